This is an optimization exercise on Yosys and OpenROAD, whose aim is small area, not a production implementation.
In this exercise RTL edits were held to simulation tests only and were not proved equivalent to the original.
The runs stand in the order in which they began. Some may have run side by side, so a run need not build on the results above it, and the first need not be the original design.
The series may have gaps, and a smaller design here may also do less where the tests do not look.
No activity file was given, so power comes from the tool's default toggle rates. The clock port is modelled as an ideal driver; clocking choices that lean on that would not hold on a real chip.

**flow/run.sh**
```bash
#!/bin/bash
# synth_recipe.tcl (not shown) runs the flow's synth.tcl, then flattens the netlist and writes it again
# the make line also repeats each setting of config.mk as NAME=value (left out here)
make -C /OpenROAD-flow-scripts/flow DESIGN_CONFIG=/design/flow/config.mk WORK_HOME=/design/flow/orfs CLKGATE_MAP_FILE= SYNTH_SCRIPT=/design/flow/synth_recipe.tcl finish
```
**flow/config.mk**
```make
export PLATFORM = sky130hd
export DESIGN_NAME = key_schedule
export DESIGN_NICKNAME = key_schedule
export VERILOG_FILES = /design/flow/design.v
export SDC_FILE = /design/flow/constraint.sdc
export NUM_CORES = 4
export LEC_CHECK = 0
export CAP_MARGIN = 20
export CORE_MARGIN = 2
export CORE_UTILIZATION = 40
export SLEW_MARGIN = 20
```
**flow/design.v**
```verilog
package key_schedule_pkg;
  localparam logic [3:0] NUM_ROUNDS = 4'd10;
  localparam logic [79:0] RCON_TABLE = 80'h36_1b_80_40_20_10_08_04_02_01;
  localparam logic [2047:0] SBOX_TABLE = {
    128'h637c777bf26b6fc53001672bfed7ab76,
    128'hca82c97dfa5947f0add4a2af9ca472c0,
    128'hb7fd9326363ff7cc34a5e5f171d83115,
    128'h04c723c31896059a071280e2eb27b275,
    128'h09832c1a1b6e5aa0523bd6b329e32f84,
    128'h53d100ed20fcb15b6acbbe394a4c58cf,
    128'hd0efaafb434d338545f9027f503c9fa8,
    128'h51a3408f929d38f5bcb6da2110fff3d2,
    128'hcd0c13ec5f974417c4a77e3d645d1973,
    128'h60814fdc222a908846eeb814de5e0bdb,
    128'he0323a0a4906245cc2d3ac629195e479,
    128'he7c8376d8dd54ea96c56f4ea657aae08,
    128'hba78252e1ca6b4c6e8dd741f4bbd8b8a,
    128'h703eb5664803f60e613557b986c11d9e,
    128'he1f8981169d98e949b1e87e9ce5528df,
    128'h8ca1890dbfe6426841992d0fb054bb16
  };
  typedef enum logic {
    ST_IDLE = 1'b0,
    ST_EMIT = 1'b1
  } ks_state_t;
  function automatic logic [7:0] sbox(input logic [7:0] b);
    sbox = SBOX_TABLE[{~b, 3'b000} +: 8];
  endfunction
  function automatic logic [7:0] rcon(input logic [3:0] rnd);
    logic [3:0] idx;
    idx = rnd - 4'd1;
    if (rnd >= 4'd1 && rnd <= NUM_ROUNDS) rcon = RCON_TABLE[{idx, 3'b000} +: 8];
    else rcon = 8'h00;
  endfunction
endpackage
import key_schedule_pkg::*;
module aes_subword
(
  input  logic [31:0] word,
  output logic [31:0] sub_word
);
  assign sub_word[7:0]   = key_schedule_pkg::sbox(word[7:0]);
  assign sub_word[15:8]  = key_schedule_pkg::sbox(word[15:8]);
  assign sub_word[23:16] = key_schedule_pkg::sbox(word[23:16]);
  assign sub_word[31:24] = key_schedule_pkg::sbox(word[31:24]);
endmodule
import key_schedule_pkg::*;
module key_schedule_expand
(
  input  logic [3:0]   rnd,
  input  logic [127:0] key,
  input  logic [31:0]  sub_word,
  output logic [127:0] next_key
);
  logic [31:0] rot_word;
  logic [31:0] w0, w1, w2, w3;
  assign rot_word = {sub_word[7:0], sub_word[31:8]};
  assign w0 = rot_word ^ key[31:0] ^ {24'h000000, key_schedule_pkg::rcon(rnd)};
  assign w1 = w0 ^ key[63:32];
  assign w2 = w1 ^ key[95:64];
  assign w3 = w2 ^ key[127:96];
  assign next_key = {w3, w2, w1, w0};
endmodule
import key_schedule_pkg::*;
module key_schedule
#(
  parameter int STORE_KEYS = 1
) (
  input  logic         clk_in,
  input  logic         rst_in,
  input  logic         start_in,
  input  logic [127:0] key_in,
  output logic         busy_out,
  output logic         rk_valid_out,
  input  logic         rk_ready_in,
  output logic [3:0]   rk_round_out,
  output logic [127:0] rk_out,
  output logic         done_out,
  input  logic [3:0]   rd_addr_in,
  output logic [127:0] rd_data_out
);
  key_schedule_pkg::ks_state_t state_q, state_d;
  logic [127:0] cur_key, key_d;
  logic [3:0]   round_q, round_d;
  logic         done_q, done_d;
  logic [31:0]  sub_word;
  logic [127:0] next_key;
  logic         wr_en;
  logic [3:0]   wr_addr;
  logic [127:0] wr_data;
  aes_subword u_subword (
    .word     (cur_key[127:96]),
    .sub_word (sub_word)
  );
  key_schedule_expand u_expand (
    .rnd      (round_q + 4'd1),
    .key      (cur_key),
    .sub_word (sub_word),
    .next_key (next_key)
  );
  always_ff @(posedge clk_in) begin
    if (rst_in) begin
      state_q <= ST_IDLE;
      cur_key <= '0;
      round_q <= '0;
      done_q  <= 1'b0;
    end else begin
      state_q <= state_d;
      cur_key <= key_d;
      round_q <= round_d;
      done_q  <= done_d;
    end
  end
  always_comb begin
    state_d = state_q;
    key_d   = cur_key;
    round_d = round_q;
    done_d  = 1'b0;
    wr_en   = 1'b0;
    wr_addr = round_q + 4'd1;
    wr_data = next_key;
    case (state_q)
      ST_IDLE: begin
        if (start_in) begin
          state_d = ST_EMIT;
          key_d   = key_in;
          round_d = 4'd0;
          wr_en   = 1'b1;
          wr_addr = 4'd0;
          wr_data = key_in;
        end
      end
      ST_EMIT: begin
        if (rk_ready_in) begin
          if (round_q == NUM_ROUNDS) begin
            state_d = ST_IDLE;
            done_d  = 1'b1;
          end else begin
            key_d   = next_key;
            round_d = round_q + 4'd1;
            wr_en   = 1'b1;
          end
        end
      end
      default: state_d = ST_IDLE;
    endcase
  end
  assign busy_out     = (state_q != ST_IDLE);
  assign rk_valid_out = (state_q == ST_EMIT);
  assign rk_round_out = round_q;
  assign rk_out       = cur_key;
  assign done_out     = done_q;
  if (STORE_KEYS != 0) begin : g_store
    logic [127:0] key_buf [0:10];
    logic [127:0] rd_q;
    always_ff @(posedge clk_in) begin
      if (wr_en && !rst_in) key_buf[wr_addr] <= wr_data;
    end
    always_ff @(posedge clk_in) begin
      if (rst_in) rd_q <= '0;
      else if (rd_addr_in <= NUM_ROUNDS) rd_q <= key_buf[rd_addr_in];
      else rd_q <= '0;
    end
    assign rd_data_out = rd_q;
  end else begin : g_no_store
    assign rd_data_out = '0;
  end
endmodule
```
**flow/constraint.sdc**
```tcl
create_clock -name core_clock -period 6.5 [get_ports {clk_in}]
set_input_delay 1.3000 -clock core_clock [delete_from_list [all_inputs] [get_ports {clk_in}]]
set_output_delay 1.3000 -clock core_clock [all_outputs]
set_load 0.01 [all_outputs]
```
==> results of run 1 <==
per-stage QoR:
step                area [um2]  total power, mW
CTS                      96800             37.5
floorplan                83500             21.7
global route             96800             38.9
finish                   96900             37.8
global placement         91200             27.7
detailed placement       91200             27.8
area by class of cell:
class                      count  share of cell area [%]
inverter                      73                   0.285
tap                         2788                    3.60
sequential                  1670                    49.1
multi-input combinational   4370                    34.3
clock inverter                99                    1.25
timing repair buffer         704                    6.93
antenna                       10                  0.0258
clock buffer                 205                    4.51
critical path, stage by stage, from the launching register on:
cell	delay (ns)
dfxtp_1	0.44
buf_4	0.50
ha_1	0.76
nand2b_1	0.16
a211oi_1	0.43
nor4_1	0.10
nor4_1	0.45
nand4_1	0.39
xor2_2	0.33
xnor2_1	0.68
xnor2_1	0.13
o21ai_0	0.82
synthesized netlist by cell type (24+ instances only):
| cell | number | area [um2] |
|---|---|---|
| nor3b_1 | 26 | 195 |
| o21ai_0 | 285 | 1430 |
| clkbuf_1 | 423 | 1590 |
| a2111oi_0 | 29 | 254 |
| o311ai_0 | 26 | 228 |
| buf_2 | 103 | 515 |
| and3_1 | 35 | 219 |
| buf_1 | 83 | 312 |
| a21o_1 | 36 | 270 |
| o22ai_1 | 36 | 225 |
| a311oi_1 | 55 | 482 |
| a22oi_1 | 25 | 188 |
| a211oi_1 | 329 | 2470 |
| a211o_1 | 27 | 236 |
| ha_1 | 68 | 851 |
| nor2b_1 | 255 | 1600 |
| nor2_1 | 476 | 1790 |
| a21oi_1 | 405 | 2030 |
| nand3_1 | 126 | 631 |
| mux4_2 | 299 | 6730 |
| or2_2 | 34 | 213 |
| xnor2_1 | 113 | 990 |
| a31oi_1 | 87 | 544 |
| mux2i_1 | 185 | 1850 |
| or3_1 | 57 | 357 |
| edfxtp_1 | 1408 | 42300 |
| o31ai_1 | 54 | 405 |
| dfxtp_1 | 262 | 5250 |
| and2_1 | 35 | 219 |
| nand2_1 | 387 | 1450 |
| xor2_1 | 49 | 429 |
| inv_1 | 61 | 229 |
| nor4_1 | 48 | 300 |
| nand2b_1 | 110 | 688 |
| nor3_1 | 141 | 706 |
| o2111ai_1 | 24 | 210 |
| nand4_1 | 28 | 175 |
| o211ai_1 | 61 | 458 |
cell families (layout without fill, tap and decap cells):
logic type / after synthesis / after routing
XOR/XNOR: 189 / 189
buffers and inverters: 711 / 1081
AND/OR/NAND/NOR: 1849 / 1849
AO/OA/AOI/OAI: 1759 / 1759
other: 0 / 10
multiplexers: 504 / 504
flip-flops: 1670 / 1670
adder cells (fa/ha/maj): 69 / 69
path summary, 6_finish.rpt:
path | depth (start not counted) | slack (ns) | startpoint | end
setup / recovery | 11 | 0.90 | cur_key[104] | g_store.key_buf[4][98]
setup reg to reg | 11 | 0.90 | cur_key[104] | g_store.key_buf[4][98]
hold / removal | 2 | 0.53 | cur_key[55] | cur_key[55]
hold reg to reg | 2 | 0.53 | cur_key[55] | cur_key[55]
layer usage:
metal	vias to the layer above	wire length, um	track usage (%)
li1	26709	-	-
met1	31747	127000	39.3
met2	3611	143000	44.5
met3	764	28400	5.95
met4	10	24000	19.2
met5	-	84	0
power by group through the flow:
| stage | sequential, mW | clock (mW) | combinational, mW |
|---|---|---|---|
| 2_1_floorplan | 14.2 | 0 | 7.45 |
| 3_3_place_gp | 14.5 | 0 | 13.2 |
| 3_5_place_dp | 14.5 | 0 | 13.2 |
| 4_1_cts | 14.3 | 9.95 | 13.3 |
| 5_1_grt | 14.3 | 10.3 | 14.2 |
| 6_report | 14.3 | 9.80 | 13.7 |
registers in the layout (all words and copies together), names as in the netlist:
name and flops:
cur_key 128, done_q 1, g_store.key_buf 1408, g_store.rd_q 128, round_q 4, state_q 1
==> run_results.csv, run 1 <==
group,metric,value,unit
sta,finalClockSkew,0.0674,ns
clock_network,cts-htree-levels,4,
job,max-cap-violations,0,
synthesis,synth_cell_types,106,
synthesis,synth-main-ff-cell,"edfxtp_1",
power_and_ir_drop,pwr-share-seq,37.9,%
synthesis,ys_seq_area_share,57.0,%
drt,first_iter_violations,7818,
setup_path,critical_path_required,6.97,ns
drt,drc,0,
synthesis,synthCells,6751,
drt,wire_per_inst,32.5,um
finish,stdcell_count,9919,
power_and_ir_drop,leakagePower,31.8,nW
synthesis,synthSimpleGateAreaFrac,11.1,%
global_route,antenna_found_initial,21,
global_route,grt_pass1_wl,452,mm
global_route,grt_max_degree,110,
floorplan,dieArea,0.212,mm2
setup_path,startpoint_type,"flip-flop",
synthesis,synth_comb_area_leader,"compound AO/OA/AOI/OAI gates",
sta,timing.fmax,179,MHz
finish,drive_gt1_share,14.3,%
floorplan,start_util,40.2,%
floorplan,io_pins,399,
synthesis,netlist_area,0.0834,mm2
finish,layout_commonest_cell,"edfxtp_1",
synthesis,ys_warn_count,3,
clock_network,cts_hold_buf,0,
drt,drtAntennaViolNets,0,
power_and_ir_drop,swShare,37.4,%
global_route,overflow,0,
floorplan,coreArea,0.207,mm2
sta,period_needed,5.60,ns
finish,n_fill_cell,18611,
power_and_ir_drop,power.share.combinational,36.2,%
place,post-place-cells,9604,
clock_network,cts_sinks,1670,
sta,fin_ws,0.902,ns
floorplan,die_w,461,um
clock_network,numCtsBuffers,162,
hold_path,hold_class,"reg2reg",
synthesis,synth_mux_area_share,10.6,%
sta,finalHoldViolCount,0,
setup_path,arrival,6.07,ns
drt,drt-total-wl,322,mm
setup_path,path_class,"reg2reg",
setup_path,crit_path_end_kind,"flip-flop",
synthesis,synth-edff-count,1408,
synthesis,ys_ff_latch,1670,
power_and_ir_drop,power_density,390,mW/mm2
global_route,grt_usage,29.7,%
sta,finalSetupViolCount,0,
clock_network,clock_latency,0.85,ns
drt,num_vias,62841,
clock_network,cts.clk_slew.worst_paths,0.07,ns
finish,fin_nets,7185,
power_and_ir_drop,power.share.clock,25.9,%
status,status,"finished clean",
finish,final_core_util,46.7,%
synthesis,synth_xor_xnor_area_share,2.40,%
global_route,grt_pass1_vias,59163,
setup_path,cp_max_fo,33,
drt,dr.pass1.iters,7,
power_and_ir_drop,peakVddDrop,0.200,mV
sta,drv_slew,0,
clock_network,ctsLongestPathBuffers,3,
clock_network,post-cts-setup-buffers,0,
place,dpl_worst_slack,1.09,ns
floorplan,die_h,461,um
clock_network,postCtsResizedCells,0,
synthesis,synth_compound_area_share,14.4,%
floorplan,rows,167,
place,io_buffers,398,
finish,syn_to_final_growth,16.1,%
sta,hold_slack,0.532,ns
power_and_ir_drop,power.switching,14.1,mW
power_and_ir_drop,internal-power,23.7,mW
synthesis,synthArstFlopShare,0,%
place,dp_hpwl,215,mm
finish,multi_input_area,0.0332,mm2
finish,ff_latch_area,0.0476,mm2
sta,rsz0062_at_grt,"false",
place,globalplace.congestion,1.03,
clock_network,cts_root_buffer,"clkbuf_16",
clock_network,cts_tree,"built",
sta,finalCritPeriodShare,86.1,%
synthesis,avgSynthCellArea,12.4,um2
synthesis,synth-adder-area-share,1.03,%
synthesis,syn-num-nets,6955,
drt,via_per_inst,6.34,
finish,final_cell_mix,"edfxtp_1 (1408), nor2_1 (468), a21oi_1 (399)",
sta,slew_headroom,11.3,%
sta,setup_tns,0,ns
sta,worst_slew_pin_slew,1.32,ns
==> run 2: changes to the inputs <==
==> flow/design.v (replaced) <==
package key_schedule_pkg;
  localparam logic [3:0] NUM_ROUNDS = 4'd10;
endpackage
module ks_xor2  (input logic a, b, output logic y); assign y = a ^ b;     endmodule
module ks_xnor2 (input logic a, b, output logic y); assign y = ~(a ^ b);  endmodule
module ks_nand2 (input logic a, b, output logic y); assign y = ~(a & b);  endmodule
module aes_sbox
(
  input  logic [7:0] a,
  output logic [7:0] s
);
  logic x0, x1, x2, x3, x4, x5, x6, x7;
  logic s0, s1, s2, s3, s4, s5, s6, s7;
  logic y14, y13, y9, y8, t0, y1, y4, y12, y2, y5, y3, t1;
  logic y15, y20, y6, y10, y11, y7, y17, y19, y16, y21, y18, t2;
  logic t3, t4, t5, t6, t7, t8, t9, t10, t11, t12, t13, t14;
  logic t15, t16, t17, t18, t19, t20, t21, t22, t23, t24, t25, t26;
  logic t27, t28, t29, t30, t31, t32, t33, t34, t35, t36, t37, t38;
  logic t39, t40, t41, t42, t43, t44, t45, z0, z1, z2, z3, z4;
  logic z5, z6, z7, z8, z9, z10, z11, z12, z13, z14, z15, z16;
  logic z17, t46, t47, t48, t49, t50, t51, t52, t53, t54, t55, t56;
  logic t57, t58, t59, t60, t61, t62, t63, t64, t65, t66, t67;
  assign {x0, x1, x2, x3, x4, x5, x6, x7} = a;
  assign s = {s0, s1, s2, s3, s4, s5, s6, s7};
  ks_xor2 g1 (.a(x3), .b(x5), .y(y14));
  ks_xor2 g2 (.a(x0), .b(x6), .y(y13));
  ks_xor2 g3 (.a(x0), .b(x3), .y(y9));
  ks_xor2 g4 (.a(x0), .b(x5), .y(y8));
  ks_xor2 g5 (.a(x1), .b(x2), .y(t0));
  ks_xor2 g6 (.a(t0), .b(x7), .y(y1));
  ks_xor2 g7 (.a(y1), .b(x3), .y(y4));
  ks_xor2 g8 (.a(y13), .b(y14), .y(y12));
  ks_xor2 g9 (.a(y1), .b(x0), .y(y2));
  ks_xor2 g10 (.a(y1), .b(x6), .y(y5));
  ks_xor2 g11 (.a(y5), .b(y8), .y(y3));
  ks_xor2 g12 (.a(x4), .b(y12), .y(t1));
  ks_xor2 g13 (.a(t1), .b(x5), .y(y15));
  ks_xor2 g14 (.a(t1), .b(x1), .y(y20));
  ks_xor2 g15 (.a(y15), .b(x7), .y(y6));
  ks_xor2 g16 (.a(y15), .b(t0), .y(y10));
  ks_xor2 g17 (.a(y20), .b(y9), .y(y11));
  ks_xor2 g18 (.a(x7), .b(y11), .y(y7));
  ks_xor2 g19 (.a(y10), .b(y11), .y(y17));
  ks_xor2 g20 (.a(y10), .b(y8), .y(y19));
  ks_xor2 g21 (.a(t0), .b(y11), .y(y16));
  ks_xor2 g22 (.a(y13), .b(y16), .y(y21));
  ks_xor2 g23 (.a(x0), .b(y16), .y(y18));
  ks_nand2 g24 (.a(y12), .b(y15), .y(t2));
  ks_nand2 g25 (.a(y3), .b(y6), .y(t3));
  ks_xor2 g26 (.a(t3), .b(t2), .y(t4));
  ks_nand2 g27 (.a(y4), .b(x7), .y(t5));
  ks_xor2 g28 (.a(t5), .b(t2), .y(t6));
  ks_nand2 g29 (.a(y13), .b(y16), .y(t7));
  ks_nand2 g30 (.a(y5), .b(y1), .y(t8));
  ks_xor2 g31 (.a(t8), .b(t7), .y(t9));
  ks_nand2 g32 (.a(y2), .b(y7), .y(t10));
  ks_xor2 g33 (.a(t10), .b(t7), .y(t11));
  ks_nand2 g34 (.a(y9), .b(y11), .y(t12));
  ks_nand2 g35 (.a(y14), .b(y17), .y(t13));
  ks_xor2 g36 (.a(t13), .b(t12), .y(t14));
  ks_nand2 g37 (.a(y8), .b(y10), .y(t15));
  ks_xor2 g38 (.a(t15), .b(t12), .y(t16));
  ks_xor2 g39 (.a(t4), .b(t14), .y(t17));
  ks_xor2 g40 (.a(t6), .b(t16), .y(t18));
  ks_xor2 g41 (.a(t9), .b(t14), .y(t19));
  ks_xor2 g42 (.a(t11), .b(t16), .y(t20));
  ks_xor2 g43 (.a(t17), .b(y20), .y(t21));
  ks_xor2 g44 (.a(t18), .b(y19), .y(t22));
  ks_xor2 g45 (.a(t19), .b(y21), .y(t23));
  ks_xor2 g46 (.a(t20), .b(y18), .y(t24));
  ks_xor2 g47 (.a(t21), .b(t22), .y(t25));
  ks_nand2 g48 (.a(t21), .b(t23), .y(t26));
  ks_xnor2 g49 (.a(t24), .b(t26), .y(t27));
  ks_nand2 g50 (.a(t25), .b(t27), .y(t28));
  ks_xnor2 g51 (.a(t28), .b(t22), .y(t29));
  ks_xor2 g52 (.a(t23), .b(t24), .y(t30));
  ks_xnor2 g53 (.a(t22), .b(t26), .y(t31));
  ks_nand2 g54 (.a(t31), .b(t30), .y(t32));
  ks_xnor2 g55 (.a(t32), .b(t24), .y(t33));
  ks_xor2 g56 (.a(t23), .b(t33), .y(t34));
  ks_xor2 g57 (.a(t27), .b(t33), .y(t35));
  ks_nand2 g58 (.a(t24), .b(t35), .y(t36));
  ks_xnor2 g59 (.a(t36), .b(t34), .y(t37));
  ks_xnor2 g60 (.a(t27), .b(t36), .y(t38));
  ks_nand2 g61 (.a(t29), .b(t38), .y(t39));
  ks_xnor2 g62 (.a(t25), .b(t39), .y(t40));
  ks_xor2 g63 (.a(t40), .b(t37), .y(t41));
  ks_xor2 g64 (.a(t29), .b(t33), .y(t42));
  ks_xor2 g65 (.a(t29), .b(t40), .y(t43));
  ks_xor2 g66 (.a(t33), .b(t37), .y(t44));
  ks_xor2 g67 (.a(t42), .b(t41), .y(t45));
  ks_nand2 g68 (.a(t44), .b(y15), .y(z0));
  ks_nand2 g69 (.a(t37), .b(y6), .y(z1));
  ks_nand2 g70 (.a(t33), .b(x7), .y(z2));
  ks_nand2 g71 (.a(t43), .b(y16), .y(z3));
  ks_nand2 g72 (.a(t40), .b(y1), .y(z4));
  ks_nand2 g73 (.a(t29), .b(y7), .y(z5));
  ks_nand2 g74 (.a(t42), .b(y11), .y(z6));
  ks_nand2 g75 (.a(t45), .b(y17), .y(z7));
  ks_nand2 g76 (.a(t41), .b(y10), .y(z8));
  ks_nand2 g77 (.a(t44), .b(y12), .y(z9));
  ks_nand2 g78 (.a(t37), .b(y3), .y(z10));
  ks_nand2 g79 (.a(t33), .b(y4), .y(z11));
  ks_nand2 g80 (.a(t43), .b(y13), .y(z12));
  ks_nand2 g81 (.a(t40), .b(y5), .y(z13));
  ks_nand2 g82 (.a(t29), .b(y2), .y(z14));
  ks_nand2 g83 (.a(t42), .b(y9), .y(z15));
  ks_nand2 g84 (.a(t45), .b(y14), .y(z16));
  ks_nand2 g85 (.a(t41), .b(y8), .y(z17));
  ks_xor2 g86 (.a(z15), .b(z16), .y(t46));
  ks_xor2 g87 (.a(z10), .b(z11), .y(t47));
  ks_xor2 g88 (.a(z5), .b(z13), .y(t48));
  ks_xor2 g89 (.a(z9), .b(z10), .y(t49));
  ks_xor2 g90 (.a(z2), .b(z12), .y(t50));
  ks_xor2 g91 (.a(z2), .b(z5), .y(t51));
  ks_xor2 g92 (.a(z7), .b(z8), .y(t52));
  ks_xor2 g93 (.a(z0), .b(z3), .y(t53));
  ks_xor2 g94 (.a(z6), .b(z7), .y(t54));
  ks_xor2 g95 (.a(z16), .b(z17), .y(t55));
  ks_xnor2 g96 (.a(z12), .b(t48), .y(t56));
  ks_xor2 g97 (.a(t50), .b(t53), .y(t57));
  ks_xnor2 g98 (.a(z4), .b(t46), .y(t58));
  ks_xnor2 g99 (.a(z3), .b(t54), .y(t59));
  ks_xor2 g100 (.a(t46), .b(t57), .y(t60));
  ks_xnor2 g101 (.a(z14), .b(t57), .y(t61));
  ks_xor2 g102 (.a(t52), .b(t58), .y(t62));
  ks_xor2 g103 (.a(t49), .b(t58), .y(t63));
  ks_xnor2 g104 (.a(z4), .b(t59), .y(t64));
  ks_xor2 g105 (.a(t61), .b(t62), .y(t65));
  ks_xnor2 g106 (.a(z1), .b(t63), .y(t66));
  ks_xor2 g107 (.a(t59), .b(t63), .y(s0));
  ks_xnor2 g108 (.a(t56), .b(t62), .y(s6));
  ks_xnor2 g109 (.a(t48), .b(t60), .y(s7));
  ks_xor2 g110 (.a(t64), .b(t65), .y(t67));
  ks_xor2 g111 (.a(t53), .b(t66), .y(s3));
  ks_xor2 g112 (.a(t51), .b(t66), .y(s4));
  ks_xor2 g113 (.a(t47), .b(t65), .y(s5));
  ks_xnor2 g114 (.a(t64), .b(s3), .y(s1));
  ks_xnor2 g115 (.a(t55), .b(t67), .y(s2));
endmodule
module aes_subword
(
  input  logic [31:0] word,
  output logic [31:0] sub_word
);
  aes_sbox u_sb0 (.a(word[7:0]),   .s(sub_word[7:0]));
  aes_sbox u_sb1 (.a(word[15:8]),  .s(sub_word[15:8]));
  aes_sbox u_sb2 (.a(word[23:16]), .s(sub_word[23:16]));
  aes_sbox u_sb3 (.a(word[31:24]), .s(sub_word[31:24]));
endmodule
module key_schedule_expand
(
  input  logic [3:0]   round,      
  input  logic [127:0] key,
  input  logic [31:0]  sub_word,
  output logic [127:0] next_key
);
  logic [7:0]  rc;
  logic [7:0]  k0rc;
  logic [31:0] rot_word;
  logic [31:0] k0;
  always_comb begin
    case (round)
      4'd0:    rc = 8'h01;
      4'd1:    rc = 8'h02;
      4'd2:    rc = 8'h04;
      4'd3:    rc = 8'h08;
      4'd4:    rc = 8'h10;
      4'd5:    rc = 8'h20;
      4'd6:    rc = 8'h40;
      4'd7:    rc = 8'h80;
      4'd8:    rc = 8'h1b;
      4'd9:    rc = 8'h36;
      default: rc = 8'h00;
    endcase
  end
  for (genvar i = 0; i < 8; i++) begin : g_rc
    ks_xor2 u_rc (.a(key[i]), .b(rc[i]), .y(k0rc[i]));
  end
  assign k0 = {key[31:8], k0rc};
  assign rot_word = {sub_word[7:0], sub_word[31:8]};
  for (genvar i = 0; i < 32; i++) begin : g_w
    ks_xor2 u_w0 (.a(rot_word[i]),      .b(k0[i]),        .y(next_key[i]));
    ks_xor2 u_w1 (.a(next_key[i]),      .b(key[32 + i]),  .y(next_key[32 + i]));
    ks_xor2 u_w2 (.a(next_key[32 + i]), .b(key[64 + i]),  .y(next_key[64 + i]));
    ks_xor2 u_w3 (.a(next_key[64 + i]), .b(key[96 + i]),  .y(next_key[96 + i]));
  end
endmodule
module ks_inv    (input logic a, output logic y);           assign y = ~a;             endmodule
module ks_nand4  (input logic a, b, c, d, output logic y);  assign y = ~(a & b & c & d); endmodule
module ks_aoi22  (input logic a0, b0, a1, b1, output logic y);
  assign y = ~((a0 & b0) | (a1 & b1));
endmodule
module ks_aoi222 (input logic a0, b0, a1, b1, a2, b2, output logic y);
  assign y = ~((a0 & b0) | (a1 & b1) | (a2 & b2));
endmodule
module key_schedule
(
  input  logic         clk_in,
  input  logic         rst_in,
  input  logic         start_in,
  input  logic [127:0] key_in,
  output logic         busy_out,
  output logic         rk_valid_out,
  input  logic         rk_ready_in,
  output logic [3:0]   rk_round_out,
  output logic [127:0] rk_out,
  output logic         done_out,
  input  logic [3:0]   rd_addr_in,
  output logic [127:0] rd_data_out
);
  logic         busy_q;
  logic         done_q;
  logic [3:0]   round_q;
  logic [127:0] cur_key;
  logic [127:0] key_d_n, key_d;
  logic [3:0]   addr_q;
  logic [31:0]  sub_word;
  logic [127:0] next_key;
  logic         last, ld, adv, hold;
  aes_subword u_subword (
    .word     (cur_key[127:96]),
    .sub_word (sub_word)
  );
  key_schedule_expand u_expand (
    .round    (round_q),
    .key      (cur_key),
    .sub_word (sub_word),
    .next_key (next_key)
  );
  assign last = (round_q == key_schedule_pkg::NUM_ROUNDS);
  assign ld   = !rst_in && !busy_q && start_in;
  assign adv  = !rst_in && busy_q && rk_ready_in && !last;
  assign hold = !rst_in && !ld && !adv;
  always_ff @(posedge clk_in) begin
    if (rst_in) begin
      busy_q  <= 1'b0;
      done_q  <= 1'b0;
      round_q <= 4'd0;
    end else begin
      done_q <= busy_q && rk_ready_in && last;
      if (!busy_q) begin
        if (start_in) begin
          busy_q  <= 1'b1;
          round_q <= 4'd0;
        end
      end else if (rk_ready_in) begin
        if (last) busy_q <= 1'b0;
        else round_q <= round_q + 4'd1;
      end
    end
  end
  for (genvar i = 0; i < 128; i++) begin : g_key
    ks_aoi222 u_sel (.a0(ld), .b0(key_in[i]), .a1(adv), .b1(next_key[i]),
                     .a2(hold), .b2(cur_key[i]), .y(key_d_n[i]));
    ks_inv    u_inv (.a(key_d_n[i]), .y(key_d[i]));
  end
  always_ff @(posedge clk_in) begin
    cur_key <= key_d;
  end
  always_ff @(posedge clk_in) begin
    addr_q <= rst_in ? 4'hf : rd_addr_in;
  end
  logic [127:0] key_buf [0:10];
  logic [10:0]  sel;
  always_ff @(posedge clk_in) begin
    for (int e = 0; e <= 10; e++) begin
      if (busy_q && round_q == 4'(e)) key_buf[e] <= cur_key;
    end
  end
  for (genvar e = 0; e <= 10; e++) begin : g_sel
    assign sel[e] = (addr_q == 4'(e));
  end
  for (genvar i = 0; i < 128; i++) begin : g_rd
    logic [3:0] part_n;
    ks_aoi222 u_p0 (.a0(sel[0]), .b0(key_buf[0][i]), .a1(sel[1]), .b1(key_buf[1][i]),
                    .a2(sel[2]), .b2(key_buf[2][i]), .y(part_n[0]));
    ks_aoi222 u_p1 (.a0(sel[3]), .b0(key_buf[3][i]), .a1(sel[4]), .b1(key_buf[4][i]),
                    .a2(sel[5]), .b2(key_buf[5][i]), .y(part_n[1]));
    ks_aoi222 u_p2 (.a0(sel[6]), .b0(key_buf[6][i]), .a1(sel[7]), .b1(key_buf[7][i]),
                    .a2(sel[8]), .b2(key_buf[8][i]), .y(part_n[2]));
    ks_aoi22  u_p3 (.a0(sel[9]), .b0(key_buf[9][i]), .a1(sel[10]), .b1(key_buf[10][i]),
                    .y(part_n[3]));
    ks_nand4  u_or (.a(part_n[0]), .b(part_n[1]), .c(part_n[2]), .d(part_n[3]),
                    .y(rd_data_out[i]));
  end
  assign busy_out     = busy_q;
  assign rk_valid_out = busy_q;
  assign rk_round_out = round_q;
  assign rk_out       = cur_key;
  assign done_out     = done_q;
endmodule
--- a/flow/config.mk
+++ b/flow/config.mk
@@ -11 +11,3 @@
 export SLEW_MARGIN = 20
+export SYNTH_HIERARCHICAL = 1
+export SYNTH_MINIMUM_KEEP_SIZE = 0
==> run 2 against run 1 <==
Final cell count fell by 37%. Critical path depth rose by 27. Synthesized area fell by 30%. Critical endpoint is now cur_key[102]. First-iteration DRC count fell by 31%. Highest routed layer unchanged. Now fails the layout checks on negative setup slack. Non-clock buffer count rose by 166. Count of clock-buffer cells in the layout rose by 9. Design area fell by 21%.
==> run_results.csv, run 2 <==
group,metric,value,unit
status,status,"failed layout checks",
status,violations,"negative setup slack",
floorplan,rows,140,
floorplan,dieArea,0.149,mm2
finish,syn_to_final_growth,31.6,%
finish,multi_input_area,0.0154,mm2
sta,rsz0062_at_grt,"true",
synthesis,synth_top_area_share,72.4,%
sta,finalSetupViolCount,71,
floorplan,die_h,386,um
synthesis,synthArstFlopShare,0,%
finish,top_register,"key_buf",
finish,fin_nets,4297,
sta,drv_slew,0,
synthesis,synth_cell_types,37,
finish,final_area,0.0768,mm2
synthesis,synth.area.top_cells,"edfxtp_1 (72%), a222oi_1 (8.8%), xor2_1 (6.0%)",
drt,num_vias,36409,
sta,finalClockSkew,0.0318,ns
global_route,grt_usage,24.0,%
finish,largest_reg_flops,1408,
synthesis,netlist_area,0.0584,mm2
finish,reg.largest.list,"key_buf x1408, cur_key x128",
synthesis,ys_warn_count,10,
clock_network,clock_latency,0.81,ns
place,place_area,0.0687,mm2
clock_network,cts_sinks,1546,
sta,period_needed,7.13,ns
sta,timing.fmax,140,MHz
finish,drive_gt1_share,26.6,%
setup_path,crit_path_end_kind,"flip-flop",
drt,drtAntennaViolNets,0,
setup_path,arrival,7.82,ns
floorplan,die_w,386,um
setup_path,startpoint_type,"flip-flop",
global_route,grt_pass1_wl,256,mm
drt,dr.pass1.iters,9,
synthesis,synthCells,3162,
sta,worst_slew_pin_slew,1.11,ns
synthesis,synth-main-ff-cell,"edfxtp_1",
sta,slew_headroom,26.0,%
drt,drt-total-wl,183,mm
synthesis,netlist_top_cells_count,"edfxtp_1 (1408), a222oi_1 (512), xor2_1 (400)",
synthesis,ys_seq_area_share,77.1,%
sta,fin_ws,-0.633,ns
finish,layout_commonest_cell,"edfxtp_1",
drt,wire_per_inst,29.4,um
drt,via_per_inst,5.86,
global_route,grt_pass1_vias,36361,
place,dpl_worst_slack,-0.738,ns
setup_path,critical_path_required,7.18,ns
synthesis,post-synth-top-area-cell,"edfxtp_1",
clock_network,cts_root_buffer,"clkbuf_16",
clock_network,cts_tree,"built",
hold_path,hold_class,"reg2reg",
setup_path,cp_max_fo,2,
synthesis,syn-num-nets,3302,
clock_network,cts.clk_slew.worst_paths,0.06,ns
synthesis,synth-edff-count,1408,
finish,n_fill_cell,11689,
job,max-cap-violations,0,
drt,drc,0,
sta,finalCritPeriodShare,110,%
setup_path,cp_top_family,"XOR/XNOR gates",
floorplan,io_pins,399,
setup_path,worst_path_max_delay_cell,"dfxtp_4",
drt,first_iter_violations,5418,
floorplan,start_util,40.2,%
finish,ff_latch_area,0.0451,mm2
clock_network,numCtsBuffers,160,
floorplan,coreArea,0.145,mm2
synthesis,yosysMostFrequentCell,"edfxtp_1",
setup_path,path_buf_inv,5,
finish,final_core_util,52.9,%
sta,finalHoldViolCount,0,
synthesis,avgSynthCellArea,18.5,um2
place,dp_hpwl,96.9,mm
setup_path,crit_top_cell,"xor2_2",
global_route,overflow,0,
finish,final_cell_mix,"edfxtp_1 (1408), a222oi_1 (512), buf_4 (412)",
clock_network,cts-htree-levels,4,
global_route,grt_max_degree,104,
place,globalplace.congestion,0.819,
setup_path,path_class,"reg2reg",
place,io_buffers,398,
sta,hold_slack,0.577,ns
setup_path,max_stage_delay,0.37,ns
clock_network,ctsLongestPathBuffers,3,
synthesis,ys_ff_latch,1546,
global_route,antenna_found_initial,6,
==> run 2: cell count changes after synthesis, sizes merged, moves of 185 or more <==
| cell | before | now |
|---|---|---|
| xor2 | 52 | 400 |
| a21oi | 405 | 3 |
| a222oi | 4 | 512 |
| nor2 | 478 | 16 |
| clkbuf | 423 | 1 |
| nand2 | 387 | 137 |
| nor2b | 255 | 0 |
| mux2i | 185 | 0 |
| o21ai | 288 | 3 |
| mux4 | 299 | 0 |
| a211oi | 331 | 0 |
==> run 2: logic make-up after synthesis <==
family / share of synthesized area, %
adders and majority gates: 0.0857
xor gates and xnor gates: 7.02
DFF: 77.1
and+or+nand+nor: 2.82
AOI/OAI and AO/OA: 11.6
buffers and inverters: 1.31
==> run 2: stage by stage <==
stage,std cells,setup TNS [ns]
finish,6214,-18.98
global route,6214,-73.63
CTS,6192,-14.65
detailed placement,5836,-25.74
global placement,5836,-18.51
floorplan,3162,-17.05
==> run 2: timing repair <==
item	4_1_cts	5_1_grt
resized for setup	158	119
setup endpoints to repair	82	125
gates cloned	0	0
setup buffers	86	60
hold buffers	0	0
pin swaps	123	155
==> run 2: worst reg2reg max path: cells and delay by family, from the launching register on <==
kind            cells  cell delay, ns
compound gates      1            0.22
flops               1            0.37
xor+xnor           26            5.06
buf+inv             5            0.71
simple gates        6            0.65
==> run 2: worst paths after layout <==
check | from | endpoint | slack (ns) | depth (start not counted)
setup / recovery | cur_key[105] | cur_key[102] | -0.63 | 38
setup reg to reg | cur_key[105] | cur_key[102] | -0.63 | 38
hold / removal | cur_key[126] | key_buf[1][126] | 0.58 | 0
hold reg to reg | cur_key[126] | key_buf[1][126] | 0.58 | 0
==> run 2: layout make-up <==
class	count	area share (%)
inverters	132	0.655
repair buffers	870	10.4
flip-flops and latches	1546	58.7
clock inverters	85	1.35
clock buffers	214	5.72
well taps	1917	3.12
multi-input cells	1447	20.0
diodes	3	0.00977
==> run 2: Yosys stat by module, one instance, submodules excluded, excerpt <==
module	cell area, um2	flops+latches
ks_inv	3.75	0
aes_sbox	60.1	0
ks_nand4	6.26	0
ks_xor2	8.76	0
ks_xnor2	8.76	0
key_schedule	45500	1546
key_schedule_expand	108	0
==> run 2: per-layer routing <==
| layer | GRT usage [%] | vias to the layer above | part of all wire, % |
|---|---|---|---|
| met5 | 0 | - | 0.013 |
| met4 | 6.99 | 4 | 2.4 |
| met3 | 4.87 | 240 | 9.5 |
| met2 | 38.4 | 1850 | 48 |
| met1 | 33.3 | 18893 | 40 |
| li1 | - | 15422 | - |
Power of run 2 is left out: the tool's default activity adds up to more than one toggle a clock period on the data nets, which glitch-free logic cannot reach.
==> run 3: changes to the inputs <==
==> flow/design.v (replaced) <==
package key_schedule_pkg;
  localparam logic [3:0] NUM_ROUNDS = 4'd10;
endpackage
module ks_xor2  (input logic a, b, output logic y); assign y = a ^ b;     endmodule
module ks_xnor2 (input logic a, b, output logic y); assign y = ~(a ^ b);  endmodule
module ks_nand2 (input logic a, b, output logic y); assign y = ~(a & b);  endmodule
module ks_nor2  (input logic a, b, output logic y); assign y = ~(a | b);  endmodule
module aes_sbox
(
  input  logic [7:0] a,
  output logic [7:0] s
);
  logic U0, U1, U2, U3, U4, U5, U6, U7;
  logic S0, S1, S2, S3, S4, S5, S6, S7;
  logic T1, T2, T3, T4, T5, T6, T7, T8, T9, T10, T11, T12;
  logic T13, T14, T15, T16, T17, T18, T19, T20, T21, T22, T23, T24;
  logic T25, T26, T27, M1, M2, M3, M4, M5, M6, M7, M8, M9;
  logic M10, M11, M12, M13, M14, M15, M16, M17, M18, M19, M20, M21;
  logic M22, M23, M24, M25, M26, M27, M28, M29, M30, M31, M32, M33;
  logic M34, M35, M36, M37, M38, M39, M40, M41, M42, M43, M44, M45;
  logic M46, M47, M48, M49, M50, M51, M52, M53, M54, M55, M56, M57;
  logic M58, M59, M60, M61, M62, M63, L0, L1, L2, L3, L4, L5;
  logic L6, L7, L8, L9, L10, L11, L12, L13, L14, L15, L16, L17;
  logic L18, L19, L20, L21, L22, L23, L24, L25, L26, L27, L28, L29;
  assign {U0, U1, U2, U3, U4, U5, U6, U7} = a;
  assign s = {S0, S1, S2, S3, S4, S5, S6, S7};
  ks_xor2  g1 (.a(U0), .b(U3), .y(T1));
  ks_xor2  g2 (.a(U0), .b(U5), .y(T2));
  ks_xor2  g3 (.a(U0), .b(U6), .y(T3));
  ks_xor2  g4 (.a(U3), .b(U5), .y(T4));
  ks_xor2  g5 (.a(U4), .b(U6), .y(T5));
  ks_xor2  g6 (.a(T1), .b(T5), .y(T6));
  ks_xor2  g7 (.a(U1), .b(U2), .y(T7));
  ks_xor2  g8 (.a(U7), .b(T6), .y(T8));
  ks_xor2  g9 (.a(U7), .b(T7), .y(T9));
  ks_xor2  g10 (.a(T6), .b(T7), .y(T10));
  ks_xor2  g11 (.a(U1), .b(U5), .y(T11));
  ks_xor2  g12 (.a(U2), .b(U5), .y(T12));
  ks_xor2  g13 (.a(T3), .b(T4), .y(T13));
  ks_xor2  g14 (.a(T6), .b(T11), .y(T14));
  ks_xor2  g15 (.a(T5), .b(T11), .y(T15));
  ks_xor2  g16 (.a(T5), .b(T12), .y(T16));
  ks_xor2  g17 (.a(T9), .b(T16), .y(T17));
  ks_xor2  g18 (.a(U3), .b(U7), .y(T18));
  ks_xor2  g19 (.a(T7), .b(T18), .y(T19));
  ks_xor2  g20 (.a(T1), .b(T19), .y(T20));
  ks_xor2  g21 (.a(U6), .b(U7), .y(T21));
  ks_xor2  g22 (.a(T7), .b(T21), .y(T22));
  ks_xor2  g23 (.a(T2), .b(T22), .y(T23));
  ks_xor2  g24 (.a(T2), .b(T10), .y(T24));
  ks_xor2  g25 (.a(T20), .b(T17), .y(T25));
  ks_xor2  g26 (.a(T3), .b(T16), .y(T26));
  ks_xor2  g27 (.a(T1), .b(T12), .y(T27));
  ks_nand2 g28 (.a(T13), .b(T6), .y(M1));
  ks_nand2 g29 (.a(T23), .b(T8), .y(M2));
  ks_xnor2 g30 (.a(T14), .b(M1), .y(M3));
  ks_nand2 g31 (.a(T19), .b(U7), .y(M4));
  ks_xor2  g32 (.a(M4), .b(M1), .y(M5));
  ks_nand2 g33 (.a(T3), .b(T16), .y(M6));
  ks_nand2 g34 (.a(T22), .b(T9), .y(M7));
  ks_xnor2 g35 (.a(T26), .b(M6), .y(M8));
  ks_nand2 g36 (.a(T20), .b(T17), .y(M9));
  ks_xor2  g37 (.a(M9), .b(M6), .y(M10));
  ks_nand2 g38 (.a(T1), .b(T15), .y(M11));
  ks_nand2 g39 (.a(T4), .b(T27), .y(M12));
  ks_xor2  g40 (.a(M12), .b(M11), .y(M13));
  ks_nand2 g41 (.a(T2), .b(T10), .y(M14));
  ks_xor2  g42 (.a(M14), .b(M11), .y(M15));
  ks_xnor2 g43 (.a(M3), .b(M2), .y(M16));
  ks_xor2  g44 (.a(M5), .b(T24), .y(M17));
  ks_xnor2 g45 (.a(M8), .b(M7), .y(M18));
  ks_xor2  g46 (.a(M10), .b(M15), .y(M19));
  ks_xor2  g47 (.a(M16), .b(M13), .y(M20));
  ks_xor2  g48 (.a(M17), .b(M15), .y(M21));
  ks_xor2  g49 (.a(M18), .b(M13), .y(M22));
  ks_xor2  g50 (.a(M19), .b(T25), .y(M23));
  ks_xnor2 g51 (.a(M22), .b(M23), .y(M24));
  ks_nand2 g52 (.a(M22), .b(M20), .y(M25));
  ks_xor2  g53 (.a(M21), .b(M25), .y(M26));
  ks_xnor2 g54 (.a(M20), .b(M21), .y(M27));
  ks_xor2  g55 (.a(M23), .b(M25), .y(M28));
  ks_nor2  g56 (.a(M28), .b(M27), .y(M29));
  ks_nor2  g57 (.a(M26), .b(M24), .y(M30));
  ks_nand2 g58 (.a(M20), .b(M23), .y(M31));
  ks_nor2  g59 (.a(M27), .b(M31), .y(M32));
  ks_xor2  g60 (.a(M27), .b(M25), .y(M33));
  ks_nand2 g61 (.a(M21), .b(M22), .y(M34));
  ks_nor2  g62 (.a(M24), .b(M34), .y(M35));
  ks_xor2  g63 (.a(M24), .b(M25), .y(M36));
  ks_xor2  g64 (.a(M21), .b(M29), .y(M37));
  ks_xor2  g65 (.a(M32), .b(M33), .y(M38));
  ks_xor2  g66 (.a(M23), .b(M30), .y(M39));
  ks_xor2  g67 (.a(M35), .b(M36), .y(M40));
  ks_xor2  g68 (.a(M38), .b(M40), .y(M41));
  ks_xor2  g69 (.a(M37), .b(M39), .y(M42));
  ks_xor2  g70 (.a(M37), .b(M38), .y(M43));
  ks_xor2  g71 (.a(M39), .b(M40), .y(M44));
  ks_xor2  g72 (.a(M42), .b(M41), .y(M45));
  ks_nand2 g73 (.a(M44), .b(T6), .y(M46));
  ks_nand2 g74 (.a(M40), .b(T8), .y(M47));
  ks_nand2 g75 (.a(M39), .b(U7), .y(M48));
  ks_nand2 g76 (.a(M43), .b(T16), .y(M49));
  ks_nand2 g77 (.a(M38), .b(T9), .y(M50));
  ks_nand2 g78 (.a(M37), .b(T17), .y(M51));
  ks_nand2 g79 (.a(M42), .b(T15), .y(M52));
  ks_nand2 g80 (.a(M45), .b(T27), .y(M53));
  ks_nand2 g81 (.a(M41), .b(T10), .y(M54));
  ks_nand2 g82 (.a(M44), .b(T13), .y(M55));
  ks_nand2 g83 (.a(M40), .b(T23), .y(M56));
  ks_nand2 g84 (.a(M39), .b(T19), .y(M57));
  ks_nand2 g85 (.a(M43), .b(T3), .y(M58));
  ks_nand2 g86 (.a(M38), .b(T22), .y(M59));
  ks_nand2 g87 (.a(M37), .b(T20), .y(M60));
  ks_nand2 g88 (.a(M42), .b(T1), .y(M61));
  ks_nand2 g89 (.a(M45), .b(T4), .y(M62));
  ks_nand2 g90 (.a(M41), .b(T2), .y(M63));
  ks_xor2  g91 (.a(M61), .b(M62), .y(L0));
  ks_xor2  g92 (.a(M50), .b(M56), .y(L1));
  ks_xor2  g93 (.a(M46), .b(M48), .y(L2));
  ks_xor2  g94 (.a(M47), .b(M55), .y(L3));
  ks_xor2  g95 (.a(M54), .b(M58), .y(L4));
  ks_xor2  g96 (.a(M49), .b(M61), .y(L5));
  ks_xnor2 g97 (.a(M62), .b(L5), .y(L6));
  ks_xnor2 g98 (.a(M46), .b(L3), .y(L7));
  ks_xor2  g99 (.a(M51), .b(M59), .y(L8));
  ks_xor2  g100 (.a(M52), .b(M53), .y(L9));
  ks_xnor2 g101 (.a(M53), .b(L4), .y(L10));
  ks_xnor2 g102 (.a(M60), .b(L2), .y(L11));
  ks_xor2  g103 (.a(M48), .b(M51), .y(L12));
  ks_xnor2 g104 (.a(M50), .b(L0), .y(L13));
  ks_xor2  g105 (.a(M52), .b(M61), .y(L14));
  ks_xnor2 g106 (.a(M55), .b(L1), .y(L15));
  ks_xnor2 g107 (.a(M56), .b(L0), .y(L16));
  ks_xnor2 g108 (.a(M57), .b(L1), .y(L17));
  ks_xnor2 g109 (.a(M58), .b(L8), .y(L18));
  ks_xnor2 g110 (.a(M63), .b(L4), .y(L19));
  ks_xor2  g111 (.a(L0), .b(L1), .y(L20));
  ks_xor2  g112 (.a(L1), .b(L7), .y(L21));
  ks_xor2  g113 (.a(L3), .b(L12), .y(L22));
  ks_xor2  g114 (.a(L18), .b(L2), .y(L23));
  ks_xor2  g115 (.a(L15), .b(L9), .y(L24));
  ks_xor2  g116 (.a(L6), .b(L10), .y(L25));
  ks_xor2  g117 (.a(L7), .b(L9), .y(L26));
  ks_xor2  g118 (.a(L8), .b(L10), .y(L27));
  ks_xor2  g119 (.a(L11), .b(L14), .y(L28));
  ks_xor2  g120 (.a(L11), .b(L17), .y(L29));
  ks_xor2  g121 (.a(L6), .b(L24), .y(S0));
  ks_xnor2 g122 (.a(L16), .b(L26), .y(S1));
  ks_xnor2 g123 (.a(L19), .b(L28), .y(S2));
  ks_xor2  g124 (.a(L6), .b(L21), .y(S3));
  ks_xor2  g125 (.a(L20), .b(L22), .y(S4));
  ks_xor2  g126 (.a(L25), .b(L29), .y(S5));
  ks_xnor2 g127 (.a(L13), .b(L27), .y(S6));
  ks_xnor2 g128 (.a(L6), .b(L23), .y(S7));
endmodule
module aes_subword
(
  input  logic [31:0] word,
  output logic [31:0] sub_word
);
  aes_sbox u_sb0 (.a(word[7:0]),   .s(sub_word[7:0]));
  aes_sbox u_sb1 (.a(word[15:8]),  .s(sub_word[15:8]));
  aes_sbox u_sb2 (.a(word[23:16]), .s(sub_word[23:16]));
  aes_sbox u_sb3 (.a(word[31:24]), .s(sub_word[31:24]));
endmodule
module key_schedule_expand
(
  input  logic [3:0]   round,      
  input  logic [127:0] key,
  input  logic [31:0]  sub_word,
  output logic [127:0] next_key
);
  logic [7:0]  rc;
  logic [7:0]  k0rc;
  logic [31:0] rot_word;
  logic [31:0] k0;
  always_comb begin
    case (round)
      4'd0:    rc = 8'h01;
      4'd1:    rc = 8'h02;
      4'd2:    rc = 8'h04;
      4'd3:    rc = 8'h08;
      4'd4:    rc = 8'h10;
      4'd5:    rc = 8'h20;
      4'd6:    rc = 8'h40;
      4'd7:    rc = 8'h80;
      4'd8:    rc = 8'h1b;
      4'd9:    rc = 8'h36;
      default: rc = 8'h00;
    endcase
  end
  for (genvar i = 0; i < 8; i++) begin : g_rc
    ks_xor2 u_rc (.a(key[i]), .b(rc[i]), .y(k0rc[i]));
  end
  assign k0 = {key[31:8], k0rc};
  assign rot_word = {sub_word[7:0], sub_word[31:8]};
  for (genvar i = 0; i < 32; i++) begin : g_w
    ks_xor2 u_w0 (.a(rot_word[i]),      .b(k0[i]),        .y(next_key[i]));
    ks_xor2 u_w1 (.a(next_key[i]),      .b(key[32 + i]),  .y(next_key[32 + i]));
    ks_xor2 u_w2 (.a(next_key[32 + i]), .b(key[64 + i]),  .y(next_key[64 + i]));
    ks_xor2 u_w3 (.a(next_key[64 + i]), .b(key[96 + i]),  .y(next_key[96 + i]));
  end
endmodule
module ks_inv    (input logic a, output logic y);           assign y = ~a;             endmodule
module ks_nand3  (input logic a, b, c, output logic y);     assign y = ~(a & b & c);     endmodule
module ks_ao221  (input logic a0, b0, a1, b1, c, output logic y);
  assign y = (a0 & b0) | (a1 & b1) | c;
endmodule
module ks_aoi222 (input logic a0, b0, a1, b1, a2, b2, output logic y);
  assign y = ~((a0 & b0) | (a1 & b1) | (a2 & b2));
endmodule
module key_schedule
(
  input  logic         clk_in,
  input  logic         rst_in,
  input  logic         start_in,
  input  logic [127:0] key_in,
  output logic         busy_out,
  output logic         rk_valid_out,
  input  logic         rk_ready_in,
  output logic [3:0]   rk_round_out,
  output logic [127:0] rk_out,
  output logic         done_out,
  input  logic [3:0]   rd_addr_in,
  output logic [127:0] rd_data_out
);
  logic         busy_q;
  logic         done_q;
  logic [3:0]   round_q;
  logic [127:0] cur_key;
  logic [127:0] key_d_n, key_d;
  logic [3:0]   addr_q;
  logic [31:0]  sub_word;
  logic [127:0] next_key;
  logic         last, ld, adv, hold;
  aes_subword u_subword (
    .word     (cur_key[127:96]),
    .sub_word (sub_word)
  );
  key_schedule_expand u_expand (
    .round    (round_q),
    .key      (cur_key),
    .sub_word (sub_word),
    .next_key (next_key)
  );
  assign last = (round_q == key_schedule_pkg::NUM_ROUNDS);
  assign ld   = !rst_in && !busy_q && start_in;
  assign adv  = !rst_in && busy_q && rk_ready_in && !last;
  assign hold = !rst_in && !ld && !adv;
  always_ff @(posedge clk_in) begin
    if (rst_in) begin
      busy_q  <= 1'b0;
      done_q  <= 1'b0;
      round_q <= 4'd0;
    end else begin
      done_q <= busy_q && rk_ready_in && last;
      if (!busy_q) begin
        if (start_in) begin
          busy_q  <= 1'b1;
          round_q <= 4'd0;
        end
      end else if (rk_ready_in) begin
        if (last) busy_q <= 1'b0;
        else round_q <= round_q + 4'd1;
      end
    end
  end
  for (genvar i = 0; i < 128; i++) begin : g_key
    ks_aoi222 u_sel (.a0(ld), .b0(key_in[i]), .a1(adv), .b1(next_key[i]),
                     .a2(hold), .b2(cur_key[i]), .y(key_d_n[i]));
    ks_inv    u_inv (.a(key_d_n[i]), .y(key_d[i]));
  end
  always_ff @(posedge clk_in) begin
    cur_key <= key_d;
  end
  always_ff @(posedge clk_in) begin
    addr_q <= rst_in ? 4'hf : rd_addr_in;
  end
  logic [127:0] key_buf [0:10];
  logic [10:0]  sel;
  always_ff @(posedge clk_in) begin
    for (int e = 0; e <= 10; e++) begin
      if (busy_q && round_q == 4'(e)) key_buf[e] <= cur_key;
    end
  end
  for (genvar e = 0; e <= 10; e++) begin : g_sel
    assign sel[e] = (addr_q == 4'(e));
  end
  for (genvar i = 0; i < 128; i++) begin : g_rd
    logic [2:0] part_n;
    logic       part;
    ks_aoi222 u_p0 (.a0(sel[0]), .b0(key_buf[0][i]), .a1(sel[1]), .b1(key_buf[1][i]),
                    .a2(sel[2]), .b2(key_buf[2][i]), .y(part_n[0]));
    ks_aoi222 u_p1 (.a0(sel[3]), .b0(key_buf[3][i]), .a1(sel[4]), .b1(key_buf[4][i]),
                    .a2(sel[5]), .b2(key_buf[5][i]), .y(part_n[1]));
    ks_aoi222 u_p2 (.a0(sel[6]), .b0(key_buf[6][i]), .a1(sel[7]), .b1(key_buf[7][i]),
                    .a2(sel[8]), .b2(key_buf[8][i]), .y(part_n[2]));
    ks_nand3  u_or (.a(part_n[0]), .b(part_n[1]), .c(part_n[2]), .y(part));
    ks_ao221  u_p3 (.a0(sel[9]), .b0(key_buf[9][i]), .a1(sel[10]), .b1(key_buf[10][i]),
                    .c(part), .y(rd_data_out[i]));
  end
  assign busy_out     = busy_q;
  assign rk_valid_out = busy_q;
  assign rk_round_out = round_q;
  assign rk_out       = cur_key;
  assign done_out     = done_q;
endmodule
--- a/flow/config.mk
+++ b/flow/config.mk
@@ -10,2 +10,5 @@
 export CORE_UTILIZATION = 40
+export CTS_BUF_LIST = sky130_fd_sc_hd__clkbuf_8
+export CTS_CLUSTER_DIAMETER = 50
+export CTS_CLUSTER_SIZE = 20
 export SLEW_MARGIN = 20
==> run 3 against run 2 <==
The run now finishes clean. Largest cell class unchanged. Maximum frequency rose by 16%. Design area shrank 9.1%. Synthesized area down 0.11%. Non-clock buffer count down 304. Sequential share of layout area up 5.8 points. Core utilization decreased by 4.8 points. Critical path type unchanged.
==> run_results.csv, run 3 <==
group,metric,value,unit
setup_path,startpoint_type,"flip-flop",
synthesis,yosysMostFrequentCell,"edfxtp_1",
drt,num_vias,35242,
clock_network,postCtsResizedCells,0,
global_route,grt_pass1_vias,34865,
floorplan,die_h,386,um
synthesis,synth-edff-count,1408,
finish,final_area,0.0698,mm2
clock_network,clock_latency,0.94,ns
sta,finalSetupViolCount,0,
synthesis,ys_ff_latch,1546,
drt,first_iter_violations,5681,
sta,finalCritPeriodShare,94.2,%
drt,dr.pass1.iters,8,
setup_path,worst_r2r_endpoint,"cur_key[100]",
synthesis,synth-adder-area-share,0.0858,%
synthesis,synth.area.top_cells,"edfxtp_1 (72%), a222oi_1 (8.8%), xor2_1 (6.5%)",
sta,slew_headroom,24.8,%
synthesis,synthCells,3214,
setup_path,rr_startpoint,"cur_key[111]",
clock_network,cts.clk_slew.worst_paths,0.10,ns
synthesis,synth_xor_xnor_area_share,7.69,%
sta,drv_slew,0,
setup_path,critical_path_required,7.31,ns
finish,final_cell_mix,"edfxtp_1 (1408), a222oi_1 (512), xor2_1 (413)",
synthesis,synthArstFlopShare,0,%
synthesis,synth_comb_area_leader,"compound AO/OA/AOI/OAI gates",
floorplan,start_util,40.2,%
finish,multi_input_area,0.0129,mm2
clock_network,cts_tree,"built",
finish,n_fill_cell,12346,
floorplan,io_pins,399,
clock_network,cts_hold_buf,0,
finish,largest_reg_flops,1408,
sta,period_needed,6.12,ns
floorplan,coreArea,0.145,mm2
drt,wire_per_inst,29.5,um
sta,worst_slew_pin_slew,1.13,ns
setup_path,startpoint,"cur_key[111]",
clock_network,post-cts-setup-buffers,0,
global_route,grt_max_degree,113,
sta,timing.fmax,163,MHz
synthesis,netlist_top_cells_count,"edfxtp_1 (1408), a222oi_1 (512), xor2_1 (432)",
drt,drt-total-wl,175,mm
synthesis,post-synth-top-area-cell,"edfxtp_1",
synthesis,ys_seq_area_share,77.2,%
clock_network,cts-htree-levels,4,
finish,top_register,"key_buf",
finish,drive_gt1_share,11.9,%
job,max-cap-violations,0,
place,place_area,0.0662,mm2
finish,ff_latch_area,0.0450,mm2
place,globalplace.congestion,0.864,
setup_path,crit_path_end_kind,"flip-flop",
place,dp_hpwl,96.2,mm
clock_network,numCtsBuffers,140,
floorplan,die_w,386,um
finish,layout_commonest_cell,"edfxtp_1",
setup_path,arrival,6.93,ns
sta,finalClockSkew,0.0649,ns
synthesis,synth_cell_types,37,
clock_network,cts_root_buffer,"clkbuf_8",
synthesis,synth-main-ff-cell,"edfxtp_1",
setup_path,path_class,"reg2reg",
global_route,grt_pass1_wl,246,mm
setup_path,cp_max_fo,5,
setup_path,rrSetupSlack,0.38,ns
status,status,"finished clean",
synthesis,synth_compound_area_share,11.1,%
finish,final_core_util,48.1,%
setup_path,reg2regPathDepth,25,
synthesis,synth_mux_area_share,0,%
clock_network,ctsLongestPathBuffers,3,
sta,setup_tns,0,ns
synthesis,netlist_area,0.0583,mm2
synthesis,ys_warn_count,10,
drt,drc,0,
finish,syn_to_final_growth,19.7,%
floorplan,dieArea,0.149,mm2
hold_path,hold_class,"reg2reg",
sta,finalHoldViolCount,0,
drt,via_per_inst,5.95,
finish,fin_nets,4025,
setup_path,cp-endpoint,"cur_key[100]",
global_route,grt_usage,23.0,%
drt,drtAntennaViolNets,0,
clock_network,cts_sinks,1546,
global_route,overflow,0,
finish,reg.largest.list,"key_buf x1408, cur_key x128",
synthesis,synth_top_area_share,72.5,%
synthesis,syn-num-nets,3354,
sta,hold_slack,0.491,ns
synthesis,avgSynthCellArea,18.2,um2
synthesis,synthSimpleGateAreaFrac,2.60,%
place,io_buffers,398,
floorplan,rows,140,
global_route,antenna_found_initial,7,
run 3: Yosys stat by module, one instance, submodules excluded, a selection:
| module | times used | flops+latches |
|---|---|---|
| aes_sbox | 4 | 0 |
| key_schedule | 1 | 1546 |
| key_schedule_expand | 1 | 0 |
| ks_ao221 | 128 | 0 |
| ks_aoi222 | 512 | 0 |
| ks_inv | 128 | 0 |
| ks_nand2 | 120 | 0 |
| ks_nand3 | 128 | 0 |
| ks_nor2 | 16 | 0 |
| ks_xnor2 | 80 | 0 |
| ks_xor2 | 432 | 0 |
run 3: worst max-delay path, cell delays in order (launching register included):
cell,delay [ns]
dfxtp_1,0.45
xor2_1,0.25
buf_4,0.22
xor2_1,0.32
xor2_1,0.24
nand2_1,0.09
xor2_1,0.28
xor2_1,0.21
xor2_1,0.28
xnor2_1,0.23
xor2_1,0.21
xor2_1,0.27
buf_4,0.17
xor2_1,0.16
nand2_1,0.14
xor2_1,0.22
xnor2_1,0.32
xor2_1,0.23
xor2_1,0.35
xor2_2,0.30
xor2_1,0.24
xor2_1,0.25
xor2_1,0.10
a222oi_1,0.26
buf_4,0.21
inv_1,0.04
run 3: how the worst min path moves through the flow:
stage / from / end / depth (start not counted) / slack (ns)
floorplan: cur_key[0] / key_buf[0][0] / 0 / 0.62
global placement: cur_key[99] / key_buf[5][99] / 0 / 0.46
finish: cur_key[99] / key_buf[5][99] / 0 / 0.49
detailed placement: cur_key[99] / key_buf[5][99] / 0 / 0.47
CTS: cur_key[99] / key_buf[5][99] / 0 / 0.49
global route: cur_key[99] / key_buf[5][99] / 0 / 0.51
run 3: cells by family (layout without fill, tap and decap cells):
logic type               Yosys count  count (layout)
adder cells (fa/ha/maj)            4               4
flip-flops                      1546            1546
other                              0               2
AND/OR/NAND/NOR                  331             331
buffers and inverters            169             958
AO/OA/AOI/OAI                    652             652
XOR/XNOR                         512             512
run 3: area by class of cell:
class | instances | area share, %
Sequential cell | 1546 | 64.5
Multi-Input combinational cell | 1499 | 18.5
Timing Repair Buffer | 566 | 7.97
Tap cell | 1917 | 3.44
Clock buffer | 143 | 2.82
Clock inverter | 117 | 2.01
Inverter | 132 | 0.717
Antenna cell | 2 | 0.00717
run 3: stage by stage:
stage	worst slack, ns	std cells
after floorplan	-0.354	3214
after global placement	0.391	5659
after detailed placement	0.265	5659
after CTS	0.185	5919
after global routing	-0.0451	5922
final	0.376	5922
run 3: metal layers:
metal  global-route usage (%)  share of wire, %
met2                     35.8                46
met1                     32.2                42
met4                     5.58               1.9
met3                     5.97                10
met5                        0             0.019
Power of run 3 is left out for the same reason.
==> run 4: changes to the inputs <==
==> flow/flow/run.sh (new file) <==
#!/bin/bash
# The standard layout (standard.sh), with two changes:
#  - port buffers are sky130_fd_sc_hd__buf_1 (the standard flow picks a larger
#    delay cell); every input and output port still gets its buffer;
#  - CTS uses clkbuf_8 with sink clusters of up to 20 registers and inserts no
#    dummy loads.
# ORFS writes each step's full log under orfs/logs/; make's own output goes to
# flow.log here.
set -uo pipefail
export BUFFER_PORTS_ARGS="-buffer_cell sky130_fd_sc_hd__buf_1"
export CTS_ARGS="-sink_clustering_enable -repair_clock_nets -dont_use_dummy_load -buf_list sky130_fd_sc_hd__clkbuf_8 -sink_clustering_size 20 -sink_clustering_max_diameter 50"
bash standard.sh > flow.log 2>&1
==> flow/standard.sh (new file) <==
#!/bin/bash
# synth_recipe.tcl (not shown) runs the flow's synth.tcl, then flattens the netlist and writes it again
# the make line also repeats each setting of config.mk as NAME=value (left out here)
make -C /OpenROAD-flow-scripts/flow DESIGN_CONFIG=/design/flow/config.mk WORK_HOME=/design/flow/orfs CLKGATE_MAP_FILE= SYNTH_SCRIPT=/design/flow/synth_recipe.tcl "${@:-finish}"
removed: flow/run.sh
==> run 4 against run 3 <==
First-iteration DRC count fell by 8.4%. Critical path depth unchanged. Synthesized area did not move. Register-to-register slack worse by 0.03 ns. Sequential cell count did not move. Setup slack worse by 0.033 ns. Routed wire length fell by 3.6%. Design area fell by 5.6%. Non-clock buffer count grew 6. Via count shrank 1.3%. Synthesized cell count stayed put. Largest cell class unchanged.
==> run_results.csv, run 4 <==
group,metric,value,unit
setup_path,startpoint_type,"flip-flop",
synthesis,netlist_top_cells_count,"edfxtp_1 (1408), a222oi_1 (512), xor2_1 (432)",
place,io_buffers,398,
floorplan,rows,140,
setup_path,cp_max_fo,9,
finish,drive_gt1_share,9.87,%
floorplan,start_util,40.2,%
finish,syn_to_final_growth,12.9,%
clock_network,cts_sinks,1546,
synthesis,avgSynthCellArea,18.2,um2
clock_network,numCtsBuffers,141,
synthesis,synth-edff-count,1408,
synthesis,yosysMostFrequentCell,"edfxtp_1",
sta,finalHoldViolCount,0,
global_route,grt_usage,22.1,%
job,max-cap-violations,0,
global_route,antenna_found_initial,6,
synthesis,ys_seq_area_share,77.2,%
sta,setup_tns,0,ns
finish,fin_nets,4032,
global_route,grt_max_degree,129,
synthesis,synthArstFlopShare,0,%
synthesis,netlist_area,0.0583,mm2
global_route,grt_pass1_vias,33690,
synthesis,ys_warn_count,10,
clock_network,cts.clk_slew.worst_paths,0.10,ns
clock_network,clock_latency,0.91,ns
sta,finalCritPeriodShare,94.7,%
synthesis,syn-num-nets,3354,
sta,worst_slew_pin_slew,1.05,ns
finish,reg.largest.list,"key_buf x1408, cur_key x128",
sta,finalClockSkew,0.114,ns
synthesis,synth-main-ff-cell,"edfxtp_1",
status,status,"finished clean",
clock_network,cts-htree-levels,4,
sta,finalSetupViolCount,0,
floorplan,die_w,386,um
place,globalplace.congestion,0.846,
setup_path,reg2regPathDepth,25,
finish,layout_commonest_cell,"edfxtp_1",
drt,dr.pass1.iters,9,
finish,largest_reg_flops,1408,
drt,via_per_inst,5.98,
hold_path,worstHoldPathCells,0,
setup_path,critical_path_required,7.22,ns
global_route,grt_pass1_wl,237,mm
synthesis,ys_ff_latch,1546,
floorplan,die_h,386,um
floorplan,dieArea,0.149,mm2
place,dp_hpwl,90.9,mm
clock_network,cts_root_buffer,"clkbuf_8",
floorplan,io_pins,399,
drt,num_vias,34768,
global_route,overflow,0,
synthesis,post-synth-top-area-cell,"edfxtp_1",
sta,slew_headroom,30.0,%
floorplan,coreArea,0.145,mm2
clock_network,cts_tree,"built",
drt,drc,0,
sta,drv_slew,0,
setup_path,arrival,6.88,ns
sta,period_needed,6.16,ns
synthesis,synth_top_area_share,72.5,%
setup_path,crit_path_end_kind,"flip-flop",
finish,final_cell_mix,"edfxtp_1 (1408), a222oi_1 (512), xor2_1 (406)",
synthesis,synthCells,3214,
drt,drt-total-wl,169,mm
setup_path,path_class,"reg2reg",
drt,first_iter_violations,5201,
drt,wire_per_inst,29.0,um
synthesis,synth_cell_types,37,
drt,drtAntennaViolNets,0,
sta,timing.fmax,162,MHz
clock_network,ctsLongestPathBuffers,3,
sta,rsz0062_at_grt,"true",
finish,top_register,"key_buf",
synthesis,synth.area.top_cells,"edfxtp_1 (72%), a222oi_1 (8.8%), xor2_1 (6.5%)",
hold_path,hold_class,"reg2reg",
==> run 4: stage by stage <==
| stage | setup WS (ns) | cells | utilization (%) | hold slack, ns | cell area (um2) |
|---|---|---|---|---|---|
| floorplan | -0.354 | 3214 | - | 0.619 | 58400 |
| global placement | 0.135 | 5665 | 43.9 | 0.515 | 63700 |
| detailed placement | 0.0612 | 5665 | 43.9 | 0.548 | 63700 |
| CTS | 0.107 | 5806 | 45.2 | 0.507 | 65600 |
| global route | -0.0412 | 5810 | 45.4 | 0.569 | 65900 |
| finish | 0.343 | 5811 | 45.4 | 0.566 | 65900 |
==> run 4: repair_timing <==
item / in CTS / in global routing
hold buffers: 0 / 0
resized for setup: 1 / 37
setup endpoints to repair: 1 / 20
pin swaps: 0 / 7
setup buffers: 0 / 0
==> run 4: critical path, stage by stage (launching register included) <==
cell and delay [ns]:
dfxtp_2 0.47, xor2_1 0.32, buf_4 0.24, xor2_2 0.27, xor2_2 0.24, nand2_1 0.10, xor2_1 0.18, xor2_1 0.19
xor2_1 0.24, xnor2_1 0.21, xor2_1 0.26, xor2_2 0.25, buf_4 0.17, xor2_1 0.17, nand2_1 0.15, xor2_2 0.20
xnor2_2 0.25, xor2_1 0.28, xor2_2 0.25, xor2_2 0.25, xor2_1 0.24, xor2_1 0.21, buf_4 0.17, xor2_1 0.07
a222oi_1 0.46, inv_1 0.15
==> run 4: Yosys stat by module, one instance, submodules excluded, excerpt <==
module,cells,flops+latches,area (um2),times used
ks_inv,1,0,3.75,128
ks_nor2,1,0,3.75,16
ks_xnor2,1,0,8.76,80
ks_nand2,1,0,3.75,120
aes_sbox,8,0,60.1,4
ks_aoi222,1,0,10.0,512
ks_ao221,1,0,10.0,128
key_schedule,1621,1546,45500,1
ks_xor2,1,0,8.76,432
key_schedule_expand,17,0,108,1
ks_nand3,1,0,5.00,128
==> run 4: logic make-up (layout without fill, tap and decap cells) <==
logic type / after synthesis / after routing / share of synthesized area, %
buf+inv: 169 / 845 / 1.31
other cells: 0 / 4 / 0
simple gates: 331 / 331 / 2.60
compound gates: 652 / 652 / 11.1
fa+ha+maj: 4 / 4 / 0.0858
xor+xnor: 512 / 512 / 7.69
flops: 1546 / 1546 / 77.2
==> run 4: worst paths after layout <==
check / from / endpoint / slack [ns]
setup / recovery: cur_key[109] / cur_key[98] / 0.34
hold / removal: cur_key[123] / key_buf[2][123] / 0.57
setup reg to reg: cur_key[109] / cur_key[98] / 0.34
hold reg to reg: cur_key[123] / key_buf[2][123] / 0.57
==> run 4: area by class of cell <==
type	instances	area [um2]
antenna	4	10.0
clock buffer	141	1940
fill	12734	79300
inverter	132	500
multi-input combinational	1499	13000
sequential	1546	45100
tap	1917	2400
timing repair buffer	572	3030
==> run 4: metal layers <==
layer	vias to the layer above	global-route usage [%]	wire length (um)
met3	201	5.15	16900
met2	1788	34.0	76700
met5	-	0	0
met4	0	5.87	3710
met1	17894	31.5	71200
li1	14885	-	-
Power of run 4 is left out for the same reason.
==> run 5: changes to the inputs <==
--- a/flow/design.v
+++ b/flow/design.v
@@ -196,7 +196,10 @@
   assign rot_word = {sub_word[7:0], sub_word[31:8]};
+  logic [31:0] k01, k23;
   for (genvar i = 0; i < 32; i++) begin : g_w
-    ks_xor2 u_w0 (.a(rot_word[i]),      .b(k0[i]),        .y(next_key[i]));
-    ks_xor2 u_w1 (.a(next_key[i]),      .b(key[32 + i]),  .y(next_key[32 + i]));
-    ks_xor2 u_w2 (.a(next_key[32 + i]), .b(key[64 + i]),  .y(next_key[64 + i]));
-    ks_xor2 u_w3 (.a(next_key[64 + i]), .b(key[96 + i]),  .y(next_key[96 + i]));
+    ks_xor2 u_k01 (.a(k0[i]),           .b(key[32 + i]),  .y(k01[i]));
+    ks_xor2 u_k23 (.a(key[64 + i]),     .b(key[96 + i]),  .y(k23[i]));
+    ks_xor2 u_w0  (.a(rot_word[i]),     .b(k0[i]),        .y(next_key[i]));
+    ks_xor2 u_w1  (.a(rot_word[i]),     .b(k01[i]),       .y(next_key[32 + i]));
+    ks_xor2 u_w2  (.a(next_key[32 + i]), .b(key[64 + i]), .y(next_key[64 + i]));
+    ks_xor2 u_w3  (.a(next_key[32 + i]), .b(k23[i]),      .y(next_key[96 + i]));
   end
==> flow/run.sh (new file) <==
#!/bin/bash
# synth_recipe.tcl (not shown) runs the flow's synth.tcl, then flattens the netlist and writes it again
# the make line also repeats each setting of config.mk as NAME=value (left out here)
make -C /OpenROAD-flow-scripts/flow DESIGN_CONFIG=/design/flow/config.mk WORK_HOME=/design/flow/orfs CLKGATE_MAP_FILE= SYNTH_SCRIPT=/design/flow/synth_recipe.tcl finish
removed: flow/flow/run.sh
removed: flow/standard.sh
==> run 5 against run 4 <==
Clock skew shrank 0.051 ns. Critical endpoint is now cur_key[103]. Critical path type unchanged. Register-to-register slack improved by 0.06 ns. Sequential share of layout area shrank 4.0 points. Routed wire length increased by 3.4%. Largest cell class unchanged. Via count is 2.2% higher. Worst hold slack worse by 0.021 ns.
==> run_results.csv, run 5 <==
group,metric,value,unit
status,status,"finished clean",
synthesis,ys_ff_latch,1546,
floorplan,rows,140,
floorplan,io_pins,399,
sta,finalClockSkew,0.0627,ns
synthesis,netlist_area,0.0589,mm2
sta,finalHoldViolCount,0,
finish,final_cell_mix,"edfxtp_1 (1408), a222oi_1 (512), xor2_1 (487)",
sta,slew_headroom,34.1,%
synthesis,avgSynthCellArea,18.0,um2
clock_network,cts.clk_slew.worst_paths,0.11,ns
synthesis,synth_cell_types,37,
floorplan,die_h,388,um
sta,finalCritPeriodShare,93.8,%
synthesis,synthArstFlopShare,0,%
drt,first_iter_violations,5215,
clock_network,clock_latency,0.94,ns
global_route,overflow,0,
drt,num_vias,35523,
setup_path,crit_path_end_kind,"flip-flop",
synthesis,yosysMostFrequentCell,"edfxtp_1",
synthesis,synth-main-ff-cell,"edfxtp_1",
sta,drv_slew,0,
place,dp_hpwl,96.8,mm
global_route,grt_usage,22.7,%
finish,fin_nets,4058,
drt,drt-total-wl,174,mm
clock_network,ctsLongestPathBuffers,3,
floorplan,start_util,40.4,%
floorplan,coreArea,0.146,mm2
place,post-place-cells,5691,
floorplan,die_w,388,um
sta,worst_slew_pin_slew,0.989,ns
synthesis,synth-edff-count,1408,
clock_network,numCtsBuffers,141,
finish,syn_to_final_growth,18.9,%
global_route,grt_max_degree,118,
sta,setup_tns,0,ns
finish,reg.largest.list,"key_buf x1408, cur_key x128",
synthesis,synth_top_area_share,71.8,%
synthesis,syn-num-nets,3418,
drt,via_per_inst,5.96,
drt,drtAntennaViolNets,0,
drt,wire_per_inst,29.3,um
clock_network,cts_root_buffer,"clkbuf_8",
clock_network,cts-htree-levels,4,
place,io_buffers,398,
setup_path,path_class,"reg2reg",
global_route,antenna_found_initial,7,
sta,timing.fmax,164,MHz
drt,drc,0,
synthesis,post-synth-top-area-cell,"edfxtp_1",
clock_network,post-cts-setup-buffers,0,
synthesis,synthCells,3278,
clock_network,cts_tree,"built",
place,globalplace.congestion,0.815,
setup_path,arrival,6.89,ns
synthesis,synth.area.top_cells,"edfxtp_1 (72%), a222oi_1 (8.7%), xor2_1 (7.4%)",
job,max-cap-violations,0,
synthesis,ys_seq_area_share,76.5,%
clock_network,cts_hold_buf,0,
sta,finalSetupViolCount,0,
global_route,grt_pass1_wl,249,mm
finish,largest_reg_flops,1408,
finish,top_register,"key_buf",
setup_path,critical_path_required,7.29,ns
finish,layout_commonest_cell,"edfxtp_1",
global_route,grt_pass1_vias,35064,
finish,stdcell_count,5956,
clock_network,cts_sinks,1546,
synthesis,ys_warn_count,10,
sta,period_needed,6.10,ns
hold_path,hold_class,"reg2reg",
setup_path,startpoint_type,"flip-flop",
finish,drive_gt1_share,10.8,%
setup_path,cp_max_fo,12,
floorplan,dieArea,0.150,mm2
drt,dr.pass1.iters,9,
synthesis,netlist_top_cells_count,"edfxtp_1 (1408), a222oi_1 (512), xor2_1 (496)",
-- run 5: per-module statistics from Yosys, one instance, submodules excluded, excerpt --
| module | flops+latches | area (um2) | copies in the design | cells inside |
|---|---|---|---|---|
| ks_nor2 | 0 | 3.75 | 16 | 1 |
| ks_ao221 | 0 | 10.0 | 128 | 1 |
| key_schedule_expand | 0 | 108 | 1 | 17 |
| ks_xor2 | 0 | 8.76 | 496 | 1 |
| key_schedule | 1546 | 45500 | 1 | 1621 |
| aes_sbox | 0 | 60.1 | 4 | 8 |
-- run 5: cells by family after synthesis --
family | synth area share, %
buf+inv | 1.30
compound gates | 11.0
xor+xnor | 8.57
flops | 76.5
simple gates | 2.57
fa+ha+maj | 0.0850
-- run 5: repair_timing --
item	in CTS	in global routing
resized for setup	1	14
cloned	0	0
setup endpoints to repair	1	40
pin swaps	0	1
-- run 5: area by class of cell --
| class | instances | area (um2) |
|---|---|---|
| clock inverter | 115 | 1330 |
| fill | 12467 | 75900 |
| timing repair buffer | 534 | 5300 |
| inverter | 132 | 500 |
| antenna | 3 | 7.51 |
| sequential | 1546 | 45000 |
| multi-input combinational | 1563 | 13400 |
| tap | 1917 | 2400 |
| clock buffer | 146 | 2010 |
-- run 5: per-layer routing --
metal	part of all wire, %	GRT usage, %
met2	46	35.5
met1	42	32.3
met4	2.1	5.89
met3	9.2	4.67
met5	0.025	0
-- run 5: final timing paths --
| check | startpoint | to | slack (ns) | cells past startpoint |
|---|---|---|---|---|
| worst max-delay path | cur_key[110] | cur_key[103] | 0.40 | 20 |
| worst min register to register | cur_key[109] | key_buf[1][109] | 0.55 | 0 |
| worst min-delay path | cur_key[109] | key_buf[1][109] | 0.55 | 0 |
| worst max register to register | cur_key[110] | cur_key[103] | 0.40 | 20 |
-- run 5: worst max-delay path, cell delays in order (launching register included) --
cell	delay (ns)
dfxtp_1	0.54
buf_4	0.33
xor2_1	0.29
xor2_1	0.28
nand2_1	0.14
xor2_1	0.32
xor2_1	0.22
xor2_1	0.40
xnor2_1	0.24
xor2_1	0.22
xor2_1	0.35
xor2_1	0.31
xor2_1	0.23
nand2_1	0.14
xor2_1	0.33
xor2_1	0.23
xor2_1	0.39
xor2_1	0.55
xor2_1	0.13
a222oi_1	0.24
inv_1	0.08
-- run 5: metrics by stage --
| step | util, % | hold WS (ns) | cell area (um2) | setup WS [ns] |
|---|---|---|---|---|
| after floorplan | - | 0.619 | 59000 | -0.354 |
| after global placement | 45.6 | 0.521 | 66500 | 0.0584 |
| after detailed placement | 45.6 | 0.520 | 66500 | 0.0353 |
| after CTS | 47.9 | 0.545 | 69900 | 0.0238 |
| after global routing | 48.0 | 0.568 | 70000 | -0.000982 |
| final | 48.0 | 0.545 | 70000 | 0.403 |
Power of run 5 is left out for the same reason.
==> run 6: changes to the inputs <==
--- a/flow/design.v
+++ b/flow/design.v
@@ -196,10 +196,7 @@
   assign rot_word = {sub_word[7:0], sub_word[31:8]};
-  logic [31:0] k01, k23;
   for (genvar i = 0; i < 32; i++) begin : g_w
-    ks_xor2 u_k01 (.a(k0[i]),           .b(key[32 + i]),  .y(k01[i]));
-    ks_xor2 u_k23 (.a(key[64 + i]),     .b(key[96 + i]),  .y(k23[i]));
-    ks_xor2 u_w0  (.a(rot_word[i]),     .b(k0[i]),        .y(next_key[i]));
-    ks_xor2 u_w1  (.a(rot_word[i]),     .b(k01[i]),       .y(next_key[32 + i]));
-    ks_xor2 u_w2  (.a(next_key[32 + i]), .b(key[64 + i]), .y(next_key[64 + i]));
-    ks_xor2 u_w3  (.a(next_key[32 + i]), .b(k23[i]),      .y(next_key[96 + i]));
+    ks_xor2 u_w0 (.a(rot_word[i]),      .b(k0[i]),        .y(next_key[i]));
+    ks_xor2 u_w1 (.a(next_key[i]),      .b(key[32 + i]),  .y(next_key[32 + i]));
+    ks_xor2 u_w2 (.a(next_key[32 + i]), .b(key[64 + i]),  .y(next_key[64 + i]));
+    ks_xor2 u_w3 (.a(next_key[64 + i]), .b(key[96 + i]),  .y(next_key[96 + i]));
   end
==> flow/flow/run.sh (new file) <==
#!/bin/bash
# The standard layout (standard.sh), with two changes:
#  - port buffers are sky130_fd_sc_hd__buf_1 (the standard flow picks a larger
#    delay cell); every input and output port still gets its buffer;
#  - CTS uses clkbuf_16 with sink clusters of up to 28 registers and inserts no
#    dummy loads.
# ORFS writes each step's full log under orfs/logs/; make's own output goes to
# flow.log here.
set -uo pipefail
export BUFFER_PORTS_ARGS="-buffer_cell sky130_fd_sc_hd__buf_1"
export CTS_ARGS="-sink_clustering_enable -repair_clock_nets -dont_use_dummy_load -buf_list sky130_fd_sc_hd__clkbuf_16 -sink_clustering_size 28 -sink_clustering_max_diameter 70"
bash standard.sh > flow.log 2>&1
==> flow/standard.sh (new file) <==
#!/bin/bash
# synth_recipe.tcl (not shown) runs the flow's synth.tcl, then flattens the netlist and writes it again
# the make line also repeats each setting of config.mk as NAME=value (left out here)
make -C /OpenROAD-flow-scripts/flow DESIGN_CONFIG=/design/flow/config.mk WORK_HOME=/design/flow/orfs CLKGATE_MAP_FILE= SYNTH_SCRIPT=/design/flow/synth_recipe.tcl "${@:-finish}"
--- a/flow/config.mk
+++ b/flow/config.mk
@@ -10,5 +10,2 @@
 export CORE_UTILIZATION = 40
-export CTS_BUF_LIST = sky130_fd_sc_hd__clkbuf_8
-export CTS_CLUSTER_DIAMETER = 50
-export CTS_CLUSTER_SIZE = 20
 export SLEW_MARGIN = 20
removed: flow/run.sh
==> run 6 against run 5 <==
Routed wire length down 3.2%. Non-clock buffer count rose by 38. Sequential share of layout area increased by 3.3 points. Maximum frequency up 0.43%. Synthesized area decreased by 0.95%. Synthesized cell count shrank 2.0%. Count of clock-buffer cells in the layout decreased by 42. Design area fell by 4.9%. Critical path depth is 2 higher. Sequential cell count is the same. Clock skew up 0.038 ns. Global-route usage is 0.64 points lower. Highest routed layer is now met4.
==> run_results.csv, run 6 <==
group,metric,value,unit
place,place_area,0.0637,mm2
synthesis,synth-edff-count,1408,
setup_path,rrSetupSlack,0.43,ns
global_route,grt_max_degree,129,
synthesis,syn-num-nets,3354,
sta,finalClockSkew,0.101,ns
synthesis,netlist_area,0.0583,mm2
sta,setup_tns,0,ns
global_route,grt_usage,22.0,%
global_route,antenna_found_initial,4,
synthesis,synth_cell_types,37,
sta,period_needed,6.07,ns
global_route,overflow,0,
drt,first_iter_violations,5044,
synthesis,synth-main-ff-cell,"edfxtp_1",
floorplan,io_pins,399,
global_route,grt_pass1_vias,33497,
floorplan,rows,140,
drt,num_vias,34710,
drt,wire_per_inst,29.2,um
sta,finalSetupViolCount,0,
clock_network,ctsLongestPathBuffers,3,
drt,drt-total-wl,169,mm
finish,syn_to_final_growth,14.2,%
sta,hold_slack,0.575,ns
clock_network,cts.clk_slew.worst_paths,0.10,ns
synthesis,synth_top_area_share,72.5,%
clock_network,post-cts-setup-buffers,0,
finish,top_register,"key_buf",
finish,largest_reg_flops,1408,
drt,via_per_inst,6.01,
floorplan,dieArea,0.149,mm2
place,post-place-cells,5665,
setup_path,arrival,6.62,ns
finish,layout_commonest_cell,"edfxtp_1",
floorplan,die_h,386,um
clock_network,cts_sinks,1546,
clock_network,cts-htree-levels,3,
synthesis,synthCells,3214,
drt,dr.pass1.iters,9,
sta,worst_slew_pin_slew,1.05,ns
sta,rsz0062_at_grt,"true",
status,status,"finished clean",
synthesis,ys_seq_area_share,77.2,%
sta,timing.fmax,165,MHz
synthesis,netlist_top_cells_count,"edfxtp_1 (1408), a222oi_1 (512), xor2_1 (432)",
synthesis,post-synth-top-area-cell,"edfxtp_1",
synthesis,avgSynthCellArea,18.2,um2
clock_network,cts_root_buffer,"clkbuf_16",
synthesis,yosysMostFrequentCell,"edfxtp_1",
place,globalplace.congestion,0.846,
clock_network,numCtsBuffers,104,
drt,drtAntennaViolNets,0,
clock_network,cts_tree,"built",
synthesis,synth.area.top_cells,"edfxtp_1 (72%), a222oi_1 (8.8%), xor2_1 (6.5%)",
setup_path,path_class,"reg2reg",
sta,drv_slew,0,
floorplan,coreArea,0.145,mm2
place,dp_hpwl,90.9,mm
finish,final_cell_mix,"edfxtp_1 (1408), a222oi_1 (512), xor2_1 (401)",
job,max-cap-violations,0,
floorplan,start_util,40.2,%
sta,finalCritPeriodShare,93.4,%
place,io_buffers,398,
sta,slew_headroom,29.8,%
synthesis,ys_warn_count,10,
setup_path,crit_path_end_kind,"flip-flop",
clock_network,clock_latency,0.76,ns
global_route,grt_pass1_wl,236,mm
floorplan,die_w,386,um
finish,n_fill_cell,12614,
setup_path,startpoint_type,"flip-flop",
drt,drc,0,
finish,reg.largest.list,"key_buf x1408, cur_key x128",
finish,final_area,0.0666,mm2
setup_path,critical_path_required,7.05,ns
hold_path,hold_class,"reg2reg",
synthesis,synthArstFlopShare,0,%
finish,stdcell_count,5772,
finish,drive_gt1_share,9.16,%
synthesis,ys_ff_latch,1546,
finish,fin_nets,3995,
setup_path,cp_max_fo,4,
sta,finalHoldViolCount,0,
[run 6: what timing repair did]
action | in CTS | in global routing
setup endpoints to repair | 1 | 21
gates resized for setup | 1 | 43
hold buffers | 0 | 0
pin swaps | 0 | 9
[run 6: final timing paths]
kind | depth (start not counted) | start | endpoint
worst max-delay path | 22 | cur_key[100] | cur_key[123]
worst min-delay path | 0 | cur_key[125] | key_buf[6][125]
worst max register to register | 22 | cur_key[100] | cur_key[123]
worst min register to register | 0 | cur_key[125] | key_buf[6][125]
[run 6: critical path, cell delays in order, from the launching register on]
cell	delay (ns)
dfxtp_1	0.43
xor2_1	0.24
xor2_1	0.26
xor2_1	0.31
nand2_1	0.11
xor2_1	0.31
xor2_1	0.22
xor2_1	0.25
xnor2_1	0.23
xor2_1	0.29
xor2_2	0.29
xor2_1	0.29
xor2_1	0.22
nand2_1	0.16
xor2_2	0.28
xor2_1	0.26
xor2_2	0.34
xor2_2	0.31
xor2_1	0.36
xor2_1	0.25
xor2_1	0.09
a222oi_1	0.24
inv_1	0.14
[run 6: logic make-up (layout without fill, tap and decap cells)]
logic type,after synthesis,after routing,share of synthesized area (%)
xor+xnor,512,512,7.69
fa+ha+maj,4,4,0.0858
other cells,0,2,0
flops,1546,1546,77.2
compound gates,652,652,11.1
buf+inv,169,808,1.31
simple gates,331,331,2.60
[run 6: metal layers]
metal	share of wire [%]	vias up	GRT usage, %	routed length, um
met3	9.8	208	4.83	16600
li1	-	14846	-	-
met5	0	-	0	0
met1	42	17846	31.5	71300
met2	46	1810	34.3	76700
met4	2.4	0	5.43	4030
[run 6: per-stage QoR]
stage          worst slack, ns  utilization, %
2_1_floorplan           -0.354               -
3_3_place_gp             0.135            43.9
3_5_place_dp            0.0612            43.9
4_1_cts                  0.114            45.7
5_1_grt                -0.0416            45.9
6_report                 0.429            45.9
[run 6: final cells by class]
class | count | area, um2 | share of cell area [%]
Inverter | 132 | 500 | 0.752
Tap cell | 1917 | 2400 | 3.60
Sequential cell | 1546 | 45100 | 67.7
Multi-Input combinational cell | 1499 | 13000 | 19.5
Antenna cell | 2 | 5.00 | 0.00752
Clock buffer | 104 | 2600 | 3.91
Timing Repair Buffer | 572 | 3030 | 4.55
[run 6: per-module statistics from Yosys (local to each module, per instance), excerpt]
module	cells	area (um2)	copies in the design
aes_sbox	8	60.1	4
ks_nand2	1	3.75	120
ks_nand3	1	5.00	128
ks_xor2	1	8.76	432
key_schedule_expand	17	108	1
ks_xnor2	1	8.76	80
ks_ao221	1	10.0	128
key_schedule	1621	45500	1
ks_aoi222	1	10.0	512
ks_inv	1	3.75	128
ks_nor2	1	3.75	16
Power of run 6 is left out for the same reason.
==> run 7: changes to the inputs <==
--- a/flow/config.mk
+++ b/flow/config.mk
@@ -9,3 +9,3 @@
 export CORE_MARGIN = 2
-export CORE_UTILIZATION = 40
+export CORE_UTILIZATION = 60
 export SLEW_MARGIN = 20
==> run 7 against run 6 <==
Critical endpoint is now cur_key[112]. Count of clock-buffer cells in the layout fell by 27. Routed wire length shrank 2.7%. Core utilization increased by 21 points. Setup slack got worse by 0.092 ns.
==> run_results.csv, run 7 <==
group,metric,value,unit
drt,met2_length,80.6,mm
finish,layout_commonest_cell,"edfxtp_1",
clock_network,cts_tree,"built",
synthesis,synth-main-ff-cell,"edfxtp_1",
drt,wl_met1,60.8,mm
clock_network,clock_latency,0.68,ns
setup_path,worst_r2r_endpoint,"cur_key[112]",
drt,top_layer_used,"met5",
synthesis,synth_cell_types,37,
floorplan,die_w,316,um
place,io_buffers,398,
global_route,grt_pass1_vias,35195,
status,status,"finished clean",
sta,slew_headroom,28.1,%
synthesis,synth.area.top_cells,"edfxtp_1 (72%), a222oi_1 (8.8%), xor2_1 (6.5%)",
drt,wire_per_inst,32.4,um
setup_path,arrival,6.65,ns
finish,fin_nets,3921,
clock_network,cts_hold_buf,0,
synthesis,ys_seq_area_share,77.2,%
global_route,grt_max_degree,129,
floorplan,coreArea,0.0966,mm2
setup_path,startpoint_type,"flip-flop",
global_route,overflow,0,
setup_path,startpoint,"cur_key[123]",
synthesis,synthArstFlopShare,0,%
setup_path,rrSetupSlack,0.34,ns
place,dp_hpwl,88.4,mm
floorplan,dieArea,0.0997,mm2
place,post-place-cells,4978,
drt,via_per_inst,6.94,
finish,reg.largest.list,"key_buf x1408, cur_key x128",
sta,finalClockSkew,0.0532,ns
synthesis,netlist_top_cells_count,"edfxtp_1 (1408), a222oi_1 (512), xor2_1 (432)",
floorplan,rows,114,
clock_network,numCtsBuffers,77,
drt,num_vias,35105,
sta,rsz0062_at_grt,"true",
setup_path,rr_startpoint,"cur_key[123]",
sta,timing.fmax,162,MHz
finish,top_register,"key_buf",
setup_path,path_class,"reg2reg",
hold_path,hold_class,"reg2reg",
floorplan,io_pins,399,
drt,wl_met3,18.2,mm
finish,syn_to_final_growth,11.1,%
setup_path,cp-endpoint,"cur_key[112]",
synthesis,avgSynthCellArea,18.2,um2
sta,finalSetupViolCount,0,
setup_path,crit_path_end_kind,"flip-flop",
floorplan,start_util,60.4,%
finish,stdcell_count,5060,
clock_network,ctsLongestPathBuffers,3,
drt,dr.pass1.iters,9,
sta,worst_slew_pin_slew,1.08,ns
synthesis,synth_top_area_share,72.5,%
clock_network,cts_sinks,1546,
sta,finalCritPeriodShare,94.8,%
sta,drv_slew,0,
synthesis,synthCells,3214,
synthesis,yosysMostFrequentCell,"edfxtp_1",
synthesis,syn-num-nets,3354,
clock_network,cts_root_buffer,"clkbuf_16",
synthesis,ys_warn_count,10,
clock_network,post-cts-setup-buffers,0,
finish,final_cell_mix,"edfxtp_1 (1408), a222oi_1 (512), xor2_1 (410)",
drt,drt-total-wl,164,mm
finish,largest_reg_flops,1408,
clock_network,cts.clk_slew.worst_paths,0.10,ns
place,globalplace.congestion,0.849,
synthesis,synth-edff-count,1408,
synthesis,post-synth-top-area-cell,"edfxtp_1",
drt,drtAntennaViolNets,0,
floorplan,die_h,316,um
synthesis,ys_ff_latch,1546,
drt,first_iter_violations,6091,
setup_path,cp_max_fo,15,
finish,drive_gt1_share,7.12,%
clock_network,cts-htree-levels,3,
sta,period_needed,6.16,ns
sta,finalHoldViolCount,0,
job,max-cap-violations,0,
clock_network,postCtsResizedCells,0,
global_route,grt_pass1_wl,234,mm
setup_path,reg2regPathDepth,23,
setup_path,critical_path_required,6.98,ns
synthesis,netlist_area,0.0583,mm2
drt,drc,0,
global_route,antenna_found_initial,8,
global_route,grt_usage,32.4,%
[run 7: cell counts after synthesis]
No cell type changed its count.
[run 7: how the worst min path moves through the flow]
stage                  from               to  cells after the start
6_report       cur_key[117]  key_buf[8][117]                      0
5_1_grt        cur_key[117]  key_buf[4][117]                      0
4_1_cts        cur_key[115]  key_buf[1][115]                      0
3_5_place_dp   cur_key[115]  key_buf[7][115]                      0
3_3_place_gp   cur_key[115]  key_buf[2][115]                      0
2_1_floorplan    cur_key[0]    key_buf[0][0]                      0
[run 7: modules after synthesis (local to each module, per instance), excerpt]
| module | times used | cells inside |
|---|---|---|
| aes_sbox | 4 | 8 |
| key_schedule | 1 | 1621 |
| key_schedule_expand | 1 | 17 |
| ks_ao221 | 128 | 1 |
| ks_aoi222 | 512 | 1 |
| ks_nand2 | 120 | 1 |
| ks_nand3 | 128 | 1 |
| ks_xnor2 | 80 | 1 |
[run 7: cell type report]
class / instances / area, um2
repair buffers: 525 / 2760
flip-flops and latches: 1546 / 45000
inverters: 132 / 500
well taps: 1276 / 1600
multi-input cells: 1499 / 13000
clock buffers: 77 / 1930
diodes: 5 / 12.5
fillers: 6618 / 31800
[run 7: routing by layer]
layer  vias to the layer above  global-route usage [%]
met1                     17944                    43.9
met5                         -                       0
met4                         4                    9.88
met2                      2211                    54.3
met3                       247                    5.82
li1                      14699                       -
[run 7: kinds of logic (layout without fill, tap and decap cells)]
logic type	Yosys count	in the layout	share of synthesized area, %
adder cells (fa/ha/maj)	4	4	0.0858
AND/OR/NAND/NOR	331	331	2.60
buffers and inverters	169	734	1.31
XOR/XNOR	512	512	7.69
other	0	5	0
flip-flops	1546	1546	77.2
AO/OA/AOI/OAI	652	652	11.1
[run 7: per-stage QoR]
step / util, % / instance area [um2] / hold WS [ns] / setup TNS (ns) / setup slack, ns
2_1_floorplan: - / 58400 / 0.619 / -250.00 / -0.354
3_3_place_gp: 64.9 / 62700 / 0.561 / 0 / 0.297
3_5_place_dp: 64.9 / 62700 / 0.574 / 0 / 0.105
4_1_cts: 66.9 / 64600 / 0.588 / 0 / 0.0756
5_1_grt: 67.1 / 64800 / 0.592 / -0.0739 / -0.0739
6_report: 67.1 / 64800 / 0.580 / 0 / 0.337
[run 7: critical path, cell delays in order, from the launching register on]
cell and delay [ns]:
dfxtp_2 0.50, xor2_2 0.31, xor2_1 0.32, buf_4 0.18, xor2_1 0.18, nand2_1 0.09
xnor2_1 0.23, xor2_1 0.28, nand2_1 0.22, xor2_1 0.22, nor2_1 0.23, xor2_2 0.30
xor2_1 0.29, nand2_1 0.20, xor2_1 0.21, xnor2_1 0.28, buf_4 0.20, xnor2_2 0.17
xor2_1 0.30, xor2_1 0.30, xor2_1 0.38, xor2_1 0.11, a222oi_1 0.28, inv_1 0.18
Power of run 7 is left out for the same reason.
==> run 8: changes to the inputs <==
--- a/flow/config.mk
+++ b/flow/config.mk
@@ -7,6 +7,6 @@
 export LEC_CHECK = 0
-export CAP_MARGIN = 20
+export CAP_MARGIN = 5
 export CORE_MARGIN = 2
-export CORE_UTILIZATION = 60
-export SLEW_MARGIN = 20
+export CORE_UTILIZATION = 65
+export SLEW_MARGIN = 5
 export SYNTH_HIERARCHICAL = 1
==> run 8 against run 7 <==
Maximum frequency fell by 1.3%. Routed wire length fell by 1.7%. First-iteration DRC count rose by 11%. Largest cell class unchanged.
==> run_results.csv, run 8 <==
group,metric,value,unit
status,status,"finished clean",
clock_network,cts_root_buffer,"clkbuf_16",
sta,setup_tns,0,ns
synthesis,synth_top_area_share,72.5,%
clock_network,cts_tree,"built",
setup_path,reg2regPathDepth,23,
setup_path,startpoint_type,"flip-flop",
floorplan,die_h,304,um
sta,rsz0062_at_grt,"true",
clock_network,clock_latency,0.66,ns
sta,timing.fmax,160,MHz
floorplan,io_pins,399,
setup_path,arrival,6.76,ns
clock_network,cts.clk_slew.worst_paths,0.11,ns
setup_path,critical_path_required,7.01,ns
drt,first_iter_violations,6763,
setup_path,rrSetupSlack,0.25,ns
synthesis,syn-num-nets,3354,
synthesis,netlist_area,0.0583,mm2
finish,top_register,"key_buf",
synthesis,synth-main-ff-cell,"edfxtp_1",
floorplan,die_w,304,um
synthesis,avgSynthCellArea,18.2,um2
drt,drt-total-wl,161,mm
finish,final_area,0.0645,mm2
finish,reg.largest.list,"key_buf x1408, cur_key x128",
clock_network,cts_hold_buf,0,
place,place_area,0.0624,mm2
synthesis,synthArstFlopShare,0,%
synthesis,ys_ff_latch,1546,
place,dpl_worst_slack,0.0528,ns
hold_path,min_to,"key_buf[6][99]",
drt,drtAntennaViolNets,0,
clock_network,cts-htree-levels,3,
hold_path,worstHoldPathCells,0,
setup_path,worst_r2r_endpoint,"cur_key[98]",
sta,fin_ws,0.255,ns
sta,drv_slew,0,
synthesis,netlist_top_cells_count,"edfxtp_1 (1408), a222oi_1 (512), xor2_1 (432)",
place,globalplace.congestion,0.894,
synthesis,ys_warn_count,10,
synthesis,synth_cell_types,37,
global_route,grt_max_degree,99,
place,dp_hpwl,86.6,mm
global_route,grt_pass1_vias,35124,
floorplan,dieArea,0.0922,mm2
finish,layout_commonest_cell,"edfxtp_1",
sta,finalClockSkew,0.0779,ns
sta,worst_slew_pin_slew,1.13,ns
sta,period_needed,6.25,ns
synthesis,ys_seq_area_share,77.2,%
synthesis,yosysMostFrequentCell,"edfxtp_1",
finish,fin_nets,3911,
place,io_buffers,398,
sta,finalSetupViolCount,0,
drt,drc,0,
synthesis,post-synth-top-area-cell,"edfxtp_1",
global_route,overflow,0,
setup_path,rr_startpoint,"cur_key[107]",
global_route,grt_pass1_wl,231,mm
finish,largest_reg_flops,1408,
drt,wire_per_inst,32.7,um
sta,slew_headroom,24.6,%
global_route,grt_usage,34.5,%
setup_path,cp_max_fo,15,
finish,stdcell_count,4937,
floorplan,coreArea,0.0886,mm2
job,max-cap-violations,0,
drt,dr.pass1.iters,10,
drt,num_vias,35677,
finish,syn_to_final_growth,10.5,%
drt,via_per_inst,7.23,
global_route,antenna_found_initial,5,
synthesis,synth-edff-count,1408,
floorplan,rows,109,
clock_network,cts_sinks,1546,
synthesis,synth.area.top_cells,"edfxtp_1 (72%), a222oi_1 (8.8%), xor2_1 (6.5%)",
setup_path,path_class,"reg2reg",
sta,finalHoldViolCount,0,
finish,final_cell_mix,"edfxtp_1 (1408), a222oi_1 (512), xor2_1 (408)",
place,post-place-cells,4859,
clock_network,ctsLongestPathBuffers,3,
floorplan,start_util,65.8,%
synthesis,synthCells,3214,
setup_path,crit_path_end_kind,"flip-flop",
finish,drive_gt1_share,6.85,%
hold_path,hold_class,"reg2reg",
sta,finalCritPeriodShare,96.1,%
clock_network,numCtsBuffers,72,
hold_path,min-delay-start,"cur_key[99]",
==> run 8: cell types whose count changed in the layout (fill, tap and decap cells not counted), sizes merged <==
cell / change
buf: -5
clkbuf: -5
diode: -2
==> run 8: critical path, stage by stage, from the launching register on <==
cell,delay (ns)
dfxtp_2,0.53
xor2_2,0.31
xor2_1,0.26
xor2_1,0.31
nand2_1,0.14
xor2_2,0.26
xor2_1,0.27
xor2_2,0.14
xnor2_1,0.33
xor2_1,0.22
xor2_1,0.35
xor2_1,0.31
xor2_1,0.22
nand2_1,0.14
xnor2_1,0.27
buf_4,0.18
xor2_1,0.17
xor2_1,0.30
xor2_1,0.29
xor2_1,0.35
xor2_2,0.33
xor2_1,0.13
a222oi_1,0.25
inv_1,0.07
==> run 8: logic make-up (layout without fill, tap and decap cells) <==
kind of cell / after synthesis / count (layout) / synth area share (%)
simple gates: 331 / 331 / 2.60
other cells: 0 / 3 / 0
buf+inv: 169 / 724 / 1.31
compound gates: 652 / 652 / 11.1
flops: 1546 / 1546 / 77.2
fa+ha+maj: 4 / 4 / 0.0858
xor+xnor: 512 / 512 / 7.69
==> run 8: stage by stage <==
step | hold slack, ns | util [%]
after floorplan | 0.619 | -
after global placement | 0.587 | 70.4
after detailed placement | 0.602 | 70.4
after CTS | 0.618 | 72.5
after global routing | 0.573 | 72.7
final | 0.565 | 72.7
==> run 8: timing repair <==
action	4_1_cts	5_1_grt
setup buffers	0	3
gates resized for setup	0	31
endpoints found under the setup margin	0	44
hold endpoints to repair	0	0
==> run 8: Yosys stat by module, one instance, submodules excluded, excerpt <==
| module | cells | flops+latches | times used | cell area [um2] |
|---|---|---|---|---|
| ks_aoi222 | 1 | 0 | 512 | 10.0 |
| ks_nand2 | 1 | 0 | 120 | 3.75 |
| ks_ao221 | 1 | 0 | 128 | 10.0 |
| key_schedule | 1621 | 1546 | 1 | 45500 |
| ks_nand3 | 1 | 0 | 128 | 5.00 |
| ks_nor2 | 1 | 0 | 16 | 3.75 |
| aes_sbox | 8 | 0 | 4 | 60.1 |
| ks_inv | 1 | 0 | 128 | 3.75 |
| ks_xor2 | 1 | 0 | 432 | 8.76 |
| key_schedule_expand | 17 | 0 | 1 | 108 |
==> run 8: layout make-up <==
type / instances / area, um2
fillers: 5476 / 24200
clock buffers: 72 / 1800
inverters: 132 / 500
repair buffers: 520 / 2710
well taps: 1165 / 1460
diodes: 3 / 7.51
flip-flops and latches: 1546 / 45000
multi-input cells: 1499 / 12900
==> run 8: worst max path at each step <==
| stage | to | slack (ns) | cells past startpoint | startpoint |
|---|---|---|---|---|
| finish | cur_key[98] | 0.25 | 23 | cur_key[107] |
| global route | cur_key[98] | -0.07 | 23 | cur_key[107] |
| CTS | cur_key[98] | 0.005 | 23 | cur_key[107] |
| detailed placement | cur_key[111] | 0.05 | 21 | cur_key[117] |
| global placement | cur_key[109] | 0.16 | 22 | cur_key[117] |
| floorplan | done_q | -0.35 | 4 | round_q[1] |
==> run 8: per-layer routing <==
metal | vias to the layer above | GRT usage [%] | wire length, um | share of wire, %
met3 | 322 | 5.69 | 20100 | 12
li1 | 14674 | - | - | -
met5 | - | 0 | 27 | 0.017
met1 | 18037 | 49.0 | 58300 | 36
met2 | 2640 | 55.4 | 77100 | 48
met4 | 4 | 11.5 | 5650 | 3.5
Power of run 8 is left out for the same reason.
==> run 9: changes to the inputs <==
==> flow/flow/run.sh (replaced) <==
#!/bin/bash
# The standard layout (standard.sh), with two changes:
#  - port buffers are sky130_fd_sc_hd__buf_1 (the standard flow picks a larger
#    delay cell); every input and output port still gets its buffer;
#  - CTS uses clkbuf_16 with sink clusters of up to 32 registers and inserts no
#    dummy loads.
# ORFS writes each step's full log under orfs/logs/; make's own output goes to
# flow.log here.
set -uo pipefail
export BUFFER_PORTS_ARGS="-buffer_cell sky130_fd_sc_hd__buf_1"
export CTS_ARGS="-sink_clustering_enable -repair_clock_nets -dont_use_dummy_load -buf_list sky130_fd_sc_hd__clkbuf_16 -sink_clustering_size 32 -sink_clustering_max_diameter 80"
bash standard.sh > flow.log 2>&1
--- a/flow/config.mk
+++ b/flow/config.mk
@@ -7,6 +7,6 @@
 export LEC_CHECK = 0
-export CAP_MARGIN = 5
+export CAP_MARGIN = 20
 export CORE_MARGIN = 2
 export CORE_UTILIZATION = 65
-export SLEW_MARGIN = 5
+export SLEW_MARGIN = 20
 export SYNTH_HIERARCHICAL = 1
==> run 9 against run 8 <==
First-iteration DRC count rose by 1.4%. Non-clock buffer count unchanged. Core utilization is 0.43 points lower. Critical path depth stayed put. Routed wire length shrank 0.31%. Global-route usage down 0.25 points. Clock skew fell by 0.032 ns. Final cell count down 0.30%. Sequential cell count did not move. Synthesized area is the same. Maximum frequency shrank 0.19%. Via count decreased by 0.37%.
==> run_results.csv, run 9 <==
group,metric,value,unit
setup_path,worst_path_max_delay_cell,"dfxtp_1",
setup_path,reg2regPathDepth,23,
finish,final_area,0.0641,mm2
sta,finalClockSkew,0.0456,ns
sta,finalSetupViolCount,0,
finish,largest_reg_flops,1408,
place,dpl_worst_slack,0.0528,ns
floorplan,die_w,304,um
finish,syn_to_final_growth,9.87,%
drt,drtAntennaViolNets,0,
drt,drc,0,
place,io_buffers,398,
sta,setup_tns,0,ns
drt,dr.pass1.iters,10,
hold_path,min-delay-start,"cur_key[99]",
clock_network,cts-htree-levels,2,
setup_path,rrSetupSlack,0.24,ns
sta,period_needed,6.26,ns
setup_path,critical_path_required,7.07,ns
synthesis,ys_warn_count,10,
finish,top_register,"key_buf",
setup_path,crit_path_end_kind,"flip-flop",
setup_path,path_class,"reg2reg",
setup_path,crit_chain,"buf_4, xor2_1, xor2_1, nand2_1, xor2_1, xor2_1, nand2_1, xor2_1, nor2_1, xor2_2, xor2_1, nand2_1, xor2_1, xnor2_1, buf_4, xor2_1, xor2_1, xor2_1, xor2_1, xor2_2, xor2_1, a222oi_1, inv_1",
place,dp_hpwl,86.6,mm
drt,drt-total-wl,161,mm
global_route,grt_max_degree,99,
job,max-cap-violations,0,
sta,timing.fmax,160,MHz
synthesis,yosysMostFrequentCell,"edfxtp_1",
setup_path,rr_startpoint,"cur_key[110]",
finish,fin_nets,3896,
drt,first_iter_violations,6855,
clock_network,clock_latency,0.68,ns
setup_path,cp_top_family,"XOR/XNOR gates",
place,place_area,0.0624,mm2
synthesis,synthArstFlopShare,0,%
clock_network,cts.clk_slew.worst_paths,0.12,ns
clock_network,cts_tree,"built",
global_route,antenna_found_initial,4,
place,globalplace.congestion,0.894,
synthesis,ys_seq_area_share,77.2,%
setup_path,worst_r2r_endpoint,"cur_key[98]",
global_route,overflow,0,
synthesis,avgSynthCellArea,18.2,um2
sta,finalCritPeriodShare,96.3,%
floorplan,start_util,65.8,%
synthesis,synth-main-ff-cell,"edfxtp_1",
synthesis,syn-num-nets,3354,
clock_network,cts_root_buffer,"clkbuf_16",
hold_path,min_to,"key_buf[2][99]",
sta,worst_slew_pin_slew,1.13,ns
floorplan,dieArea,0.0922,mm2
synthesis,post-synth-top-area-cell,"edfxtp_1",
setup_path,cp_max_fo,15,
setup_path,path_buf_inv,3,
floorplan,coreArea,0.0886,mm2
clock_network,cts_hold_buf,0,
sta,slew_headroom,24.2,%
finish,layout_commonest_cell,"edfxtp_1",
synthesis,synth.area.top_cells,"edfxtp_1 (72%), a222oi_1 (8.8%), xor2_1 (6.5%)",
drt,num_vias,35546,
finish,final_cell_mix,"edfxtp_1 (1408), a222oi_1 (512), xor2_1 (409)",
synthesis,synth_top_area_share,72.5,%
synthesis,netlist_area,0.0583,mm2
setup_path,startpoint_type,"flip-flop",
setup_path,max_stage_delay,0.42,ns
synthesis,netlist_top_cells_count,"edfxtp_1 (1408), a222oi_1 (512), xor2_1 (432)",
synthesis,synth_cell_types,37,
clock_network,cts_sinks,1546,
status,status,"finished clean",
drt,via_per_inst,7.22,
sta,drv_slew,0,
synthesis,ys_ff_latch,1546,
hold_path,worstHoldPathCells,0,
clock_network,numCtsBuffers,57,
hold_path,hold_class,"reg2reg",
clock_network,ctsLongestPathBuffers,3,
setup_path,arrival,6.82,ns
floorplan,io_pins,399,
drt,wire_per_inst,32.7,um
setup_path,crit_top_cell,"xor2_1",
global_route,grt_usage,34.3,%
finish,reg.largest.list,"key_buf x1408, cur_key x128",
global_route,grt_pass1_wl,230,mm
floorplan,rows,109,
synthesis,synth-edff-count,1408,
floorplan,die_h,304,um
synthesis,synthCells,3214,
global_route,grt_pass1_vias,34903,
sta,finalHoldViolCount,0,
sta,fin_ws,0.243,ns
finish,drive_gt1_share,6.45,%
run 9: cell types whose count changed in the layout (fill, tap and decap cells not counted), sizes merged:
cell / change
clkbuf: -15
run 9: stage by stage:
stage	hold WS [ns]	util, %	cells
finish	0.572	72.3	4922
global route	0.578	72.3	4921
CTS	0.603	72.1	4916
detailed placement	0.602	70.4	4859
global placement	0.587	70.4	4859
floorplan	0.619	-	3214
run 9: layout make-up:
type | instances | area, um2
inverter | 132 | 500
multi-input combinational | 1499 | 12900
timing repair buffer | 520 | 2710
fill | 5526 | 24600
tap | 1165 | 1460
clock buffer | 57 | 1430
antenna | 3 | 7.51
sequential | 1546 | 45100
run 9: cell families (layout without fill, tap and decap cells):
family | count (synthesis) | in the layout | share of synthesized area [%]
fa+ha+maj | 4 | 4 | 0.0858
xor+xnor | 512 | 512 | 7.69
other cells | 0 | 3 | 0
buf+inv | 169 | 709 | 1.31
flops | 1546 | 1546 | 77.2
compound gates | 652 | 652 | 11.1
simple gates | 331 | 331 | 2.60
run 9: worst max path at each step:
stage	startpoint	endpoint	slack [ns]	depth (start not counted)
floorplan	round_q[1]	done_q	-0.35	4
global route	cur_key[107]	cur_key[98]	-0.03	23
global placement	cur_key[117]	cur_key[109]	0.16	22
detailed placement	cur_key[117]	cur_key[111]	0.05	21
CTS	cur_key[117]	cur_key[111]	0.05	22
finish	cur_key[110]	cur_key[98]	0.24	23
run 9: routing by layer:
layer  wire [um]  vias up  GRT usage [%]
met5          27        -              0
met2       77700     2668           55.5
met1       57400    17928           48.8
met4        5210        4           10.4
met3       20300      288           5.35
li1            -    14658              -
run 9: what timing repair did:
action	in CTS	in global routing
gates resized for setup	2	29
setup buffers	0	3
pin swaps	0	3
endpoints found under the setup margin	2	38
run 9: worst reg2reg max path: stages (launching register included):
cell      delay [ns]
dfxtp_1         0.42
buf_4           0.26
xor2_1          0.32
xor2_1          0.31
nand2_1         0.20
xor2_1          0.38
xor2_1          0.31
nand2_1         0.22
xor2_1          0.21
nor2_1          0.20
xor2_2          0.29
xor2_1          0.31
nand2_1         0.23
xor2_1          0.22
xnor2_1         0.26
buf_4           0.18
xor2_1          0.17
xor2_1          0.29
xor2_1          0.29
xor2_1          0.32
xor2_2          0.33
xor2_1          0.13
a222oi_1        0.25
inv_1           0.07
run 9: per-module statistics from Yosys (local to each module, per instance), excerpt:
| module | copies in the design | flip-flops and latches | cells inside | area [um2] |
|---|---|---|---|---|
| key_schedule | 1 | 1546 | 1621 | 45500 |
| aes_sbox | 4 | 0 | 8 | 60.1 |
| ks_ao221 | 128 | 0 | 1 | 10.0 |
| ks_aoi222 | 512 | 0 | 1 | 10.0 |
| ks_xor2 | 432 | 0 | 1 | 8.76 |
| ks_xnor2 | 80 | 0 | 1 | 8.76 |
| ks_nand3 | 128 | 0 | 1 | 5.00 |
| ks_nand2 | 120 | 0 | 1 | 3.75 |
| ks_nor2 | 16 | 0 | 1 | 3.75 |
| ks_inv | 128 | 0 | 1 | 3.75 |
Power of run 9 is left out for the same reason.
==> run 10: changes to the inputs <==
--- a/flow/config.mk
+++ b/flow/config.mk
@@ -9,3 +9,3 @@
 export CORE_MARGIN = 2
-export CORE_UTILIZATION = 65
+export CORE_UTILIZATION = 70
 export SLEW_MARGIN = 20
==> run 10 against run 9 <==
Highest routed layer unchanged. Routed wire length is 1.1% lower. Via count rose by 0.24%. Global-route usage grew 2.4 points. Die area shrank 7.1%. Setup slack got worse by 0.038 ns. Clock skew is 0.0016 ns higher. Critical path type unchanged. Non-clock buffer count fell by 10. Core utilization increased by 5.5 points. Critical path depth shrank 1. Still clean on timing, DRC and antenna. Worst hold slack worse by 0.0067 ns. First-iteration DRC count decreased by 11%.
==> run_results.csv, run 10 <==
group,metric,value,unit
synthesis,synth_top_area_share,72.5,%
finish,reg.largest.list,"key_buf x1408, cur_key x128",
sta,finalSetupViolCount,0,
setup_path,max_stage_delay,0.45,ns
setup_path,path_buf_inv,2,
finish,final_cell_mix,"edfxtp_1 (1408), a222oi_1 (512), buf_1 (398)",
synthesis,ys_ff_latch,1546,
synthesis,synthArstFlopShare,0,%
sta,finalCritPeriodShare,96.8,%
sta,finalHoldViolCount,0,
clock_network,cts_tree,"built",
clock_network,ctsLongestPathBuffers,3,
synthesis,ys_seq_area_share,77.2,%
place,io_buffers,398,
global_route,overflow,0,
sta,slew_headroom,15.3,%
floorplan,start_util,70.9,%
synthesis,synth-edff-count,1408,
finish,drive_gt1_share,6.76,%
floorplan,coreArea,0.0822,mm2
setup_path,critical_path_required,7.02,ns
drt,wire_per_inst,33.0,um
synthesis,synthCells,3214,
setup_path,arrival,6.81,ns
drt,dr.pass1.iters,9,
setup_path,path_class,"reg2reg",
setup_path,cp_top_family,"XOR/XNOR gates",
synthesis,netlist_top_cells_count,"edfxtp_1 (1408), a222oi_1 (512), xor2_1 (432)",
drt,via_per_inst,7.40,
drt,num_vias,35631,
sta,timing.fmax,159,MHz
synthesis,synth-main-ff-cell,"edfxtp_1",
clock_network,cts_root_buffer,"clkbuf_16",
sta,finalClockSkew,0.0473,ns
sta,worst_slew_pin_slew,1.27,ns
floorplan,rows,105,
finish,top_register,"key_buf",
setup_path,startpoint_type,"flip-flop",
finish,largest_reg_flops,1408,
finish,syn_to_final_growth,9.71,%
sta,period_needed,6.30,ns
clock_network,cts-htree-levels,2,
synthesis,syn-num-nets,3354,
floorplan,dieArea,0.0857,mm2
global_route,grt_pass1_vias,35815,
synthesis,avgSynthCellArea,18.2,um2
synthesis,yosysMostFrequentCell,"edfxtp_1",
status,status,"finished clean",
setup_path,crit_path_end_kind,"flip-flop",
synthesis,synth_cell_types,37,
sta,drv_slew,0,
floorplan,io_pins,399,
global_route,antenna_found_initial,6,
place,dpl_worst_slack,0.00550,ns
synthesis,synth.area.top_cells,"edfxtp_1 (72%), a222oi_1 (8.8%), xor2_1 (6.5%)",
finish,layout_commonest_cell,"edfxtp_1",
clock_network,numCtsBuffers,56,
clock_network,cts.clk_slew.worst_paths,0.11,ns
setup_path,crit_top_cell,"xor2_1",
global_route,grt_max_degree,129,
place,dp_hpwl,83.2,mm
floorplan,die_h,293,um
global_route,grt_pass1_wl,229,mm
drt,drc,0,
finish,n_fill_cell,4542,
floorplan,die_w,293,um
global_route,grt_usage,36.6,%
hold_path,hold_class,"reg2reg",
setup_path,crit_chain,"buf_4, xor2_1, xor2_1, nand2_1, xor2_2, xor2_1, xor2_2, xnor2_1, xor2_1, xor2_2, xor2_1, xor2_1, nand2_1, xor2_2, xor2_1, xnor2_2, xor2_1, xor2_1, xor2_2, xor2_1, a222oi_1, inv_1",
setup_path,worst_path_max_delay_cell,"dfxtp_1",
finish,fin_nets,3885,
synthesis,ys_warn_count,10,
job,max-cap-violations,0,
synthesis,netlist_area,0.0583,mm2
sta,fin_ws,0.205,ns
synthesis,post-synth-top-area-cell,"edfxtp_1",
drt,drtAntennaViolNets,0,
place,globalplace.congestion,0.884,
clock_network,cts_sinks,1546,
drt,first_iter_violations,6130,
setup_path,cp_max_fo,15,
clock_network,clock_latency,0.68,ns
drt,drt-total-wl,159,mm
run 10: per-module statistics from Yosys, one instance, submodules excluded, excerpt:
| module | cells inside | times used | cell area, um2 |
|---|---|---|---|
| ks_aoi222 | 1 | 512 | 10.0 |
| ks_nand3 | 1 | 128 | 5.00 |
| ks_xor2 | 1 | 432 | 8.76 |
| ks_xnor2 | 1 | 80 | 8.76 |
| aes_sbox | 8 | 4 | 60.1 |
| key_schedule_expand | 17 | 1 | 108 |
| ks_nor2 | 1 | 16 | 3.75 |
| ks_inv | 1 | 128 | 3.75 |
| key_schedule | 1621 | 1 | 45500 |
| ks_ao221 | 1 | 128 | 10.0 |
| ks_nand2 | 1 | 120 | 3.75 |
run 10: path summary, 6_finish.rpt:
check | start | to | slack (ns) | cells past startpoint
hold reg to reg | cur_key[117] | key_buf[7][117] | 0.57 | 0
hold / removal | cur_key[117] | key_buf[7][117] | 0.57 | 0
setup reg to reg | cur_key[118] | cur_key[110] | 0.20 | 22
setup / recovery | cur_key[118] | cur_key[110] | 0.20 | 22
run 10: final cells by class:
type                       instances  area, um2  share of cell area (%)
clock buffer                      56       1400                    2.19
antenna                            2       5.00                 0.00782
sequential                      1546      45100                    70.4
tap                             1070       1340                    2.09
timing repair buffer             510       2600                    4.06
inverter                         132        500                   0.782
multi-input combinational       1499      13100                    20.5
run 10: through the flow:
stage | TNS [ns] | std cells | hold WS, ns | util, % | area (um2)
after floorplan | -250.00 | 3214 | 0.619 | - | 58400
after global placement | 0 | 4755 | 0.495 | 75.7 | 62200
after detailed placement | 0 | 4755 | 0.531 | 75.7 | 62200
after CTS | 0 | 4811 | 0.572 | 77.4 | 63600
after global routing | -0.444 | 4814 | 0.577 | 77.8 | 64000
final | 0 | 4815 | 0.565 | 77.8 | 64000
run 10: kinds of logic after synthesis:
group                      Yosys count  share of synthesized area (%)
AOI/OAI and AO/OA                  652                           11.1
xor gates and xnor gates           512                           7.69
adders and majority gates            4                         0.0858
buffers and inverters              169                           1.31
DFF                               1546                           77.2
and+or+nand+nor                    331                           2.60
run 10: per-layer routing:
metal	track usage (%)	up-vias	part of all wire [%]
li1	-	14599	-
met1	49.3	17713	33
met2	61.2	2933	49
met3	6.87	378	14
met4	12.4	8	3.7
met5	0	-	0.029
run 10: repair_timing:
item	in CTS	in global routing
resized for setup	1	52
setup endpoints to repair	1	29
setup buffers	0	2
pin swaps	0	5
hold buffers	0	0
run 10: worst register-to-register path, delay by kind of cell, from the launching register on:
family	cells	cell delay, ns
XOR/XNOR	17	4.53
buffers and inverters	2	0.39
AND/OR/NAND/NOR	2	0.38
AO/OA/AOI/OAI	1	0.44
flip-flops	1	0.45
Power of run 10 is left out for the same reason.
==> run 11: changes to the inputs <==
--- a/flow/config.mk
+++ b/flow/config.mk
@@ -9,3 +9,4 @@
 export CORE_MARGIN = 2
-export CORE_UTILIZATION = 70
+export CORE_UTILIZATION = 65
+export GPL_TIMING_DRIVEN = 0
 export SLEW_MARGIN = 20
==> run 11 against run 10 <==
Still clean on timing, DRC and antenna. Synthesized area did not move. Synthesized cell count is the same. Count of clock-buffer cells in the layout grew 1. Sequential cell count unchanged. Critical path depth stayed put. Setup slack improved by 0.074 ns. Die area rose by 7.6%. Non-clock buffer count increased by 156. First-iteration DRC count rose by 0.86%. Maximum frequency increased by 1.2%.
==> run_results.csv, run 11 <==
group,metric,value,unit
finish,fin_nets,4042,
drt,wire_per_inst,31.2,um
floorplan,dieArea,0.0922,mm2
synthesis,ys_ff_latch,1546,
finish,top_register,"key_buf",
sta,drv_slew,0,
global_route,grt_max_degree,67,
sta,finalSetupViolCount,0,
synthesis,synth.area.top_cells,"edfxtp_1 (72%), a222oi_1 (8.8%), xor2_1 (6.5%)",
synthesis,ys_seq_area_share,77.2,%
clock_network,cts_sinks,1546,
finish,diodes,0,
finish,largest_reg_flops,1408,
job,max-cap-violations,0,
setup_path,crit_path_end_kind,"flip-flop",
synthesis,ys_warn_count,10,
synthesis,netlist_area,0.0583,mm2
global_route,grt_pass1_vias,35101,
sta,slew_headroom,47.1,%
finish,stdcell_count,5065,
finish,layout_commonest_cell,"edfxtp_1",
global_route,grt_pass1_wl,227,mm
synthesis,post-synth-top-area-cell,"edfxtp_1",
synthesis,synthCells,3214,
global_route,overflow,0,
global_route,grt_usage,33.9,%
clock_network,cts_root_buffer,"clkbuf_16",
synthesis,netlist_top_cells_count,"edfxtp_1 (1408), a222oi_1 (512), xor2_1 (432)",
floorplan,start_util,65.8,%
hold_path,worstHoldPathCells,0,
sta,fin_ws,0.278,ns
clock_network,clock_latency,0.71,ns
drt,first_iter_violations,6183,
hold_path,min-delay-start,"cur_key[104]",
hold_path,min_to,"key_buf[0][104]",
drt,num_vias,35720,
setup_path,crit_top_cell,"xor2_1",
finish,final_cell_mix,"edfxtp_1 (1408), a222oi_1 (512), buf_1 (397)",
setup_path,startpoint_type,"flip-flop",
drt,via_per_inst,7.05,
setup_path,startpoint,"cur_key[116]",
sta,worst_slew_pin_slew,0.792,ns
drt,drtAntennaViolNets,0,
sta,finalCritPeriodShare,95.7,%
place,post-place-cells,5004,
sta,timing.fmax,161,MHz
setup_path,rr_startpoint,"cur_key[116]",
hold_path,hold_class,"reg2reg",
drt,dr.pass1.iters,7,
setup_path,max_stage_delay,0.52,ns
clock_network,numCtsBuffers,57,
floorplan,die_h,304,um
setup_path,arrival,6.79,ns
drt,drc,0,
drt,drt-total-wl,158,mm
place,globalplace.congestion,0.836,
sta,period_needed,6.22,ns
setup_path,worst_path_max_delay_cell,"dfxtp_4",
finish,reg.largest.list,"key_buf x1408, cur_key x128",
synthesis,synth_top_area_share,72.5,%
setup_path,crit_chain,"xor2_4, xor2_4, xor2_1, nand2_1, xor2_2, xor2_1, xor2_2, xnor2_1, xor2_1, xor2_2, xor2_1, xor2_1, nand2_1, xnor2_4, xnor2_1, buf_4, xor2_1, xor2_1, xor2_2, xor2_1, a222oi_1, inv_1",
finish,drive_gt1_share,11.8,%
floorplan,rows,109,
place,dpl_worst_slack,-0.711,ns
finish,syn_to_final_growth,16.7,%
setup_path,path_class,"reg2reg",
place,io_buffers,397,
synthesis,syn-num-nets,3354,
place,dp_hpwl,109,mm
synthesis,synth-edff-count,1408,
setup_path,critical_path_required,7.07,ns
status,status,"finished clean",
clock_network,ctsLongestPathBuffers,3,
floorplan,coreArea,0.0886,mm2
clock_network,cts.clk_slew.worst_paths,0.11,ns
global_route,antenna_found_initial,1,
clock_network,cts_tree,"built",
synthesis,synth_cell_types,37,
floorplan,die_w,304,um
clock_network,cts-htree-levels,2,
synthesis,avgSynthCellArea,18.2,um2
setup_path,cp_max_fo,17,
setup_path,worst_r2r_endpoint,"cur_key[104]",
synthesis,synth-main-ff-cell,"edfxtp_1",
synthesis,yosysMostFrequentCell,"edfxtp_1",
synthesis,synthArstFlopShare,0,%
sta,finalClockSkew,0.0671,ns
floorplan,io_pins,399,
setup_path,rrSetupSlack,0.28,ns
sta,finalHoldViolCount,0,
setup_path,reg2regPathDepth,22,
-- run 11: cell counts after synthesis --
No cell type changed its count.
-- run 11: Yosys stat by module, one instance, submodules excluded, excerpt --
module               flip-flops and latches  cell area (um2)
ks_ao221                                  0             10.0
ks_nor2                                   0             3.75
aes_sbox                                  0             60.1
ks_nand2                                  0             3.75
ks_xnor2                                  0             8.76
ks_inv                                    0             3.75
key_schedule_expand                       0              108
ks_xor2                                   0             8.76
ks_aoi222                                 0             10.0
ks_nand3                                  0             5.00
key_schedule                           1546            45500
-- run 11: critical path, delay by kind of cell, from the launching register on --
family	cells	cell delay [ns]
flops	1	0.52
xor+xnor	17	4.69
compound gates	1	0.24
simple gates	2	0.35
buf+inv	2	0.29
-- run 11: layout make-up --
type                    count  area (um2)
multi-input cells        1499       13400
inverters                 132         500
clock buffers              57        1430
plain buffers              37         269
fillers                  5013       20600
well taps                1165        1460
repair buffers            629        5830
flip-flops and latches   1546       45200
-- run 11: how the worst max path moves through the flow --
stage,depth (start not counted),end,slack [ns]
after global placement,3,key_buf[6][19],-7.19
after floorplan,4,done_q,-0.35
final,22,cur_key[104],0.28
after CTS,23,cur_key[115],0.006
after detailed placement,23,cur_key[115],-0.71
after global routing,23,cur_key[122],-0.07
-- run 11: metrics by stage --
| stage | hold slack, ns | setup TNS [ns] | utilization, % | area [um2] |
|---|---|---|---|---|
| 2_1_floorplan | 0.619 | -250.00 | - | 58400 |
| 3_3_place_gp | 0.604 | -9901.32 | 69.2 | 61400 |
| 3_5_place_dp | 0.628 | -19.39 | 74.3 | 65800 |
| 4_1_cts | 0.595 | 0 | 76.1 | 67500 |
| 5_1_grt | 0.593 | -0.340 | 76.8 | 68100 |
| 6_report | 0.585 | 0 | 76.8 | 68100 |
-- run 11: timing repair --
action | CTS | global route
resized for setup | 58 | 88
pin swaps | 0 | 8
endpoints found under the setup margin | 71 | 57
hold buffers | 0 | 0
setup buffers | 0 | 4
-- run 11: logic make-up (layout without fill, tap and decap cells) --
kind of cell,Yosys count,count (layout),share of synthesized area (%)
adders and majority gates,4,4,0.0858
xor gates and xnor gates,512,512,7.69
AOI/OAI and AO/OA,652,652,11.1
DFF,1546,1546,77.2
buffers and inverters,169,855,1.31
and+or+nand+nor,331,331,2.60
-- run 11: routing by layer --
layer  up-vias  GRT usage, %  part of all wire, %
met5         -             0                    0
met3       264          5.27                   11
met2      2405          56.9                   50
met4         0          9.80                  2.5
met1     18116          46.6                   36
li1      14935             -                    -
Power of run 11 is left out for the same reason.
==> run 12: changes to the inputs <==
--- a/flow/config.mk
+++ b/flow/config.mk
@@ -10,3 +10,3 @@
 export CORE_UTILIZATION = 65
-export GPL_TIMING_DRIVEN = 0
+export PLACE_DENSITY = 0.8
 export SLEW_MARGIN = 20
==> run 12 against run 11 <==
Maximum frequency grew 1.0%. Sequential cell count is the same. Setup slack gained 0.064 ns. Still clean. First-iteration DRC count grew 11%. Design area shrank 5.7%. Clock skew grew 0.00080 ns. Highest routed layer is now met5. Routed wire length shrank 1.9%. Synthesized area is the same. Sequential share of layout area grew 3.9 points. Die area is the same. Largest cell class unchanged. Via count shrank 1.2%.
==> run_results.csv, run 12 <==
group,metric,value,unit
sta,finalClockSkew,0.0679,ns
floorplan,dieArea,0.0922,mm2
setup_path,crit_chain,"buf_4, xor2_1, xor2_2, xor2_2, nand2_1, xor2_1, xor2_1, xor2_2, xnor2_1, xor2_1, xor2_2, buf_4, xor2_1, nand2_1, xor2_1, xnor2_1, xor2_1, xor2_1, xor2_1, xor2_1, xor2_2, xor2_1, a222oi_1, inv_1",
drt,num_vias,35286,
floorplan,coreArea,0.0886,mm2
finish,largest_reg_flops,1408,
setup_path,startpoint_type,"flip-flop",
setup_path,arrival,6.68,ns
finish,layout_commonest_cell,"edfxtp_1",
synthesis,synth-edff-count,1408,
setup_path,crit_path_end_kind,"flip-flop",
sta,period_needed,6.16,ns
hold_path,hold_class,"reg2reg",
drt,wire_per_inst,31.5,um
synthesis,ys_ff_latch,1546,
sta,hold_slack,0.541,ns
sta,drv_slew,0,
synthesis,ys_warn_count,10,
global_route,grt_usage,33.2,%
clock_network,clock_latency,0.69,ns
finish,final_cell_mix,"edfxtp_1 (1408), a222oi_1 (512), buf_1 (398)",
clock_network,cts_sinks,1546,
synthesis,synth_top_area_share,72.5,%
place,dpl_worst_slack,0.0774,ns
sta,timing.fmax,162,MHz
floorplan,io_pins,399,
setup_path,path_class,"reg2reg",
floorplan,rows,109,
place,dp_hpwl,84.6,mm
sta,finalHoldViolCount,0,
job,max-cap-violations,0,
drt,dr.pass1.iters,13,
synthesis,synth_comb_area_leader,"compound AO/OA/AOI/OAI gates",
synthesis,synthArstFlopShare,0,%
setup_path,worst_path_max_delay_cell,"dfxtp_1",
global_route,grt_pass1_vias,34209,
place,globalplace.congestion,0.900,
clock_network,cts_tree,"built",
synthesis,synth-adder-area-share,0.0858,%
global_route,overflow,0,
synthesis,synth.area.top_cells,"edfxtp_1 (72%), a222oi_1 (8.8%), xor2_1 (6.5%)",
setup_path,cp_max_fo,15,
sta,fin_ws,0.342,ns
status,status,"finished clean",
clock_network,cts_root_buffer,"clkbuf_16",
place,io_buffers,398,
synthesis,synth_xor_xnor_area_share,7.69,%
clock_network,numCtsBuffers,56,
drt,first_iter_violations,6839,
clock_network,ctsLongestPathBuffers,3,
synthesis,netlist_top_cells_count,"edfxtp_1 (1408), a222oi_1 (512), xor2_1 (432)",
setup_path,max_stage_delay,0.40,ns
setup_path,critical_path_required,7.03,ns
synthesis,synth_cell_types,37,
global_route,antenna_found_initial,7,
finish,top_register,"key_buf",
floorplan,die_h,304,um
floorplan,start_util,65.8,%
floorplan,die_w,304,um
synthesis,synth-main-ff-cell,"edfxtp_1",
global_route,grt_pass1_wl,223,mm
clock_network,cts_hold_buf,0,
finish,reg.largest.list,"key_buf x1408, cur_key x128",
synthesis,syn-num-nets,3354,
finish,fin_nets,3892,
global_route,grt_max_degree,129,
drt,drc,0,
synthesis,ys_seq_area_share,77.2,%
synthesis,avgSynthCellArea,18.2,um2
synthesis,synth_mux_area_share,0,%
drt,drtAntennaViolNets,0,
synthesis,synth_compound_area_share,11.1,%
clock_network,cts-htree-levels,2,
clock_network,cts.clk_slew.worst_paths,0.11,ns
setup_path,crit_top_cell,"xor2_1",
sta,worst_slew_pin_slew,1.10,ns
sta,finalSetupViolCount,0,
finish,syn_to_final_growth,10.0,%
drt,drt-total-wl,155,mm
synthesis,yosysMostFrequentCell,"edfxtp_1",
sta,slew_headroom,27.0,%
synthesis,netlist_area,0.0583,mm2
finish,drive_gt1_share,6.83,%
synthesis,synthSimpleGateAreaFrac,2.60,%
synthesis,synthCells,3214,
sta,finalCritPeriodShare,94.7,%
sta,rsz0062_at_grt,"true",
drt,via_per_inst,7.17,
synthesis,post-synth-top-area-cell,"edfxtp_1",
[run 12: cell counts after synthesis]
Identical to the previous run, type by type.
[run 12: per-stage QoR]
| stage | cell area (um2) | util, % | TNS, ns | std cells |
|---|---|---|---|---|
| detailed placement | 62400 | 70.4 | 0 | 4855 |
| finish | 64200 | 72.4 | 0 | 4918 |
| CTS | 63800 | 72.0 | 0 | 4911 |
| floorplan | 58400 | - | -250.00 | 3214 |
| global route | 64200 | 72.4 | -0.238 | 4918 |
| global placement | 62400 | 70.4 | 0 | 4855 |
[run 12: worst paths after layout]
kind	endpoint	slack, ns	cells past startpoint	startpoint
setup / recovery	cur_key[116]	0.34	24	cur_key[125]
hold reg to reg	key_buf[6][118]	0.54	0	cur_key[118]
setup reg to reg	cur_key[116]	0.34	24	cur_key[125]
hold / removal	key_buf[6][118]	0.54	0	cur_key[118]
[run 12: kinds of logic after synthesis]
family / Yosys count
flip-flops: 1546
AND/OR/NAND/NOR: 331
AO/OA/AOI/OAI: 652
adder cells (fa/ha/maj): 4
XOR/XNOR: 512
buffers and inverters: 169
[run 12: repair_timing]
item	4_1_cts	5_1_grt
endpoints found under the hold margin	0	0
resized for setup	0	48
setup endpoints to repair	0	30
setup buffers	0	2
[run 12: layout make-up]
| cell class | count | area [um2] |
|---|---|---|
| Clock buffer | 56 | 1400 |
| Multi-Input combinational cell | 1499 | 13100 |
| Fill cell | 5417 | 24500 |
| Tap cell | 1165 | 1460 |
| Sequential cell | 1546 | 45000 |
| Antenna cell | 3 | 7.51 |
| Inverter | 132 | 500 |
| Timing Repair Buffer | 517 | 2690 |
[run 12: per-module statistics from Yosys, one instance, submodules excluded, a selection]
| module | cells | times used | cell area, um2 |
|---|---|---|---|
| aes_sbox | 8 | 4 | 60.1 |
| key_schedule | 1621 | 1 | 45500 |
| key_schedule_expand | 17 | 1 | 108 |
| ks_ao221 | 1 | 128 | 10.0 |
| ks_aoi222 | 1 | 512 | 10.0 |
| ks_inv | 1 | 128 | 3.75 |
| ks_nand2 | 1 | 120 | 3.75 |
| ks_nand3 | 1 | 128 | 5.00 |
| ks_nor2 | 1 | 16 | 3.75 |
| ks_xnor2 | 1 | 80 | 8.76 |
| ks_xor2 | 1 | 432 | 8.76 |
[run 12: per-layer routing]
metal,wire length (um),GRT usage (%)
met1,55300,47.4
met2,73800,52.7
met3,21400,6.75
met4,4560,9.27
met5,38,0
[run 12: critical path: cells and delay by family (launching register included)]
kind | cells | cell delay, ns
AND/OR/NAND/NOR | 2 | 0.23
AO/OA/AOI/OAI | 1 | 0.22
XOR/XNOR | 18 | 4.58
buffers and inverters | 3 | 0.57
flip-flops | 1 | 0.40
Power of run 12 is left out for the same reason.

==> afterwards: timing with drivers on the ports <==
The flow's constraints put no driver on any port. The routed layouts listed below were extracted and timed again, unchanged, in two steps. Step 1 sets driving cells, clkbuf_16 on the clock port and buf_2 on the other inputs (assumed; they add their load-dependent delay and slew). Step 2, shift: input delay + t, output delay - t, t = (earliest + latest rising clock arrival at the registers) / 2. This alone moves slack from input paths to output paths. a / b / c = no drivers / after step 1 / after step 2; a / b = the first two.
run | t, ns | setup slack, ns | worst slew at a driven data input, ns
run 1 | 0.897 | 0.902 / 0.902 / 0.902 | 0.25
run 2 | 0.872 | -0.633 / -0.633 / -0.633 | 0.16
run 3 | 0.986 | 0.376 / 0.376 / 0.376 | 0.16
run 4 | 0.913 | 0.343 / 0.343 / 0.343 | 0.05
run 5 | 0.977 | 0.403 / 0.403 / 0.403 | 0.21
run 6 | 0.784 | 0.429 / 0.429 / 0.429 | 0.05
run 7 | 0.725 | 0.337 / 0.337 / 0.337 | 0.16
run 8 | 0.699 | 0.255 / 0.255 / 0.255 | 0.15
run 9 | 0.727 | 0.243 / 0.243 / 0.243 | 0.14
run 10 | 0.728 | 0.205 / 0.205 / 0.205 | 0.15
run 11 | 0.752 | 0.278 / 0.278 / 0.278 | 0.10
run 12 | 0.728 | 0.342 / 0.342 / 0.342 | 0.16
